From an optimization exercise on the open Yosys and OpenROAD flow, aimed at small area; shortcuts taken in it are not production practice. In this exercise RTL edits were held to simulation tests only and were not proved equivalent to the original. Runs are listed by start time; runs that overlapped did not see each other's results, and the first one shown may already differ from the original design. Some runs may be left out. An edit can pass the tests and still lose a function that they never use. Power figures rest on the tool's default switching activity, not on a simulated workload. The flow treats the clock pin as an ideal source, which a real chip does not have.

**design.v**
```verilog
`default_nettype none
package day08_pkg;
    localparam int DAY08_COORD_BIT_WIDTH = 32;
    localparam int DAY08_DIMENSIONS      = 3;
    typedef logic [DAY08_COORD_BIT_WIDTH-1:0] coord_t;
    typedef coord_t [0:DAY08_DIMENSIONS-1]    point_t;
    typedef enum logic [1:0] {
        LOAD   = 2'd0,
        STREAM = 2'd1,
        DONE   = 2'd2
    } state_t;
endpackage
`default_nettype wire
`default_nettype none
module day08_point_store #(
    parameter int  DEPTH           = 10,
    parameter int  COORD_BIT_WIDTH = 32,
    parameter int  DIMENSIONS      = 3,
    parameter int  READ_PORTS      = 2,
    localparam int AW              = $clog2(DEPTH),
    localparam int RAW             = AW + 1
) (
    input  logic                                                  clk,
    input  logic                                                  rst_n,
    input  logic                                                  wr_en,
    input  logic [AW-1:0]                                         wr_addr,
    input  logic [0:DIMENSIONS-1][COORD_BIT_WIDTH-1:0]            wr_data,
    input  logic [0:READ_PORTS-1][RAW-1:0]                        rd_addr,
    output logic [0:READ_PORTS-1][0:DIMENSIONS-1][COORD_BIT_WIDTH-1:0] rd_data
);
    logic [0:DIMENSIONS-1][COORD_BIT_WIDTH-1:0] r_mem [0:DEPTH-1];
    always_ff @(posedge clk or negedge rst_n) begin
        if (!rst_n) begin
            for (int i = 0; i < DEPTH; i++) begin
                r_mem[i] <= '0;
            end
        end else if (wr_en) begin
            r_mem[wr_addr] <= wr_data;
        end
    end
    for (genvar g = 0; g < READ_PORTS; g++) begin : g_rd
        assign rd_data[g] = (rd_addr[g] < RAW'(DEPTH)) ? r_mem[rd_addr[g][AW-1:0]] : '0;
    end
endmodule
`default_nettype wire
`default_nettype none
module day08_pair_scheduler
#(
    parameter int  MAX_NODE_COUNT  = 10,
    parameter int  COORD_BIT_WIDTH = day08_pkg::DAY08_COORD_BIT_WIDTH,
    parameter int  DIMENSIONS      = day08_pkg::DAY08_DIMENSIONS,
    parameter int  BATCH_SIZE      = 2,
    localparam int INDEX_BIT_WIDTH = $clog2(MAX_NODE_COUNT)
) (
    input  logic                                                       clk,
    input  logic                                                       rst_n,
    input  logic                                                       load_valid,
    output logic                                                       load_ready,
    input  logic [0:DIMENSIONS-1][COORD_BIT_WIDTH-1:0]                 load_coord,
    input  logic                                                       load_last,
    input  logic                                                       in_ready,
    output logic [0:BATCH_SIZE-1][0:DIMENSIONS-1][COORD_BIT_WIDTH-1:0] batch_coords,
    output logic [0:BATCH_SIZE-1][INDEX_BIT_WIDTH-1:0]                 batch_indices,
    output logic [BATCH_SIZE-1:0]                                      batch_valid,
    output logic                                                       batch_line_end,
    output logic                                                       batch_stream_end,
    output logic [INDEX_BIT_WIDTH:0]                                   node_count,
    output logic                                                       done
);
    localparam int                 C_CNT_W     = INDEX_BIT_WIDTH + 1;
    localparam logic [C_CNT_W-1:0] C_LAST_SLOT = C_CNT_W'(MAX_NODE_COUNT - 1);
    localparam logic [C_CNT_W-1:0] C_BATCH     = C_CNT_W'(BATCH_SIZE);
    localparam logic [C_CNT_W-1:0] C_TWO       = C_CNT_W'(2);
    day08_pkg::state_t                                                     r_state;
    day08_pkg::state_t                                                     w_state_nxt;
    logic [C_CNT_W-1:0]                                         r_node_count;
    logic [C_CNT_W-1:0]                                         w_count_nxt;
    logic [C_CNT_W-1:0]                                         r_ref;
    logic [C_CNT_W-1:0]                                         w_ref_nxt;
    logic [C_CNT_W-1:0]                                         r_cur;
    logic [C_CNT_W-1:0]                                         w_cur_nxt;
    logic [C_CNT_W-1:0]                                         w_n_eff;
    logic                                                       w_wr_en;
    logic                                                       w_present;
    logic                                                       w_clear;
    logic                                                       w_accept;
    logic [0:BATCH_SIZE-1][C_CNT_W-1:0]                         w_rd_addr;
    logic [0:BATCH_SIZE-1][0:DIMENSIONS-1][COORD_BIT_WIDTH-1:0] w_store_data;
    logic [0:BATCH_SIZE-1][0:DIMENSIONS-1][COORD_BIT_WIDTH-1:0] w_slot_coords;
    logic [0:BATCH_SIZE-1][INDEX_BIT_WIDTH-1:0]                 w_slot_index;
    logic [BATCH_SIZE-1:0]                                      w_slot_valid;
    logic                                                       w_line_end;
    logic                                                       w_stream_end;
    logic [0:BATCH_SIZE-1][0:DIMENSIONS-1][COORD_BIT_WIDTH-1:0] r_batch_coords;
    logic [0:BATCH_SIZE-1][INDEX_BIT_WIDTH-1:0]                 r_batch_indices;
    logic [BATCH_SIZE-1:0]                                      r_batch_valid;
    logic                                                       r_batch_line_end;
    logic                                                       r_batch_stream_end;
    assign w_accept = (r_state == day08_pkg::STREAM) && (|r_batch_valid) && in_ready;
    always_comb begin
        w_state_nxt = r_state;
        w_count_nxt = r_node_count;
        w_ref_nxt   = r_ref;
        w_cur_nxt   = r_cur;
        w_n_eff     = r_node_count;
        w_wr_en     = 1'b0;
        w_present   = 1'b0;
        w_clear     = 1'b0;
        case (r_state)
            day08_pkg::LOAD: begin
                if (load_valid) begin
                    w_wr_en     = 1'b1;
                    w_count_nxt = r_node_count + 1'b1;
                    if (load_last || (r_node_count == C_LAST_SLOT)) begin
                        w_state_nxt = day08_pkg::STREAM;
                        w_ref_nxt   = '0;
                        w_cur_nxt   = '0;
                        w_n_eff     = r_node_count + 1'b1;
                        w_present   = 1'b1;
                    end
                end
            end
            day08_pkg::STREAM: begin
                if (w_accept) begin
                    if (r_batch_stream_end) begin
                        w_state_nxt = day08_pkg::DONE;
                        w_clear     = 1'b1;
                    end else begin
                        if (r_batch_line_end) begin
                            w_ref_nxt = r_ref + 1'b1;
                            w_cur_nxt = r_ref + 1'b1;
                        end else begin
                            w_cur_nxt = r_cur + C_BATCH;
                        end
                        w_present = 1'b1;
                    end
                end
            end
            day08_pkg::DONE: begin
            end
            default: begin
                w_state_nxt = day08_pkg::LOAD;
            end
        endcase
    end
    day08_point_store #(
        .DEPTH           (MAX_NODE_COUNT),
        .COORD_BIT_WIDTH (COORD_BIT_WIDTH),
        .DIMENSIONS      (DIMENSIONS),
        .READ_PORTS      (BATCH_SIZE)
    ) u_store (
        .clk     (clk),
        .rst_n   (rst_n),
        .wr_en   (w_wr_en),
        .wr_addr (r_node_count[INDEX_BIT_WIDTH-1:0]),
        .wr_data (load_coord),
        .rd_addr (w_rd_addr),
        .rd_data (w_store_data)
    );
    for (genvar g = 0; g < BATCH_SIZE; g++) begin : g_slot
        assign w_rd_addr[g]     = w_cur_nxt + C_CNT_W'(g);
        assign w_slot_coords[g] = (w_wr_en && (w_rd_addr[g] == r_node_count)) ?
                                  load_coord : w_store_data[g];
        assign w_slot_valid[g]  = (w_rd_addr[g] < w_n_eff);
        assign w_slot_index[g]  = w_rd_addr[g][INDEX_BIT_WIDTH-1:0];
    end
    assign w_line_end   = ((w_cur_nxt + C_BATCH) >= w_n_eff);
    assign w_stream_end = w_line_end && ((w_ref_nxt + C_TWO) >= w_n_eff);
    always_ff @(posedge clk or negedge rst_n) begin
        if (!rst_n) begin
            r_state            <= day08_pkg::LOAD;
            r_node_count       <= '0;
            r_ref              <= '0;
            r_cur              <= '0;
            r_batch_coords     <= '0;
            r_batch_indices    <= '0;
            r_batch_valid      <= '0;
            r_batch_line_end   <= 1'b0;
            r_batch_stream_end <= 1'b0;
        end else begin
            r_state      <= w_state_nxt;
            r_node_count <= w_count_nxt;
            r_ref        <= w_ref_nxt;
            r_cur        <= w_cur_nxt;
            if (w_present) begin
                r_batch_coords     <= w_slot_coords;
                r_batch_indices    <= w_slot_index;
                r_batch_valid      <= w_slot_valid;
                r_batch_line_end   <= w_line_end;
                r_batch_stream_end <= w_stream_end;
            end else if (w_clear) begin
                r_batch_valid      <= '0;
                r_batch_line_end   <= 1'b0;
                r_batch_stream_end <= 1'b0;
            end
        end
    end
    assign load_ready       = (r_state == day08_pkg::LOAD);
    assign done             = (r_state == day08_pkg::DONE);
    assign node_count       = r_node_count;
    assign batch_coords     = r_batch_coords;
    assign batch_indices    = r_batch_indices;
    assign batch_valid      = r_batch_valid;
    assign batch_line_end   = r_batch_line_end;
    assign batch_stream_end = r_batch_stream_end;
endmodule
`default_nettype wire
```
**config.mk**
```make
export PLATFORM = sky130hd
export DESIGN_NAME = day08_pair_scheduler
export DESIGN_NICKNAME = day08_pair_scheduler
export VERILOG_FILES = /design/flow/design.v
export SDC_FILE = /design/flow/constraint.sdc
export NUM_CORES = 4
export LEC_CHECK = 0
export CAP_MARGIN = 20
export CORE_MARGIN = 2
export CORE_UTILIZATION = 35
export SLEW_MARGIN = 20
```
**run.sh**
```bash
#!/bin/bash
# synth_recipe.tcl (not shown) runs the flow's synth.tcl, then flattens the netlist and writes it again
# the make line also repeats each setting of config.mk as NAME=value (left out here)
make -C /OpenROAD-flow-scripts/flow DESIGN_CONFIG=/design/flow/config.mk WORK_HOME=/design/flow/orfs CLKGATE_MAP_FILE= SYNTH_SCRIPT=/design/flow/synth_recipe.tcl finish
```
**constraint.sdc**
```tcl
create_clock -name core_clock -period 5.5 [get_ports {clk}]
set_input_delay 1.1000 -clock core_clock [delete_from_list [all_inputs] [get_ports {clk}]]
set_output_delay 1.1000 -clock core_clock [all_outputs]
set_load 0.01 [all_outputs]
```
==> results of run 1 <==
-- cells in the final DEF (no fill, tap or decap), types with 26 or more instances in the layout --
cell type           n
a222oi_1          170
nor2_1            149
o22ai_1            72
buf_4             199
nand2_1           266
o31ai_1            75
mux2_2            989
a32o_1             41
buf_12             72
clkdlybuf4s50_1   310
a221oi_1           84
clkbuf_1           32
o21ai_0            98
a311oi_1           27
o211ai_1           46
a22oi_1           215
a21oi_1           125
a221o_1            63
nand3_1           142
ha_1               27
a31oi_1           108
clkbuf_16         134
dfrtp_1          1181
a211o_1            26
mux2i_1           108
a22o_1             64
and3_1            159
a2111oi_0          49
a2bb2oi_1          33
-- stage by stage --
stage	cells	worst slack [ns]	hold WS (ns)	instance area, µm²	utilization, %
after floorplan	5188	0.305	0.490	59800	-
after global placement	7391	0.208	0.470	66600	39.3
after detailed placement	7391	0.138	0.464	66600	39.3
after CTS	7615	0.598	0.247	70800	41.7
after global routing	7619	0.407	0.273	70800	41.8
final	7620	0.586	0.248	70800	41.8
-- report_power, final --
part           internal, W  switching (W)  total (W)
Combinational       0.0126         0.0184     0.0309
Sequential          0.0126        0.00332     0.0159
Clock              0.00506        0.00372    0.00878
-- layer usage --
layer | track usage (%) | part of all wire, % | routed length, µm | vias to the layer above
li1 | - | - | - | 20300
met1 | 34.8 | 40 | 94500 | 25700
met2 | 40.1 | 45 | 106000 | 2897
met3 | 5.93 | 9.7 | 22900 | 674
met4 | 14.1 | 5.6 | 13200 | 18
met5 | 0 | 0.047 | 110 | -
-- sequential cells by signal (all words and copies together), names as in the netlist --
| name | cells |
|---|---|
| r_batch_coords | 192 |
| r_batch_valid | 2 |
| r_state | 2 |
| r_batch_stream_end | 1 |
| r_node_count | 5 |
| r_batch_indices | 8 |
| r_batch_line_end | 1 |
| r_ref | 5 |
| r_cur | 5 |
| u_store.r_mem | 960 |
-- worst max-delay path, stage by stage, from the launching register on --
cell,delay [ns]
dfrtp_1,0.51
ha_1,0.39
and4bb_2,0.31
o21a_1,0.27
nor3_1,0.31
ha_1,0.21
inv_1,0.07
a211oi_2,0.52
or3_1,0.22
and2_4,0.23
clkinv_2,0.16
nor4_1,0.49
or3_4,0.27
buf_4,0.47
a221oi_1,0.19
o211ai_1,0.20
-- path summary, 6_finish.rpt --
kind	startpoint	to	slack, ns
setup reg to reg	r_node_count[0]	r_batch_coords[87]	0.59
hold reg to reg	r_batch_indices[1]	r_batch_indices[1]	0.47
hold / removal	rst_n	u_store.r_mem[5][38]	0.25
max in group asynchronous	rst_n	r_batch_coords[150]	3.75
min in group core_clock	r_batch_indices[1]	r_batch_indices[1]	0.47
setup / recovery	r_node_count[0]	r_batch_coords[87]	0.59
-- area by class of cell --
class	count	area share, %
diodes	4	0.0141
clock buffers	188	5.33
clock inverters	36	0.597
inverters	16	0.0936
multi-input cells	3395	39.8
flip-flops and latches	1181	41.7
well taps	2218	3.92
repair buffers	582	8.56
-- kinds of logic (layout without fill, tap and decap cells) --
kind of cell	after synthesis	after routing	synth area share, %
compound gates	1417	1417	18.5
flops	1181	1181	49.4
mux	1098	1098	20.4
simple gates	824	824	6.56
buf+inv	612	822	4.04
fa+ha+maj	32	32	0.669
xor+xnor	24	24	0.374
other cells	0	4	0
==> summary.txt, run 1 <==
Drt
  – DRT iter0 DRCs: 6924
  – Final wirelength: 236000 µm
  – Detailed-route DRC error count: 0
  – Drt via density: 6.51
  – Via count: 49600
  – Pre-antenna DRT Iters: 11
  – Routed Antenna Nets: 0
  – Drt wl/cell: 31.0 µm

Worst setup path
  – Kind of critical path: reg -> reg
  – Reg2Reg Depth: 15
  – Worst setup EP type: flip-flop
  – Startpoint types: flip-flop
  – Critical path required time: 6.19 ns
  – Crit path max fanout: 22
  – Critical path data arrival time: 5.61 ns

STA
  – Hold violation count in the final report: 0
  – RSZ-0062 raised after global routing: false
  – Rel. slew slack: 25.3%
  – Clock skew: 0.0367 ns
  – Worst-Margin Slew: 1.12 ns
  – Fmax: 204 MHz
  – Minimum clock period: 4.91 ns
  – Final number of max-transition violations: 0
  – Final setup violation count: 0
  – TNS Setup: 0 ns
  – Final Cycle Share: 89.3%

Power
  – Power consumption: 0.0556 W
  – Maximum vdd drop: 1380 µV
  – Leakage: 30.8 nW
  – PD cells: 785 nW/µm²

Clock network
  – Bufs on Longest Clock Path: 3
  – CTS tree: built
  – CTS buffer count: 131
  – Clock sinks: 1181
  – Clk Latency, worst-skew pair: 0.80 ns
  – H-tree levels: 4
  – Clock transition at path regs: 0.06 ns
  – Post_cts resized: 0
  – Post-CTS setup buffer count: 0
  – CTS Hold Buffers Added: 0
  – Root buf cell: clkbuf_16

GRT
  – Overall routing resource usage: 26.3%
  – Pin count of the biggest net entering global routing: 182
  – Initial antenna violation count: 14
  – First-pass GRT wire length: 344000 µm
  – Vias in the first global route: 48900
  – GRT overflow: 0

Job
  – Maxcap violations: 0

Die
  – DIE AREA: 174000 µm²
  – Die Ht: 417 µm
  – Ports: 312
  – Row cnt: 151
  – Initial core utilization: 35.3%
  – Core area: 170000 µm²
  – Chip width: 417 µm

Logic synthesis
  – Number of synthesized flops with an enable pin: 0
  – Asr flop ratio synth: 100%
  – Cells after Synth: 5188
  – Post-synthesis register bit count: 1181
  – Ys flop type: dfrtp_1
  – Count leader, synth: dfrtp_1
  – Synth Cell Area: 59800 µm²
  – Syn nets: 5321
  – Seq/Total Area, Yosys: 49.4%
  – Yosys top cell area share: 49.4%
  – Mapped Avg Cell Area: 11.5 µm²
  – Post-synth top cells: 1181 x dfrtp_1, 989 x mux2_2, 464 x clkbuf_1
  – Synth top area cells: dfrtp_1 49%, mux2_2 19%, clkbuf_1 2.9%, a222oi_1 2.8%, a22oi_1 2.7%
  – Warnings from Yosys: 3
  – Post-synth top area cell: dfrtp_1
  – Yosys cell types: 70

Hold path
  – Worst min path class: in -> async

Placed design
  – Detailed Place HPWL: 141000 µm
  – GPL Wtd Cong: 0.865
  – PortBufs: 311

Final layout
  – Filler cell count in the final layout: 15900
  – Multi-input logic area: 28200 µm²
  – Area delta synth->final: 18.4%
  – Seq. cell area: 29600 µm²
  – Final net count: 5440
  – Layout cell share with drive strength beyond 1: 28.4%

Run status
  – Outcome: timing/DRC/antenna clean
==> run 2, diff against run 1 <==
==> design.v (replaced) <==
`default_nettype none
package day08_pkg;
    localparam int DAY08_COORD_BIT_WIDTH = 32;
    localparam int DAY08_DIMENSIONS      = 3;
    typedef logic [DAY08_COORD_BIT_WIDTH-1:0] coord_t;
    typedef coord_t [0:DAY08_DIMENSIONS-1]    point_t;
endpackage
`default_nettype wire
`default_nettype none
module day08_point_store #(
    parameter int  DEPTH      = 10,
    parameter int  POINT_W    = 96,
    localparam int ROWS       = (DEPTH + 1) / 2,
    localparam int RW         = $clog2(ROWS)
) (
    input  logic               clk,
    input  logic [DEPTH-1:0]   wr_en,
    input  logic [POINT_W-1:0] wr_data,
    input  logic [RW-1:0]      rd_even_row,
    input  logic [RW-1:0]      rd_odd_row,
    output logic [POINT_W-1:0] rd_even,
    output logic [POINT_W-1:0] rd_odd
);
    logic [POINT_W-1:0] r_mem [0:DEPTH-1];
    for (genvar i = 0; i < DEPTH; i++) begin : g_ent
        always_ff @(posedge clk) begin
            if (wr_en[i]) r_mem[i] <= wr_data;
        end
    end
    always_comb begin
        rd_even = '0;
        rd_odd  = '0;
        for (int r = 0; r < ROWS; r++) begin
            rd_even = rd_even | ({POINT_W{rd_even_row == RW'(r)}} & r_mem[2*r]);
            if (2*r+1 < DEPTH)
                rd_odd = rd_odd | ({POINT_W{rd_odd_row == RW'(r)}} & r_mem[2*r+1]);
        end
    end
endmodule
`default_nettype wire
`default_nettype none
module day08_pair_scheduler
#(
    parameter int  MAX_NODE_COUNT  = 10,
    parameter int  COORD_BIT_WIDTH = day08_pkg::DAY08_COORD_BIT_WIDTH,
    parameter int  DIMENSIONS      = day08_pkg::DAY08_DIMENSIONS,
    parameter int  BATCH_SIZE      = 2,
    localparam int INDEX_BIT_WIDTH = $clog2(MAX_NODE_COUNT)
) (
    input  logic                                                       clk,
    input  logic                                                       rst_n,
    input  logic                                                       load_valid,
    output logic                                                       load_ready,
    input  logic [0:DIMENSIONS-1][COORD_BIT_WIDTH-1:0]                 load_coord,
    input  logic                                                       load_last,
    input  logic                                                       in_ready,
    output logic [0:BATCH_SIZE-1][0:DIMENSIONS-1][COORD_BIT_WIDTH-1:0] batch_coords,
    output logic [0:BATCH_SIZE-1][INDEX_BIT_WIDTH-1:0]                 batch_indices,
    output logic [BATCH_SIZE-1:0]                                      batch_valid,
    output logic                                                       batch_line_end,
    output logic                                                       batch_stream_end,
    output logic [INDEX_BIT_WIDTH:0]                                   node_count,
    output logic                                                       done
);
    localparam int PW  = DIMENSIONS * COORD_BIT_WIDTH;
    localparam int IW  = INDEX_BIT_WIDTH;
    localparam int CW  = INDEX_BIT_WIDTH + 1;
    localparam int RW  = $clog2((MAX_NODE_COUNT + 1) / 2);
    logic           r_load;
    logic           r_done;
    logic [CW-1:0]  r_node_count;
    logic [IW-1:0]  r_ref;
    logic [IW-1:0]  r_cur;
    logic           w_stream;
    logic           w_wr;
    logic           w_last_load;
    logic [MAX_NODE_COUNT-1:0] w_wr_en;
    logic [CW-1:0]  w_cur1;
    logic [CW-1:0]  w_cur2;
    logic [CW-1:0]  w_ref2;
    logic           w_valid1;
    logic           w_line_end;
    logic           w_stream_end;
    logic           w_accept;
    logic [RW-1:0]  w_even_row;
    logic [RW-1:0]  w_odd_row;
    logic [PW-1:0]  w_even;
    logic [PW-1:0]  w_odd;
    assign w_stream     = !r_load && !r_done;
    assign w_wr         = r_load && load_valid;
    assign w_last_load  = w_wr && (load_last || (r_node_count == CW'(MAX_NODE_COUNT - 1)));
    assign w_cur1       = {1'b0, r_cur} + CW'(1);
    assign w_cur2       = {1'b0, r_cur} + CW'(2);
    assign w_ref2       = {1'b0, r_ref} + CW'(2);
    assign w_valid1     = (w_cur1 < r_node_count);
    assign w_line_end   = (w_cur2 >= r_node_count);
    assign w_stream_end = w_line_end && (w_ref2 >= r_node_count);
    assign w_accept     = w_stream && in_ready;
    for (genvar i = 0; i < MAX_NODE_COUNT; i++) begin : g_we
        assign w_wr_en[i] = w_wr && (r_node_count[IW-1:0] == IW'(i));
    end
    always_ff @(posedge clk or negedge rst_n) begin
        if (!rst_n) begin
            r_load       <= 1'b1;
            r_done       <= 1'b0;
            r_node_count <= '0;
        end else begin
            if (w_wr) begin
                r_node_count <= r_node_count + CW'(1);
            end
            if (w_last_load) begin
                r_load <= 1'b0;
            end
            if (w_accept && w_stream_end) begin
                r_done <= 1'b1;
            end
        end
    end
    always_ff @(posedge clk) begin
        if (w_last_load) begin
            r_ref <= '0;
            r_cur <= '0;
        end else if (w_accept) begin
            if (w_line_end) begin
                r_ref <= r_ref + IW'(1);
                r_cur <= r_ref + IW'(1);
            end else begin
                r_cur <= r_cur + IW'(2);
            end
        end
    end
    assign w_even_row = RW'(w_cur1[CW-1:1]);
    assign w_odd_row  = RW'(r_cur[IW-1:1]);
    day08_point_store #(
        .DEPTH   (MAX_NODE_COUNT),
        .POINT_W (PW)
    ) u_store (
        .clk         (clk),
        .wr_en       (w_wr_en),
        .wr_data     (load_coord),
        .rd_even_row (w_even_row),
        .rd_odd_row  (w_odd_row),
        .rd_even     (w_even),
        .rd_odd      (w_odd)
    );
    assign batch_coords[0]  = r_cur[0] ? w_odd : w_even;
    assign batch_coords[1]  = r_cur[0] ? w_even : w_odd;
    assign batch_indices[0] = r_cur;
    assign batch_indices[1] = w_cur1[IW-1:0];
    assign batch_valid      = {w_stream && w_valid1, w_stream};
    assign batch_line_end   = w_stream && w_line_end;
    assign batch_stream_end = w_stream && w_stream_end;
    assign load_ready       = r_load;
    assign done             = r_done;
    assign node_count       = r_node_count;
endmodule
`default_nettype wire
==> summary.txt, run 2 <==
STA
  – RSZ-0062 raised after global routing: false
  – Final Cycle Share: 94.3% (+4.9 points)
  – Clock skew: 0.0205 ns (-0.0163 ns)
  – Fmax: 193 MHz (-5.2%)
  – Hold violation count in the final report: 0 (unchanged)
  – Hold_ws: 0.512 ns (+0.265 ns)
  – Final number of max-transition violations: 0 (unchanged)
  – Final setup violation count: 0 (unchanged)
  – Worst-Margin Slew: 1.06 ns (-0.0651 ns)
  – Minimum clock period: 5.19 ns (+0.271 ns)
  – Rel. slew slack: 29.7% (+4.3 points)

Die
  – DIE AREA: 113000 µm² (-35%)
  – Chip width: 336 µm (-20%)
  – Initial core utilization: 35.3% (+0.048 points)
  – Die Ht: 336 µm (-20%)
  – Row cnt: 121 (-20%)
  – Core area: 109000 µm² (-36%)
  – Ports: 312 (unchanged)

Job
  – Maxcap violations: 0 (unchanged)

Placed design
  – PortBufs: 311 (unchanged)
  – Inst Count DP: 3945 (-47%)
  – GPL Wtd Cong: 0.803 (-7.2%)
  – Detailed Place HPWL: 60000 µm (-57%)

Hold path
  – Worst min path class: reg -> reg
  – Worst hold start: r_ref[2]

Power
  – P_sw: 0.00973 W (-62%)
  – Maximum vdd drop: 496 µV (-64%)
  – PD cells: 598 nW/µm² (-24%)
  – Internal: 0.0183 W (-40%)
  – Comb pwr share: 46.4% (-9.2 points)
  – Seq pwr share: 29.5% (+0.9 points)
  – Leakage: 15.7 nW (-49%)
  – Net Sw Frac: 34.7% (-11 points)
  – Clock power frac: 24.1% (+8.3 points)

Drt
  – Detailed-route DRC error count: 0 (unchanged)
  – Final wirelength: 104000 µm (-56%)
  – Via count: 22400 (-55%)
  – Routed Antenna Nets: 0 (unchanged)
  – Drt via density: 5.42 (-17%)
  – Drt wl/cell: 25.0 µm (-19%)
  – Pre-antenna DRT Iters: 6 (-5)
  – DRT iter0 DRCs: 2075 (-70%)

Final layout
  – Biggest regs: u_store.r_mem (960), r_node_count (5)
  – Final cell count without fillers: 4133 (-46%)
  – Top reg by flops: u_store.r_mem
  – Largest register FFs: 960 (unchanged)
  – Commonest non-fill, non-tap cell in the layout: edfxtp_1
  – Area delta synth->final: 21.6%
  – Commonest cells after routing, fill and taps aside: 960 x edfxtp_1, 394 x nand2_1, 382 x a22oi_1
  – Multi-input logic area: 8790 µm² (-69%)
  – Filler cell count in the final layout: 9551 (-40%)
  – Ant. Diodes: 0 (-4)
  – Seq. cell area: 29200 µm² (-1.3%)
  – Final net count: 2763 (-49%)
  – Layout cell share with drive strength beyond 1: 12.1% (-16 points)

Worst setup path
  – Worst reg2reg startpoint: r_load
  – CP cell instances: ha_4, ha_1, nor2b_1, o21a_1, o21ai_0, nand2b_1, a2111oi_1, clkdlybuf4s50_1
  – Startpoint types: flip-flop
  – Crit path max fanout: 22 (unchanged)
  – CP Launch Point: r_cur[1]
  – Kind of critical path: reg -> out
  – CP max-delay cell: a2111oi_1
  – Critical path's largest stage delay: 0.76 ns (+0.24 ns)
  – Critical path data arrival time: 4.09 ns (-1.52 ns)
  – Critical path required time: 4.40 ns (-1.79 ns)
  – Worst setup EP type: primary output

Clock network
  – H-tree levels: 3 (-1)
  – Clock sinks: 975 (-17%)
  – Root buf cell: clkbuf_16
  – Clk Latency, worst-skew pair: 0.67 ns (-0.13 ns)
  – Bufs on Longest Clock Path: 3 (unchanged)
  – CTS buffer count: 102 (-22%)
  – CTS Hold Buffers Added: 0 (unchanged)
  – Post-CTS setup buffer count: 0 (unchanged)
  – Clock transition at path regs: 0.06 ns (about the same)
  – CTS tree: built

Logic synthesis
  – Seq/Total Area, Yosys: 75.8% (+26 points)
  – Count leader, synth: edfxtp_1
  – Post-synthesis register bit count: 975 (-17%)
  – Synth top area cells: edfxtp_1 75%, a22oi_1 7.5%, mux4_2 5.6%, nand2_1 3.8%, a21o_1 1.9%
  – Number of synthesized flops with an enable pin: 960 (+960)
  – Mapped Avg Cell Area: 16.6 µm² (+44%)
  – Syn nets: 2444 (-54%)
  – Asr flop ratio synth: 0.718% (-99 points)
  – Post-synth top cells: 960 x edfxtp_1, 394 x nand2_1, 382 x a22oi_1
  – Synth Cell Area: 38500 µm² (-36%)
  – Post-synth top area cell: edfxtp_1
  – Yosys top cell area share: 74.9% (+26 points)
  – Warnings from Yosys: 3 (unchanged)
  – Cells after Synth: 2316 (-55%)
  – Ys flop type: edfxtp_1
  – Yosys cell types: 40 (-43%)

GRT
  – Overall routing resource usage: 18.0% (-8.3 points)
  – Vias in the first global route: 23200 (-53%)
  – Pin count of the biggest net entering global routing: 97 (-47%)
  – First-pass GRT wire length: 151000 µm (-56%)
  – GRT overflow: 0 (unchanged)
  – Initial antenna violation count: 3 (-11)

Run status
  – Outcome: timing/DRC/antenna clean
## run 2: cell types whose count changed after synthesis, moves of 103 or more
cell      delta
dfrtp_1   -1175
a31oi_1    -106
clkbuf_1   -374
nand3_1    -138
a22oi_1    +167
edfxtp_1   +960
and3_1     -154
nand2_1    +119
mux2_2     -986
mux2i_1    -103
nor2_1     -150
a222oi_1   -170
## run 2: layer usage
metal / track usage, % / share of wire [%]
met1: 23.3 / 42
met2: 31.1 / 50
met3: 3.44 / 6.7
met4: 4.50 / 1.7
met5: 0 / 0.026
## run 2: area by class of cell
| cell class | count | area share (%) |
|---|---|---|
| sequential | 975 | 62.3 |
| multi-input combinational | 1179 | 18.8 |
| timing repair buffer | 367 | 8.02 |
| clock buffer | 120 | 5.69 |
| tap | 1414 | 3.78 |
| clock inverter | 68 | 1.31 |
| inverter | 10 | 0.0855 |
## run 2: what timing repair did
item | CTS | global route
hold endpoints to repair | 0 | 0
resized for setup | 1 | 0
setup endpoints to repair | 1 | 0
## run 2: final timing paths
check	end	cells past startpoint	slack (ns)
max in group asynchronous	r_load	1	4.49
min in group asynchronous	r_done	1	0.71
max reg2reg	u_store.r_mem[3][13]	4	2.41
min	r_ref[2]	1	0.51
max	batch_valid[1]	8	0.31
min reg2reg	r_ref[2]	1	0.51
## run 2: logic make-up after synthesis
| kind of cell | count (synthesis) | synth area share (%) |
|---|---|---|
| AOI/OAI and AO/OA | 597 | 11.0 |
| muxes | 104 | 5.80 |
| buffers and inverters | 162 | 1.76 |
| adders and majority gates | 27 | 0.878 |
| DFF | 975 | 75.8 |
| xor gates and xnor gates | 13 | 0.315 |
| and+or+nand+nor | 438 | 4.47 |
## run 2: per-stage QoR
stage | total power, W | setup WS (ns) | util, % | setup TNS [ns] | area (µm²)
CTS | 0.0283 | 0.193 | 42.9 | 0 | 46800
floorplan | 0.0154 | -0.0247 | - | -4.75 | 38500
global route | 0.0293 | 0.0620 | 42.9 | 0 | 46800
finish | 0.0280 | 0.315 | 42.9 | 0 | 46800
global placement | 0.0214 | 0.711 | 39.9 | 0 | 43500
detailed placement | 0.0215 | 0.772 | 39.9 | 0 | 43500
## run 2: worst max-delay path, delay by kind of cell (launching register included)
| kind | cells | cell delay (ns) |
|---|---|---|
| compound gates | 3 | 1.07 |
| fa+ha+maj | 2 | 0.86 |
| buf+inv | 1 | 0.68 |
| flops | 1 | 0.60 |
| simple gates | 2 | 0.21 |
## run 2: power groups by stage
stage	Combinational (W)	Clock, W	Sequential, W
finish	0.0130	0.00674	0.00827
global route	0.0139	0.00717	0.00827
floorplan	0.00696	0	0.00839
CTS	0.0131	0.00689	0.00827
detailed placement	0.0131	0	0.00842
global placement	0.0130	0	0.00842
==> run 3, diff against run 2 <==
--- a/design.v
+++ b/design.v
@@ -12,4 +12,3 @@
     parameter int  POINT_W    = 96,
-    localparam int ROWS       = (DEPTH + 1) / 2,
-    localparam int RW         = $clog2(ROWS)
+    localparam int ROWS       = (DEPTH + 1) / 2
 ) (
@@ -18,4 +17,4 @@
     input  logic [POINT_W-1:0] wr_data,
-    input  logic [RW-1:0]      rd_even_row,
-    input  logic [RW-1:0]      rd_odd_row,
+    input  logic [ROWS-1:0]    rd_even_sel,
+    input  logic [ROWS-1:0]    rd_odd_sel,
     output logic [POINT_W-1:0] rd_even,
@@ -33,5 +32,5 @@
         for (int r = 0; r < ROWS; r++) begin
-            rd_even = rd_even | ({POINT_W{rd_even_row == RW'(r)}} & r_mem[2*r]);
+            rd_even = rd_even | ({POINT_W{rd_even_sel[r]}} & r_mem[2*r]);
             if (2*r+1 < DEPTH)
-                rd_odd = rd_odd | ({POINT_W{rd_odd_row == RW'(r)}} & r_mem[2*r+1]);
+                rd_odd = rd_odd | ({POINT_W{rd_odd_sel[r]}} & r_mem[2*r+1]);
         end
@@ -67,3 +66,3 @@
     localparam int CW  = INDEX_BIT_WIDTH + 1;
-    localparam int RW  = $clog2((MAX_NODE_COUNT + 1) / 2);
+    localparam int ROWS = (MAX_NODE_COUNT + 1) / 2;
     logic           r_load;
@@ -84,4 +83,7 @@
     logic           w_accept;
-    logic [RW-1:0]  w_even_row;
-    logic [RW-1:0]  w_odd_row;
+    logic [ROWS-1:0] r_even_sel;
+    logic [ROWS-1:0] r_odd_sel;
+    logic [ROWS-1:0] w_ref1_even_sel;
+    logic [ROWS-1:0] w_ref1_odd_sel;
+    logic [IW-1:0]   w_ref1;
     logic [PW-1:0]  w_even;
@@ -131,4 +133,21 @@
     end
-    assign w_even_row = RW'(w_cur1[CW-1:1]);
-    assign w_odd_row  = RW'(r_cur[IW-1:1]);
+    assign w_ref1 = r_ref + IW'(1);
+    for (genvar r = 0; r < ROWS; r++) begin : g_sel
+        assign w_ref1_even_sel[r] = ((w_ref1 + IW'(1)) >> 1) == IW'(r);
+        assign w_ref1_odd_sel[r]  = (w_ref1 >> 1) == IW'(r);
+    end
+    always_ff @(posedge clk) begin
+        if (w_last_load) begin
+            r_even_sel <= ROWS'(1);
+            r_odd_sel  <= ROWS'(1);
+        end else if (w_accept) begin
+            if (w_line_end) begin
+                r_even_sel <= w_ref1_even_sel;
+                r_odd_sel  <= w_ref1_odd_sel;
+            end else begin
+                r_even_sel <= r_even_sel << 1;
+                r_odd_sel  <= r_odd_sel << 1;
+            end
+        end
+    end
     day08_point_store #(
@@ -140,4 +159,4 @@
         .wr_data     (load_coord),
-        .rd_even_row (w_even_row),
-        .rd_odd_row  (w_odd_row),
+        .rd_even_sel (r_even_sel),
+        .rd_odd_sel  (r_odd_sel),
         .rd_even     (w_even),
==> summary.txt, run 3 <==
Placed design
  – Detailed Place HPWL: 53500 µm (-11%)
  – PortBufs: 311 (unchanged)
  – Inst Count DP: 3744 (-5.1%)
  – GPL Wtd Cong: 0.777 (-3.2%)

Die
  – Row cnt: 118 (-2.5%)
  – Chip width: 328 µm (-2.1%)
  – Initial core utilization: 35.4% (+0.13 points)
  – Ports: 312 (unchanged)
  – DIE AREA: 108000 µm² (-4.2%)
  – Die Ht: 328 µm (-2.1%)
  – Core area: 104000 µm² (-4.6%)

Final layout
  – Multi-input logic area: 6810 µm² (-23%)
  – Final cell count without fillers: 3928 (-5.0%)
  – Largest register FFs: 960 (unchanged)
  – Commonest cells after routing, fill and taps aside: 960 x edfxtp_1, 311 x clkdlybuf4s50_1, 197 x nor2_1
  – Final net count: 2593 (-6.2%)
  – Area delta synth->final: 21.6% (about the same)
  – Filler cell count in the final layout: 9156 (-4.1%)
  – Commonest non-fill, non-tap cell in the layout: edfxtp_1
  – Seq. cell area: 29400 µm² (+0.80%)
  – Layout cell share with drive strength beyond 1: 7.89% (-4.2 points)
  – Top reg by flops: u_store.r_mem

STA
  – Hold_ws: 0.547 ns (+0.0350 ns)
  – Final number of max-transition violations: 0 (unchanged)
  – Rel. slew slack: 32.6% (+3.0 points)
  – Worst-Margin Slew: 1.00 ns (-0.0512 ns)
  – Minimum clock period: 4.74 ns (-0.441 ns)
  – RSZ-0062 raised after global routing: false
  – Fmax: 211 MHz (+9.3%)
  – Final Cycle Share: 86.3% (-8.0 points)
  – Hold violation count in the final report: 0 (unchanged)
  – TNS Setup: 0 ns (unchanged)
  – Clock skew: 0.0306 ns (+0.0102 ns)
  – Final setup violation count: 0 (unchanged)

Clock network
  – CTS tree: built
  – CTS buffer count: 99 (-2.9%)
  – Post_cts resized: 0 (-1)
  – Clock sinks: 985 (+1.0%)
  – Bufs on Longest Clock Path: 3 (unchanged)
  – Root buf cell: clkbuf_16
  – Clock transition at path regs: 0.06 ns (about the same)
  – H-tree levels: 3 (unchanged)
  – CTS Hold Buffers Added: 0 (unchanged)
  – Clk Latency, worst-skew pair: 0.68 ns (about the same)
  – Post-CTS setup buffer count: 0 (unchanged)

Hold path
  – Hold-critical path depth: 1 (unchanged)
  – Worst min path class: reg -> reg

Logic synthesis
  – Simple-gate share of the synthesized area: 3.99% (-0.49 points)
  – Post-synthesis register bit count: 985 (+1.0%)
  – Count leader, synth: edfxtp_1
  – Number of synthesized flops with an enable pin: 960 (unchanged)
  – Post-synth top area cell: edfxtp_1
  – Yosys top cell area share: 78.3% (+3.4 points)
  – Yosys cell types: 47 (+18%)
  – Asr flop ratio synth: 0.711% (-0.0073 points)
  – Warnings from Yosys: 3 (unchanged)
  – Post-synth top cells: 960 x edfxtp_1, 197 x nor2_1, 196 x a31oi_1
  – Cells after Synth: 2186 (-5.6%)
  – Largest family of logic cells by synthesized area: compound AO/OA/AOI/OAI gates
  – Post-synthesis xor/xnor area fraction: 0.282% (-0.033 points)
  – Proportion of synthesized area in mux cells: 0.0272% (-5.8 points)
  – Synth top area cells: edfxtp_1 78%, a222oi_1 5.2%, a22oi_1 3.9%, a31oi_1 3.3%, nor2_1 2.0%
  – Adder-cell area share of the yosys netlist: 0.917% (+0.039 points)
  – Syn nets: 2314 (-5.3%)
  – Synth Cell Area: 36800 µm² (-4.3%)
  – Compound-Gate Fraction of Synth Area: 13.2% (+2.2 points)
  – Mapped Avg Cell Area: 16.8 µm² (+1.4%)
  – Ys flop type: edfxtp_1
  – Seq/Total Area, Yosys: 79.7% (+3.9 points)

GRT
  – First-pass GRT wire length: 141000 µm (-6.8%)
  – GRT overflow: 0 (unchanged)
  – Overall routing resource usage: 17.3% (-0.71 points)
  – Initial antenna violation count: 4 (+1)
  – Pin count of the biggest net entering global routing: 97 (unchanged)
  – Vias in the first global route: 22100 (-4.5%)

Drt
  – Pre-antenna DRT Iters: 9 (+3)
  – Final wirelength: 95700 µm (-7.6%)
  – Drt via density: 5.58 (+3.0%)
  – Drt wl/cell: 24.4 µm (-2.7%)
  – Detailed-route DRC error count: 0 (unchanged)
  – DRT iter0 DRCs: 2435 (+17%)
  – Via count: 21900 (-2.1%)
  – Routed Antenna Nets: 0 (unchanged)

Worst setup path
  – Startpoint types: flip-flop
  – Crit path max fanout: 51 (+130%)
  – Kind of critical path: reg -> out
  – Worst setup EP type: primary output
  – Critical path data arrival time: 3.64 ns (-0.45 ns)
  – Critical path required time: 4.40 ns (about the same)
  – Reg2Reg Depth: 7 (+3)

Run status
  – Outcome: timing/DRC/antenna clean

Power
  – Maximum vdd drop: 344 µV (-31%)
  – Leakage: 14.3 nW (-8.5%)
  – PD cells: 513 nW/µm² (-14%)
  – Power consumption: 0.0230 W (-18%)

Job
  – Maxcap violations: 0 (unchanged)
-- run 3: cell types whose count changed in the layout (fill, tap and decap cells not counted), sizes merged, moves of 22 or more --
cell / before / now
nand2: 394 / 109
a22oi: 382 / 192
mux4: 95 / 0
a21oi: 101 / 15
a21o: 98 / 1
a31oi: 2 / 196
nor2: 9 / 197
buf: 56 / 34
a222oi: 0 / 192
-- run 3: final timing paths --
kind | startpoint | to | slack, ns
setup / recovery | r_cur[0] | batch_stream_end | 0.76
hold / removal | r_load | r_load | 0.55
setup reg to reg | r_cur[0] | r_odd_sel[3] | 2.68
hold reg to reg | r_load | r_load | 0.55
max in group asynchronous | rst_n | r_load | 4.46
min in group asynchronous | rst_n | r_node_count[4] | 0.72
-- run 3: critical path, cell delays in order, from the launching register on --
cell,delay [ns]
dfxtp_4,0.68
inv_6,0.27
ha_1,0.36
nand2b_1,0.13
a21oi_1,0.18
o21a_1,0.57
nor3_1,0.12
nor2b_1,0.16
clkdlybuf4s50_1,0.48
-- run 3: layout make-up --
class | instances | area share [%]
diodes | 1 | 0.00559
well taps | 1380 | 3.86
repair buffers | 345 | 7.97
clock inverters | 64 | 1.50
flip-flops and latches | 985 | 65.7
multi-input cells | 1024 | 15.2
clock buffers | 119 | 5.70
inverters | 10 | 0.0950
-- run 3: routing by layer --
metal  GRT usage, %  share of wire (%)
met5              0              0.045
met4           5.24                2.2
met2           29.8                 49
met1           22.4                 41
met3           2.94                6.8
-- run 3: cells by family after synthesis --
kind of cell,Yosys count
compound gates,626
xor+xnor,11
fa+ha+maj,27
buf+inv,177
flops,985
mux,1
simple gates,359
-- run 3: power breakdown --
| part | total, W | switching, W | internal [W] |
|---|---|---|---|
| Clock | 0.00665 | 0.00273 | 0.00392 |
| Sequential | 0.00926 | 0.000935 | 0.00832 |
| Combinational | 0.00707 | 0.00392 | 0.00315 |
| Total | 0.0230 | 0.00759 | 0.0154 |
-- run 3: stage by stage --
step	setup slack (ns)	utilization (%)	instance area (µm²)
6_report	0.756	43.1	44800
5_1_grt	0.495	43.1	44800
4_1_cts	0.680	43.1	44800
3_5_place_dp	1.44	40.0	41600
3_3_place_gp	1.28	40.0	41600
2_1_floorplan	-2.94	-	36800
==> run 4, diff against run 3 <==
==> flow/run.sh (new file) <==
#!/bin/bash
# Standard layout, with two changes to the cells it picks:
#  - port buffers are buf_1 (the default picks a 10 um2 delay buffer);
#  - the clock tree uses clkbuf_16 sink buffers on larger sink clusters and
#    no dummy loads.
set -euo pipefail
export BUFFER_PORTS_ARGS="-buffer_cell sky130_fd_sc_hd__buf_1"
export CTS_ARGS="-sink_clustering_enable -repair_clock_nets -dont_use_dummy_load -buf_list sky130_fd_sc_hd__clkbuf_16 -sink_clustering_size 30 -sink_clustering_max_diameter 80"
bash standard.sh > make_finish.log 2>&1
==> standard.sh (new file) <==
#!/bin/bash
# synth_recipe.tcl (not shown) runs the flow's synth.tcl, then flattens the netlist and writes it again
# the make line also repeats each setting of config.mk as NAME=value (left out here)
make -C /OpenROAD-flow-scripts/flow DESIGN_CONFIG=/design/flow/config.mk WORK_HOME=/design/flow/orfs CLKGATE_MAP_FILE= SYNTH_SCRIPT=/design/flow/synth_recipe.tcl "${@:-finish}"
removed: run.sh
==> summary.txt, run 4 <==
Die
  – Ports: 312 (unchanged)
  – Row cnt: 118 (unchanged)
  – DIE AREA: 108000 µm² (unchanged)
  – Die Ht: 328 µm (unchanged)
  – Chip width: 328 µm (unchanged)
  – Core area: 104000 µm² (unchanged)
  – Initial core utilization: 35.4% (unchanged)

Hold path
  – Worst min path class: in -> async

GRT
  – Pin count of the biggest net entering global routing: 123 (+27%)
  – Vias in the first global route: 22200 (+0.30%)
  – GRT overflow: 0 (unchanged)
  – Initial antenna violation count: 2 (-2)
  – First-pass GRT wire length: 138000 µm (-1.7%)
  – Overall routing resource usage: 16.9% (-0.46 points)

Logic synthesis
  – Number of synthesized flops with an enable pin: 960 (unchanged)
  – Mapped Avg Cell Area: 16.8 µm² (unchanged)
  – Synth Cell Area: 36800 µm² (unchanged)
  – Count leader, synth: edfxtp_1
  – Warnings from Yosys: 3 (unchanged)
  – Yosys cell types: 47 (unchanged)
  – Syn nets: 2314 (unchanged)
  – Ys flop type: edfxtp_1
  – Post-synth top area cell: edfxtp_1
  – Yosys top cell area share: 78.3% (unchanged)
  – Synth top area cells: edfxtp_1 78%, a222oi_1 5.2%, a22oi_1 3.9%, a31oi_1 3.3%, nor2_1 2.0%
  – Post-synth top cells: 960 x edfxtp_1, 197 x nor2_1, 196 x a31oi_1
  – Post-synthesis register bit count: 985 (unchanged)
  – Seq/Total Area, Yosys: 79.7% (unchanged)
  – Asr flop ratio synth: 0.711% (unchanged)
  – Cells after Synth: 2186 (unchanged)

Clock network
  – CTS Hold Buffers Added: 0 (unchanged)
  – Root buf cell: clkbuf_16
  – Clock sinks: 985 (unchanged)
  – CTS buffer count: 46 (-54%)
  – Bufs on Longest Clock Path: 3 (unchanged)
  – Post_cts resized: 0 (unchanged)
  – CTS tree: built
  – Clk Latency, worst-skew pair: 0.64 ns (-0.04 ns)
  – Clock transition at path regs: 0.08 ns (+0.02 ns)
  – Post-CTS setup buffer count: 0 (unchanged)
  – H-tree levels: 2 (-1)

STA
  – Hold violation count in the final report: 0 (unchanged)
  – Rel. slew slack: 34.6% (+2.0 points)
  – TNS Setup: 0 ns (unchanged)
  – RSZ-0062 raised after global routing: false
  – Worst-Margin Slew: 0.981 ns (-0.0232 ns)
  – Final number of max-transition violations: 0 (unchanged)
  – Minimum clock period: 4.59 ns (-0.158 ns)
  – Fmax: 218 MHz (+3.5%)
  – Final worst slack: 0.915 ns (+0.158 ns)
  – Clock skew: 0.0614 ns (+0.0308 ns)
  – Final Cycle Share: 83.4% (-2.9 points)
  – Final setup violation count: 0 (unchanged)

Final layout
  – Final cell count without fillers: 3790 (-3.5%)
  – Layout cell share with drive strength beyond 1: 4.44% (-3.4 points)
  – Top reg by flops: u_store.r_mem
  – Area delta synth->final: 10.7%
  – Commonest non-fill, non-tap cell in the layout: edfxtp_1
  – Final net count: 2539 (-2.1%)
  – Post-Layout Inst Area: 40800 µm² (-9.0%)
  – Filler cell count in the final layout: 9510 (+3.9%)
  – Largest register FFs: 960 (unchanged)
  – Commonest cells after routing, fill and taps aside: 960 x edfxtp_1, 311 x buf_1, 197 x nor2_1

Drt
  – Via count: 21500 (-2.0%)
  – Final wirelength: 93300 µm (-2.5%)
  – Routed Antenna Nets: 0 (unchanged)
  – Drt wl/cell: 24.6 µm (+1.0%)
  – Detailed-route DRC error count: 0 (unchanged)
  – Pre-antenna DRT Iters: 8 (-1)
  – DRT iter0 DRCs: 3029 (+24%)
  – Drt via density: 5.67 (+1.5%)

Worst setup path
  – CP max-delay cell: dfxtp_4
  – CP cell instances: inv_6, ha_1, nand2b_1, a21oi_1, o21a_1, nor3_1, nor2b_1, buf_1
  – Reg2Reg Depth: 7 (unchanged)
  – Worst path depth: 8 (unchanged)
  – Worst setup EP type: primary output
  – Startpoint types: flip-flop
  – Family with the most delay on the worst path: flip-flops
  – Critical path buffers and inverters: 2 (unchanged)
  – Critical path data arrival time: 3.49 ns (-0.15 ns)
  – Critical path required time: 4.40 ns (about the same)
  – Crit path max fanout: 74 (+45%)
  – Critical path's largest stage delay: 0.79 ns (+0.11 ns)
  – Kind of critical path: reg -> out

Placed design
  – Inst Count DP: 3743 (-0.027%)
  – Dpl ws: 1.51 ns (+0.0729 ns)
  – PortBufs: 311 (unchanged)
  – GPL Wtd Cong: 0.789 (+1.6%)
  – Detailed Place HPWL: 53000 µm (-0.86%)
  – Post-DP Area: 39600 µm² (-4.7%)

Power
  – Comb pwr share: 31.6% (+0.8 points)
  – P_sw: 0.00694 W (-8.6%)
  – Maximum vdd drop: 268 µV (-22%)
  – Power consumption: 0.0187 W (-19%)
  – Net Sw Frac: 37.2% (+4.2 points)
  – Clock power frac: 19.3% (-9.6 points)
  – Leakage: 12.4 nW (-13%)
  – Internal: 0.0117 W (-24%)
  – PD cells: 458 nW/µm² (-11%)
  – Seq pwr share: 49.1% (+8.8 points)

Job
  – Maxcap violations: 0 (unchanged)

Run status
  – Outcome: timing/DRC/antenna clean
run 4: cell types whose count changed in the layout (fill, tap and decap cells not counted), moves of 2 or more:
cell / before / now
inv_6: 5 / 1
clkinv_2: 15 / 0
clkinv_4: 3 / 0
clkdlybuf4s50_1: 311 / 0
buf_1: 0 / 311
clkbuf_1: 20 / 0
clkbuf_16: 99 / 46
clkinv_8: 2 / 0
bufinv_16: 13 / 0
clkinv_1: 24 / 0
clkinvlp_4: 3 / 0
run 4: power by group through the flow:
stage                     Sequential [W]  Combinational, W  Clock, W
after floorplan                  0.00850           0.00415         0
after global placement           0.00942           0.00578         0
after detailed placement         0.00935           0.00595         0
after CTS                        0.00918           0.00597   0.00371
after global routing             0.00921           0.00650   0.00395
final                            0.00915           0.00590   0.00360
run 4: final cells by class:
class / instances / area, µm² / area share [%]
inverter: 10 / 42.5 / 0.104
antenna: 1 / 2.50 / 0.00614
tap: 1380 / 1730 / 4.24
sequential: 985 / 29400 / 72.1
clock buffer: 46 / 1150 / 2.82
multi-input combinational: 1024 / 6810 / 16.7
timing repair buffer: 344 / 1620 / 3.98
run 4: metal layers:
metal  track usage [%]  up-vias  wire length [µm]
met5                 0        -                13
met4              3.40        2              1390
met3              2.23       87              6420
met2              30.6      858             47700
met1              21.6    11000             37700
li1                  -     9494                 -
run 4: logic make-up (layout without fill, tap and decap cells):
kind of cell             Yosys count  in the layout  share of synthesized area, %
AO/OA/AOI/OAI                    626            626                          13.2
flip-flops                       985            985                          79.7
XOR/XNOR                          11             11                         0.282
multiplexers                       1              1                        0.0272
adder cells (fa/ha/maj)           27             27                         0.917
other                              0              1                             0
AND/OR/NAND/NOR                  359            359                          3.99
buffers and inverters            177            400                          1.85
run 4: per-stage QoR:
step           util, %  hold slack, ns
6_report          39.2           0.394
5_1_grt           39.2           0.383
4_1_cts           39.2           0.351
3_5_place_dp      38.1           0.534
3_3_place_gp      38.1           0.509
2_1_floorplan        -           0.488
run 4: final timing paths:
kind | from | endpoint | slack [ns]
setup / recovery | r_cur[0] | batch_stream_end | 0.91
hold / removal | rst_n | r_node_count[0] | 0.39
setup reg to reg | r_cur[0] | r_odd_sel[3] | 2.42
hold reg to reg | r_node_count[4] | r_node_count[4] | 0.55
max in group asynchronous | rst_n | r_load | 4.77
min in group core_clock | r_node_count[4] | r_node_count[4] | 0.55
==> run 5, diff against run 4 <==
--- a/design.v
+++ b/design.v
@@ -67,25 +67,27 @@
     localparam int ROWS = (MAX_NODE_COUNT + 1) / 2;
-    logic           r_load;
-    logic           r_done;
-    logic [CW-1:0]  r_node_count;
-    logic [IW-1:0]  r_ref;
-    logic [IW-1:0]  r_cur;
-    logic           w_stream;
-    logic           w_wr;
-    logic           w_last_load;
-    logic [MAX_NODE_COUNT-1:0] w_wr_en;
-    logic [CW-1:0]  w_cur1;
-    logic [CW-1:0]  w_cur2;
-    logic [CW-1:0]  w_ref2;
-    logic           w_valid1;
-    logic           w_line_end;
-    logic           w_stream_end;
-    logic           w_accept;
+    logic            r_load;
+    logic            r_done;
+    logic [CW-1:0]   r_node_count;
+    logic [IW-1:0]   r_ref;
+    logic            r_par;
     logic [ROWS-1:0] r_even_sel;
     logic [ROWS-1:0] r_odd_sel;
+    logic            w_stream;
+    logic            w_wr;
+    logic            w_last_load;
+    logic [MAX_NODE_COUNT-1:0] w_wr_en;
+    logic [IW-2:0]   w_even_row;
+    logic [IW-2:0]   w_odd_row;
+    logic [IW-1:0]   w_idx0;
+    logic [IW-1:0]   w_idx1;
+    logic [CW-1:0]   w_ref2;
+    logic            w_valid1;
+    logic            w_line_end;
+    logic            w_stream_end;
+    logic            w_accept;
+    logic [IW-1:0]   w_ref1;
     logic [ROWS-1:0] w_ref1_even_sel;
     logic [ROWS-1:0] w_ref1_odd_sel;
-    logic [IW-1:0]   w_ref1;
-    logic [PW-1:0]  w_even;
-    logic [PW-1:0]  w_odd;
+    logic [PW-1:0]   w_even;
+    logic [PW-1:0]   w_odd;
     assign w_stream     = !r_load && !r_done;
@@ -93,7 +95,15 @@
     assign w_last_load  = w_wr && (load_last || (r_node_count == CW'(MAX_NODE_COUNT - 1)));
-    assign w_cur1       = {1'b0, r_cur} + CW'(1);
-    assign w_cur2       = {1'b0, r_cur} + CW'(2);
+    always_comb begin
+        w_even_row = '0;
+        w_odd_row  = '0;
+        for (int r = 0; r < ROWS; r++) begin
+            w_even_row = w_even_row | ({(IW-1){r_even_sel[r]}} & (IW-1)'(r));
+            w_odd_row  = w_odd_row  | ({(IW-1){r_odd_sel[r]}}  & (IW-1)'(r));
+        end
+    end
+    assign w_idx0       = {w_odd_row, r_par};
+    assign w_idx1       = {w_even_row, !r_par};
     assign w_ref2       = {1'b0, r_ref} + CW'(2);
-    assign w_valid1     = (w_cur1 < r_node_count);
-    assign w_line_end   = (w_cur2 >= r_node_count);
+    assign w_valid1     = ({1'b0, w_idx0} + CW'(1) < r_node_count);
+    assign w_line_end   = ({1'b0, w_idx0} + CW'(2) >= r_node_count);
     assign w_stream_end = w_line_end && (w_ref2 >= r_node_count);
@@ -120,15 +130,2 @@
     end
-    always_ff @(posedge clk) begin
-        if (w_last_load) begin
-            r_ref <= '0;
-            r_cur <= '0;
-        end else if (w_accept) begin
-            if (w_line_end) begin
-                r_ref <= r_ref + IW'(1);
-                r_cur <= r_ref + IW'(1);
-            end else begin
-                r_cur <= r_cur + IW'(2);
-            end
-        end
-    end
     assign w_ref1 = r_ref + IW'(1);
@@ -140,2 +137,4 @@
         if (w_last_load) begin
+            r_ref      <= '0;
+            r_par      <= 1'b0;
             r_even_sel <= ROWS'(1);
@@ -144,2 +143,4 @@
             if (w_line_end) begin
+                r_ref      <= w_ref1;
+                r_par      <= w_ref1[0];
                 r_even_sel <= w_ref1_even_sel;
@@ -164,6 +165,6 @@
     );
-    assign batch_coords[0]  = r_cur[0] ? w_odd : w_even;
-    assign batch_coords[1]  = r_cur[0] ? w_even : w_odd;
-    assign batch_indices[0] = r_cur;
-    assign batch_indices[1] = w_cur1[IW-1:0];
+    assign batch_coords[0]  = r_par ? w_odd : w_even;
+    assign batch_coords[1]  = r_par ? w_even : w_odd;
+    assign batch_indices[0] = w_idx0;
+    assign batch_indices[1] = w_idx1;
     assign batch_valid      = {w_stream && w_valid1, w_stream};
==> summary.txt, run 5 <==
GRT
  – Pin count of the biggest net entering global routing: 97 (-21%)
  – Overall routing resource usage: 17.1% (+0.24 points)
  – Vias in the first global route: 21500 (-3.2%)
  – Initial antenna violation count: 9 (+7)
  – GRT overflow: 0 (unchanged)
  – First-pass GRT wire length: 138000 µm (-0.46%)

STA
  – Hold violation count in the final report: 0 (unchanged)
  – Final setup violation count: 0 (unchanged)
  – Final number of max-transition violations: 0 (unchanged)
  – Rel. slew slack: 35.2% (+0.55 points)
  – RSZ-0062 raised after global routing: false
  – Final worst slack: 1.02 ns (+0.109 ns)
  – Worst-Margin Slew: 0.973 ns (-0.00820 ns)
  – Final Cycle Share: 81.4% (-2.0 points)
  – Minimum clock period: 4.48 ns (-0.109 ns)
  – Clock skew: 0.0701 ns (+0.00867 ns)
  – Fmax: 223 MHz (+2.4%)

Logic synthesis
  – Post-synthesis register bit count: 981 (-0.41%)
  – Warnings from Yosys: 3 (unchanged)
  – Number of synthesized flops with an enable pin: 960 (unchanged)
  – Synth top area cells: edfxtp_1 79%, a222oi_1 5.2%, a22oi_1 3.9%, a31oi_1 3.3%, nor2_1 2.0%
  – Post-synth top cells: 960 x edfxtp_1, 199 x nor2_1, 195 x a31oi_1
  – Ys flop type: edfxtp_1
  – Asr flop ratio synth: 0.714% (+0.0029 points)
  – Mapped Avg Cell Area: 16.9 µm² (+0.59%)
  – Post-synth top area cell: edfxtp_1
  – Seq/Total Area, Yosys: 79.8% (+0.086 points)
  – Cells after Synth: 2165 (-0.96%)
  – Syn nets: 2290 (-1.0%)
  – Yosys top cell area share: 78.6% (+0.30 points)
  – Yosys cell types: 49 (+4.3%)
  – Count leader, synth: edfxtp_1
  – Synth Cell Area: 36700 µm² (-0.38%)

Clock network
  – Root buf cell: clkbuf_16
  – CTS buffer count: 45 (-2.2%)
  – Post_cts resized: 0 (unchanged)
  – CTS tree: built
  – Clock transition at path regs: 0.09 ns (about the same)
  – H-tree levels: 2 (unchanged)
  – Bufs on Longest Clock Path: 3 (unchanged)
  – CTS Hold Buffers Added: 0 (unchanged)
  – Post-CTS setup buffer count: 0 (unchanged)
  – Clk Latency, worst-skew pair: 0.65 ns (about the same)
  – Clock sinks: 981 (-0.41%)

Power
  – Leakage: 12.2 nW (-2.2%)
  – PD cells: 466 nW/µm² (+1.9%)
  – Maximum vdd drop: 284 µV (+5.8%)
  – Power consumption: 0.0189 W (+1.5%)

Drt
  – Drt wl/cell: 25.2 µm (+2.5%)
  – Routed Antenna Nets: 0 (unchanged)
  – Final wirelength: 95200 µm (+2.1%)
  – Pre-antenna DRT Iters: 8 (unchanged)
  – Via count: 21500 (-0.10%)
  – Detailed-route DRC error count: 0 (unchanged)
  – DRT iter0 DRCs: 2520 (-17%)
  – Drt via density: 5.69 (+0.32%)

Die
  – Row cnt: 118 (unchanged)
  – DIE AREA: 107000 µm² (-0.38%)
  – Core area: 104000 µm² (-0.14%)
  – Initial core utilization: 35.3% (-0.085 points)
  – Die Ht: 328 µm (-0.19%)
  – Chip width: 328 µm (-0.19%)
  – Ports: 312 (unchanged)

Worst setup path
  – Critical path data arrival time: 3.38 ns (-0.11 ns)
  – Family with the most delay on the worst path: buffers and inverters
  – Most used cell, CP: buf_4
  – Critical path's largest stage delay: 0.76 ns (-0.03 ns)
  – Critical path required time: 4.40 ns (about the same)
  – Reg2Reg Depth: 4 (-3)
  – Critical path buffers and inverters: 3 (+1)
  – Crit path max fanout: 51 (-31%)
  – R2r setup slk: 2.44 ns (+0.02 ns)
  – CP max-delay cell: buf_4
  – Reg-to-reg endpoint: u_store.r_mem[4][11]
  – Worst reg2reg startpoint: r_load
  – Kind of critical path: reg -> out
  – Startpoint types: flip-flop
  – CP cell instances: buf_4, buf_4, a222oi_1, a31oi_1, buf_1
  – Worst setup EP type: primary output
  – Worst path depth: 5 (-3)

Final layout
  – Layout cell share with drive strength beyond 1: 4.77% (+0.32 points)
  – Top reg by flops: u_store.r_mem
  – Final cell count without fillers: 3774 (-0.42%)
  – Final net count: 2519 (-0.79%)
  – Area delta synth->final: 10.7% (about the same)
  – Commonest non-fill, non-tap cell in the layout: edfxtp_1
  – Filler cell count in the final layout: 9417 (-0.98%)
  – Largest register FFs: 960 (unchanged)
  – Commonest cells after routing, fill and taps aside: 960 x edfxtp_1, 311 x buf_1, 199 x nor2_1

Hold path
  – Worst min path class: in -> async

Placed design
  – Dpl ws: 1.70 ns (+0.185 ns)
  – Detailed Place HPWL: 53500 µm (+0.96%)
  – PortBufs: 311 (unchanged)
  – Inst Count DP: 3727 (-0.43%)
  – GPL Wtd Cong: 0.750 (-5.0%)

Run status
  – Outcome: timing/DRC/antenna clean

Job
  – Maxcap violations: 0 (unchanged)
==> run 5: final cells by class <==
cell class / instances / area [µm²] / share of cell area, %
multi-input cells: 1008 / 6770 / 16.7
inverters: 11 / 46.3 / 0.114
repair buffers: 347 / 1610 / 3.97
well taps: 1380 / 1730 / 4.25
diodes: 2 / 5.00 / 0.0123
flip-flops and latches: 981 / 29300 / 72.2
clock buffers: 45 / 1130 / 2.77
==> run 5: metrics by stage <==
stage | setup TNS [ns] | cell area, µm² | hold slack (ns) | util (%)
after global routing | 0 | 40600 | 0.342 | 39.1
after global placement | 0 | 39500 | 0.524 | 38.0
after detailed placement | 0 | 39500 | 0.526 | 38.0
final | 0 | 40600 | 0.351 | 39.1
after CTS | 0 | 40600 | 0.316 | 39.1
after floorplan | -2.85 | 36700 | 0.528 | -
==> run 5: logic make-up after synthesis <==
| family | count (synthesis) | share of synthesized area [%] |
|---|---|---|
| flip-flops | 981 | 79.8 |
| adder cells (fa/ha/maj) | 25 | 0.849 |
| buffers and inverters | 176 | 1.89 |
| multiplexers | 2 | 0.0580 |
| AO/OA/AOI/OAI | 601 | 13.0 |
| AND/OR/NAND/NOR | 367 | 4.12 |
| XOR/XNOR | 13 | 0.310 |
==> run 5: how the worst max path moves through the flow <==
| stage | slack [ns] | from | end |
|---|---|---|---|
| global route | 0.83 | r_odd_sel[1] | batch_stream_end |
| detailed placement | 1.70 | r_odd_sel[1] | batch_coords[170] |
| finish | 1.02 | r_odd_sel[3] | batch_coords[191] |
| floorplan | -0.01 | load_valid | u_store.r_mem[9][0] |
| CTS | 0.98 | r_odd_sel[1] | batch_stream_end |
| global placement | 1.66 | r_odd_sel[1] | batch_stream_end |
==> run 5: power by group <==
part	leakage [nW]	switching, W	internal, W
combinational	2.78	0.00460	0.00208
sequential	8.84	0.000420	0.00826
clock	0.555	0.00210	0.00147
total	12.2	0.00712	0.0118
==> run 5: layer usage <==
metal / routed length, µm / vias up / part of all wire (%) / track usage [%]
met2: 49000 / 848 / 51 / 30.5
met1: 37000 / 11000 / 39 / 21.1
met3: 6860 / 124 / 7.2 / 3.22
met4: 2330 / 14 / 2.4 / 4.91
li1: - / 9426 / - / -
met5: 90 / - / 0.095 / 0
==> run 5: worst reg2reg max path, cell delays in order, from the launching register on <==
cell,delay (ns)
dfstp_2,0.60
nand2_1,0.24
nor2_1,0.45
and3_4,0.79
buf_12,0.53
==> run 6, diff against run 5 <==
--- a/config.mk
+++ b/config.mk
@@ -9,3 +9,3 @@
 export CORE_MARGIN = 2
-export CORE_UTILIZATION = 35
+export CORE_UTILIZATION = 65
 export SLEW_MARGIN = 20
==> summary.txt, run 6 <==
Run status
  – Outcome: timing/DRC/antenna clean

Die
  – Row cnt: 87 (-26%)
  – Initial core utilization: 65.4% (+30 points)
  – DIE AREA: 58400 µm² (-46%)
  – Ports: 312 (unchanged)
  – Die Ht: 242 µm (-26%)
  – Chip width: 242 µm (-26%)
  – Core area: 56100 µm² (-46%)

Logic synthesis
  – Warnings from Yosys: 3 (unchanged)
  – Post-synthesis register bit count: 981 (unchanged)
  – Synth top area cells: edfxtp_1 79%, a222oi_1 5.2%, a22oi_1 3.9%, a31oi_1 3.3%, nor2_1 2.0%
  – Mapped Avg Cell Area: 16.9 µm² (unchanged)
  – Asr flop ratio synth: 0.714% (unchanged)
  – Ys flop type: edfxtp_1
  – Syn nets: 2290 (unchanged)
  – Count leader, synth: edfxtp_1
  – Post-synth top area cell: edfxtp_1
  – Cells after Synth: 2165 (unchanged)
  – Yosys cell types: 49 (unchanged)
  – Number of synthesized flops with an enable pin: 960 (unchanged)
  – Synth Cell Area: 36700 µm² (unchanged)
  – Seq/Total Area, Yosys: 79.8% (unchanged)
  – Post-synth top cells: 960 x edfxtp_1, 199 x nor2_1, 195 x a31oi_1
  – Yosys top cell area share: 78.6% (unchanged)

Placed design
  – Dpl ws: 1.52 ns (-0.174 ns)
  – PortBufs: 311 (unchanged)
  – GPL Wtd Cong: 0.826 (+10%)
  – Detailed Place HPWL: 48000 µm (-10%)

Final layout
  – Final net count: 2512 (-0.28%)
  – Final core occ: 70.7% (+32 points)
  – Multi-input logic area: 6760 µm² (about the same)
  – Layout cell share with drive strength beyond 1: 4.44% (-0.32 points)
  – Area delta synth->final: 7.99%
  – Filler cell count in the final layout: 3662 (-61%)
  – Commonest cells after routing, fill and taps aside: 960 x edfxtp_1, 311 x buf_1, 199 x nor2_1
  – Largest register FFs: 960 (unchanged)
  – Commonest non-fill, non-tap cell in the layout: edfxtp_1
  – Seq. cell area: 29300 µm² (unchanged)
  – Top reg by flops: u_store.r_mem

Clock network
  – Post_cts resized: 0 (unchanged)
  – Clock sinks: 981 (unchanged)
  – Post-CTS setup buffer count: 0 (unchanged)
  – H-tree levels: 2 (unchanged)
  – Clk Latency, worst-skew pair: 0.63 ns (-0.02 ns)
  – CTS buffer count: 40 (-11%)
  – Clock transition at path regs: 0.09 ns (about the same)
  – Bufs on Longest Clock Path: 3 (unchanged)
  – Root buf cell: clkbuf_16
  – CTS tree: built
  – CTS Hold Buffers Added: 0 (unchanged)

Worst setup path
  – Startpoint types: flip-flop
  – Worst setup EP type: primary output
  – Critical path's largest stage delay: 0.62 ns (-0.14 ns)
  – Most used cell, CP: ha_1
  – Critical path buffers and inverters: 2 (-1)
  – CP cell instances: buf_12, ha_1, ha_1, nor2b_1, o21a_1, o21ai_0, nand2b_1, a2111oi_0, buf_1
  – Kind of critical path: reg -> out
  – Critical path required time: 4.40 ns (about the same)
  – Critical path data arrival time: 3.44 ns (+0.06 ns)
  – Crit path max fanout: 201 (+290%)
  – CP max-delay cell: buf_12
  – Family with the most delay on the worst path: buffers and inverters

Drt
  – Drt via density: 6.91 (+22%)
  – Via count: 21700 (+1.2%)
  – Detailed-route DRC error count: 0 (unchanged)
  – Drt wl/cell: 27.6 µm (+9.4%)
  – DRT iter0 DRCs: 2992 (+19%)
  – Final wirelength: 86800 µm (-8.9%)
  – Pre-antenna DRT Iters: 9 (+1)
  – Routed Antenna Nets: 0 (unchanged)

STA
  – Final number of max-transition violations: 0 (unchanged)
  – Final worst slack: 0.960 ns (-0.0627 ns)
  – Minimum clock period: 4.54 ns (+0.0627 ns)
  – Fmax: 220 MHz (-1.4%)
  – Clock skew: 0.0847 ns (+0.0147 ns)
  – Final Cycle Share: 82.5% (+1.1 points)
  – Worst-Margin Slew: 1.15 ns (+0.177 ns)
  – RSZ-0062 raised after global routing: false
  – Final setup violation count: 0 (unchanged)
  – Rel. slew slack: 23.1% (-12 points)
  – Hold violation count in the final report: 0 (unchanged)

GRT
  – Pin count of the biggest net entering global routing: 202 (+110%)
  – Overall routing resource usage: 29.4% (+12 points)
  – Initial antenna violation count: 5 (-4)
  – Vias in the first global route: 21300 (-0.87%)
  – GRT overflow: 0 (unchanged)
  – First-pass GRT wire length: 130000 µm (-5.8%)

Hold path
  – Worst min path class: in -> async

Power
  – Leakage: 12.1 nW (-0.66%)
  – Maximum vdd drop: 495 µV (+75%)
  – PD cells: 469 nW/µm² (+0.51%)

Job
  – Maxcap violations: 0 (unchanged)
-- run 6: cell counts after synthesis --
Identical to the previous run, type by type.
-- run 6: path summary, 6_finish.rpt --
check	startpoint	end	slack [ns]	cells past startpoint
setup / recovery	r_ref[0]	batch_valid[1]	0.96	9
hold / removal	rst_n	r_done	0.41	1
setup reg to reg	r_load	u_store.r_mem[2][82]	2.51	4
hold reg to reg	r_load	r_load	0.54	1
max in group asynchronous	rst_n	r_node_count[3]	4.77	1
min in group core_clock	r_load	r_load	0.54	1
-- run 6: worst register-to-register path, cell delays in order (launching register included) --
cell and delay, ns:
dfstp_2 0.60, nand2_1 0.25, nor3_1 0.42, and2_4 0.86, buf_4 0.52
-- run 6: routing by layer --
layer | wire (µm) | global-route usage [%]
met1 | 34200 | 41.4
met2 | 42200 | 48.0
met3 | 7970 | 5.03
met4 | 2440 | 8.97
met5 | 46 | 0
-- run 6: per-stage QoR --
stage / cells / cell area, µm² / power (W) / hold WS, ns / setup TNS, ns
3_3_place_gp: 3101 / 38600 / 0.0152 / 0.522 / 0
4_1_cts: 3141 / 39600 / 0.0186 / 0.383 / 0
6_report: 3142 / 39600 / 0.0186 / 0.407 / 0
2_1_floorplan: 2165 / 36700 / 0.0128 / 0.528 / -2.85
5_1_grt: 3142 / 39600 / 0.0194 / 0.402 / 0
3_5_place_dp: 3101 / 38600 / 0.0153 / 0.526 / 0
-- run 6: cell families (layout without fill, tap and decap cells) --
| kind of cell | after synthesis | count (layout) | synth area share (%) |
|---|---|---|---|
| and+or+nand+nor | 367 | 367 | 4.12 |
| DFF | 981 | 981 | 79.8 |
| adders and majority gates | 25 | 25 | 0.849 |
| xor gates and xnor gates | 13 | 13 | 0.310 |
| muxes | 2 | 2 | 0.0580 |
| AOI/OAI and AO/OA | 601 | 601 | 13.0 |
| other | 0 | 1 | 0 |
| buffers and inverters | 176 | 396 | 1.89 |
-- run 6: final cells by class --
cell class / count / area share [%]
Clock buffer: 40 / 2.53
Inverter: 11 / 0.117
Tap cell: 756 / 2.39
Timing Repair Buffer: 345 / 3.87
Sequential cell: 981 / 74.0
Multi-Input combinational cell: 1008 / 17.1
Antenna cell: 1 / 0.00632
-- run 6: report_power, final --
group / switching [W] / leakage, nW / total (W) / internal, W
clock network: 0.00204 / 0.493 / 0.00335 / 0.00132
registers: 0.000750 / 8.84 / 0.00901 / 0.00826
logic: 0.00417 / 2.76 / 0.00620 / 0.00203
total: 0.00696 / 12.1 / 0.0186 / 0.0116
==> run 7, diff against run 6 <==
--- a/config.mk
+++ b/config.mk
@@ -10,2 +10,4 @@
 export CORE_UTILIZATION = 65
+export GPL_ROUTABILITY_DRIVEN = 0
+export GPL_TIMING_DRIVEN = 0
 export SLEW_MARGIN = 20
==> summary.txt, run 7 <==
Run status
  – Outcome: timing/DRC/antenna clean

Clock network
  – Clk Latency, worst-skew pair: 0.62 ns (about the same)
  – Root buf cell: clkbuf_16
  – CTS Hold Buffers Added: 0 (unchanged)
  – Clock sinks: 981 (unchanged)
  – CTS buffer count: 40 (unchanged)
  – Clock transition at path regs: 0.10 ns (about the same)
  – Post-CTS setup buffer count: 0 (unchanged)
  – Bufs on Longest Clock Path: 3 (unchanged)
  – CTS tree: built
  – Post_cts resized: 0 (unchanged)
  – H-tree levels: 2 (unchanged)

Power
  – Net Sw Frac: 38.6% (+1.1 points)
  – Leakage: 12.4 nW (+2.7%)
  – Seq pwr share: 43.3% (-5.2 points)
  – Comb pwr share: 39.0% (+5.6 points)
  – Power consumption: 0.0191 W (+3.2%)
  – Maximum vdd drop: 319 µV (-36%)
  – P_sw: 0.00740 W (+6.3%)
  – Clock power frac: 17.7% (-0.4 points)
  – PD cells: 473 nW/µm² (+0.89%)
  – Internal: 0.0118 W (+1.3%)

Logic synthesis
  – Mapped Avg Cell Area: 16.9 µm² (unchanged)
  – Post-synth top area cell: edfxtp_1
  – Asr flop ratio synth: 0.714% (unchanged)
  – Post-synthesis register bit count: 981 (unchanged)
  – Ys flop type: edfxtp_1
  – Warnings from Yosys: 3 (unchanged)
  – Number of synthesized flops with an enable pin: 960 (unchanged)
  – Seq/Total Area, Yosys: 79.8% (unchanged)
  – Yosys top cell area share: 78.6% (unchanged)
  – Syn nets: 2290 (unchanged)
  – Count leader, synth: edfxtp_1
  – Cells after Synth: 2165 (unchanged)
  – Synth top area cells: edfxtp_1 79%, a222oi_1 5.2%, a22oi_1 3.9%, a31oi_1 3.3%, nor2_1 2.0%
  – Yosys cell types: 49 (unchanged)
  – Post-synth top cells: 960 x edfxtp_1, 199 x nor2_1, 195 x a31oi_1
  – Synth Cell Area: 36700 µm² (unchanged)

Die
  – Chip width: 242 µm (unchanged)
  – Initial core utilization: 65.4% (unchanged)
  – Row cnt: 87 (unchanged)
  – Core area: 56100 µm² (unchanged)
  – Ports: 312 (unchanged)
  – DIE AREA: 58400 µm² (unchanged)
  – Die Ht: 242 µm (unchanged)

Worst setup path
  – Critical path data arrival time: 4.21 ns (+0.77 ns)
  – Kind of critical path: reg -> out
  – Critical path required time: 4.40 ns (about the same)
  – Startpoint types: flip-flop
  – Crit path max fanout: 11 (-95%)
  – Worst setup EP type: primary output

STA
  – TNS Setup: 0 ns (unchanged)
  – Clock skew: 0.0616 ns (-0.0232 ns)
  – Minimum clock period: 5.31 ns (+0.771 ns)
  – Final number of max-transition violations: 0 (unchanged)
  – Final setup violation count: 0 (unchanged)
  – Worst-Margin Slew: 1.11 ns (-0.0354 ns)
  – Hold violation count in the final report: 0 (unchanged)
  – Final Cycle Share: 96.6% (+14 points)
  – Fmax: 188 MHz (-15%)
  – RSZ-0062 raised after global routing: false
  – Rel. slew slack: 25.7% (+2.6 points)

Drt
  – Pre-antenna DRT Iters: 9 (unchanged)
  – Met2 WL: 45600 µm (+8.2%)
  – Detailed-route wire length on metal 1: 35800 µm (+4.9%)
  – Routed Antenna Nets: 0 (unchanged)
  – Routed length on met3: 8460 µm (+6.1%)
  – Detailed-route DRC error count: 0 (unchanged)
  – DRT iter0 DRCs: 3543 (+18%)
  – Via count: 22600 (+4.3%)
  – Final wirelength: 92700 µm (+6.9%)
  – Highest Signal Layer: met5
  – Drt wl/cell: 28.0 µm (+1.5%)
  – Drt via density: 6.84 (-0.98%)

Placed design
  – Inst Count DP: 3265 (+5.3%)
  – Post-DP Area: 39500 µm² (+2.3%)
  – PortBufs: 311 (unchanged)
  – Detailed Place HPWL: 59700 µm (+25%)

GRT
  – Vias in the first global route: 22100 (+3.6%)
  – Pin count of the biggest net entering global routing: 47 (-77%)
  – Overall routing resource usage: 31.4% (+1.9 points)
  – Initial antenna violation count: 7 (+2)
  – GRT overflow: 0 (unchanged)
  – First-pass GRT wire length: 137000 µm (+5.4%)

Final layout
  – Top reg by flops: u_store.r_mem
  – Area delta synth->final: 10.4%
  – Final net count: 2676 (+6.5%)
  – Final cell count without fillers: 3308 (+5.3%)
  – Layout cell share with drive strength beyond 1: 4.32% (-0.13 points)
  – Commonest non-fill, non-tap cell in the layout: edfxtp_1
  – Post-Layout Inst Area: 40500 µm² (+2.2%)
  – Largest register FFs: 960 (unchanged)
  – Commonest cells after routing, fill and taps aside: 960 x edfxtp_1, 319 x buf_1, 199 x nor2_1

Hold path
  – Worst min path class: in -> async

Job
  – Maxcap violations: 0 (unchanged)
==> run 7: logic make-up after synthesis <==
group / after synthesis / share of synthesized area (%)
flip-flops: 981 / 79.8
AO/OA/AOI/OAI: 601 / 13.0
AND/OR/NAND/NOR: 367 / 4.12
buffers and inverters: 176 / 1.89
adder cells (fa/ha/maj): 25 / 0.849
XOR/XNOR: 13 / 0.310
multiplexers: 2 / 0.0580
==> run 7: path summary, 6_finish.rpt <==
check	from	to	slack, ns	cells past startpoint
max in group asynchronous	rst_n	r_load	4.76	1
min in group core_clock	r_load	r_load	0.54	1
min	rst_n	r_node_count[0]	0.40	1
max reg2reg	r_ref[0]	r_odd_sel[1]	1.69	11
max	r_ref[0]	batch_stream_end	0.19	11
min reg2reg	r_load	r_load	0.54	1
==> run 7: cell type report <==
cell class | instances | area (µm²)
sequential | 981 | 29300
fill | 3622 | 15500
multi-input combinational | 1008 | 6760
timing repair buffer | 344 | 1810
clock buffer | 40 | 1000
tap | 756 | 946
buffer | 165 | 662
inverter | 11 | 41.3
antenna | 3 | 7.51
==> run 7: power by group through the flow <==
stage	combinational (W)	sequential (W)	clock [W]
final	0.00747	0.00828	0.00339
after global routing	0.00802	0.00829	0.00366
after CTS	0.00741	0.00828	0.00341
after detailed placement	0.00739	0.00845	0
after global placement	0.00729	0.00845	0
after floorplan	0.00441	0.00844	0
==> run 7: per-layer routing <==
metal,vias up,GRT usage [%]
li1,9772,-
met1,11400,44.3
met2,1253,51.1
met3,159,4.93
met4,12,10.1
met5,-,0
==> run 7: per-stage QoR <==
step	setup slack (ns)	util (%)	hold slack [ns]
after floorplan	-0.0148	-	0.528
final	0.190	72.3	0.395
after global placement	-3.40	69.2	0.521
after CTS	0.237	72.2	0.384
after detailed placement	0.843	70.5	0.529
after global routing	0.0333	72.3	0.399
==> run 7: critical path, cell delays in order (launching register included) <==
cell,delay (ns)
dfxtp_1,0.40
buf_2,0.30
inv_1,0.15
clkbuf_2,0.58
clkbuf_1,0.57
ha_1,0.35
nand2b_1,0.18
maj3_2,0.35
a221oi_4,0.38
nor3_1,0.09
nor2b_1,0.14
buf_1,0.14
==> run 8, diff against run 7 <==
--- a/config.mk
+++ b/config.mk
@@ -9,5 +9,3 @@
 export CORE_MARGIN = 2
-export CORE_UTILIZATION = 65
-export GPL_ROUTABILITY_DRIVEN = 0
-export GPL_TIMING_DRIVEN = 0
+export CORE_UTILIZATION = 80
 export SLEW_MARGIN = 20
==> summary.txt, run 8 <==
Run status
  – Outcome: timing/DRC/antenna clean

Final layout
  – Commonest non-fill, non-tap cell in the layout: edfxtp_1
  – Post-Layout Inst Area: 39400 µm² (-2.8%)
  – Commonest cells after routing, fill and taps aside: 960 x edfxtp_1, 311 x buf_1, 199 x nor2_1
  – Largest register FFs: 960 (unchanged)
  – Top reg by flops: u_store.r_mem
  – Final core occ: 87.0% (+15 points)
  – Layout cell share with drive strength beyond 1: 4.25% (-0.070 points)
  – Final net count: 2506 (-6.4%)
  – Area delta synth->final: 7.33%
  – Final cell count without fillers: 2980 (-9.9%)

Logic synthesis
  – Synth Cell Area: 36700 µm² (unchanged)
  – Number of synthesized flops with an enable pin: 960 (unchanged)
  – Count leader, synth: edfxtp_1
  – Ys flop type: edfxtp_1
  – Post-synth top cells: 960 x edfxtp_1, 199 x nor2_1, 195 x a31oi_1
  – Syn nets: 2290 (unchanged)
  – Mapped Avg Cell Area: 16.9 µm² (unchanged)
  – Asr flop ratio synth: 0.714% (unchanged)
  – Post-synthesis register bit count: 981 (unchanged)
  – Yosys top cell area share: 78.6% (unchanged)
  – Warnings from Yosys: 3 (unchanged)
  – Synth top area cells: edfxtp_1 79%, a222oi_1 5.2%, a22oi_1 3.9%, a31oi_1 3.3%, nor2_1 2.0%
  – Seq/Total Area, Yosys: 79.8% (unchanged)
  – Yosys cell types: 49 (unchanged)
  – Cells after Synth: 2165 (unchanged)
  – Post-synth top area cell: edfxtp_1

Worst setup path
  – Most used cell, CP: nor2_1
  – Critical path buffers and inverters: 1 (-4)
  – Kind of critical path: reg -> out
  – Critical path data arrival time: 3.46 ns (-0.75 ns)
  – Crit path max fanout: 48 (+37)
  – Critical path's largest stage delay: 0.80 ns (+0.22 ns)
  – Worst setup EP type: primary output
  – Startpoint types: flip-flop
  – Critical path required time: 4.40 ns (about the same)
  – R2r setup slk: 2.38 ns (+0.69 ns)
  – CP max-delay cell: dfxtp_4
  – CP cell instances: nor2_1, nor2_1, xor2_1, ha_1, and3_1, a221oi_4, nor3_1, nor2b_1, buf_1
  – Family with the most delay on the worst path: simple AND/OR/NAND/NOR gates

STA
  – Final number of max-transition violations: 0 (unchanged)
  – Minimum clock period: 4.56 ns (-0.752 ns)
  – RSZ-0062 raised after global routing: false
  – Fmax: 219 MHz (+16%)
  – Clock skew: 0.0716 ns (+0.0100 ns)
  – Final Cycle Share: 82.9% (-14 points)
  – Final setup violation count: 0 (unchanged)
  – Worst-Margin Slew: 1.21 ns (+0.0957 ns)
  – Rel. slew slack: 19.4% (-6.4 points)
  – Hold violation count in the final report: 0 (unchanged)

Drt
  – Final wirelength: 89300 µm (-3.7%)
  – Drt wl/cell: 30.0 µm (+6.9%)
  – DRT iter0 DRCs: 4038 (+14%)
  – Detailed-route wire length on metal 1: 29200 µm (-19%)
  – Drt via density: 7.71 (+13%)
  – Met2 WL: 44800 µm (-1.6%)
  – Routed length on met3: 11900 µm (+41%)
  – Via count: 23000 (+1.5%)
  – Pre-antenna DRT Iters: 10 (+1)
  – Routed Antenna Nets: 0 (unchanged)
  – Highest Signal Layer: met5
  – Detailed-route DRC error count: 0 (unchanged)

Power
  – Maximum vdd drop: 417 µV (+31%)
  – Leakage: 12.1 nW (-2.9%)
  – PD cells: 474 nW/µm² (+0.26%)

Job
  – Maxcap violations: 0 (unchanged)

Clock network
  – Clk Latency, worst-skew pair: 0.63 ns (about the same)
  – CTS Hold Buffers Added: 0 (unchanged)
  – Post-CTS setup buffer count: 0 (unchanged)
  – H-tree levels: 2 (unchanged)
  – Clock transition at path regs: 0.10 ns (about the same)
  – CTS buffer count: 39 (-2.5%)
  – Clock sinks: 981 (unchanged)
  – Post_cts resized: 0 (unchanged)
  – Root buf cell: clkbuf_16
  – Bufs on Longest Clock Path: 3 (unchanged)
  – CTS tree: built

Placed design
  – Detailed Place HPWL: 48200 µm (-19%)
  – Inst Count DP: 2939 (-10%)
  – Post-DP Area: 38400 µm² (-2.9%)
  – PortBufs: 311 (unchanged)
  – GPL Wtd Cong: 0.790

Die
  – Row cnt: 78 (-10%)
  – Die Ht: 218 µm (-9.7%)
  – Initial core utilization: 81.0% (+16 points)
  – Chip width: 218 µm (-9.7%)
  – Core area: 45300 µm² (-19%)
  – DIE AREA: 47600 µm² (-18%)
  – Ports: 312 (unchanged)

GRT
  – Initial antenna violation count: 2 (-5)
  – First-pass GRT wire length: 132000 µm (-3.6%)
  – Pin count of the biggest net entering global routing: 201 (+330%)
  – Overall routing resource usage: 37.5% (+6.1 points)
  – Vias in the first global route: 22900 (+3.9%)
  – GRT overflow: 0 (unchanged)

Hold path
  – Worst min path class: in -> async
-- run 8: cell counts after synthesis --
No cell type changed its count.
-- run 8: layer usage --
metal  track usage (%)  vias to the layer above
li1                  -                     9408
met1              48.9                    11200
met2              62.5                     2107
met3              8.03                      288
met4              15.7                        2
met5                 0                        -
-- run 8: final timing paths --
kind	from	endpoint	cells after the start
setup reg to reg	r_load	u_store.r_mem[4][6]	4
hold reg to reg	r_node_count[4]	r_node_count[4]	1
setup / recovery	r_odd_sel[2]	batch_stream_end	9
hold / removal	rst_n	r_done	1
min in group core_clock	r_node_count[4]	r_node_count[4]	1
max in group asynchronous	rst_n	r_load	1
-- run 8: layout make-up --
cell class	count	area, µm²
inverters	11	46.3
fillers	1877	5910
repair buffers	340	1510
well taps	600	751
flip-flops and latches	981	29300
multi-input cells	1008	6770
clock buffers	39	976
diodes	1	2.50
-- run 8: stage by stage --
stage / hold WS [ns] / setup slack [ns] / power (W) / setup TNS (ns)
5_1_grt: 0.463 / 0.764 / 0.0193 / 0
3_3_place_gp: 0.509 / 1.65 / 0.0150 / 0
2_1_floorplan: 0.528 / -0.0148 / 0.0128 / -2.85
6_report: 0.440 / 0.941 / 0.0187 / 0
4_1_cts: 0.426 / 0.971 / 0.0185 / 0
3_5_place_dp: 0.522 / 1.61 / 0.0153 / 0
-- run 8: cell families after synthesis --
logic type / count (synthesis) / share of synthesized area [%]
DFF: 981 / 79.8
AOI/OAI and AO/OA: 601 / 13.0
and+or+nand+nor: 367 / 4.12
buffers and inverters: 176 / 1.89
muxes: 2 / 0.0580
xor gates and xnor gates: 13 / 0.310
adders and majority gates: 25 / 0.849
-- run 8: where the power goes --
part	switching, W	internal, W
combinational	0.00430	0.00202
clock	0.00200	0.00128
sequential	0.000792	0.00826
==> run 9, diff against run 8 <==
==> run.sh (new file) <==
#!/bin/bash
# synth_recipe.tcl (not shown) runs the flow's synth.tcl, then flattens the netlist and writes it again
# the make line also repeats each setting of config.mk as NAME=value (left out here)
make -C /OpenROAD-flow-scripts/flow DESIGN_CONFIG=/design/flow/config.mk WORK_HOME=/design/flow/orfs CLKGATE_MAP_FILE= SYNTH_SCRIPT=/design/flow/synth_recipe.tcl finish
--- a/config.mk
+++ b/config.mk
@@ -10,2 +10,5 @@
 export CORE_UTILIZATION = 80
+export CTS_BUF_LIST = sky130_fd_sc_hd__clkbuf_16
+export CTS_CLUSTER_DIAMETER = 80
+export CTS_CLUSTER_SIZE = 30
 export SLEW_MARGIN = 20
removed: flow/run.sh
removed: standard.sh
==> summary.txt, run 9 <==
Drt
  – Drt wl/cell: 34.1 µm (+14%)
  – DRT iter0 DRCs: 5770 (+43%)
  – Drt via density: 8.17 (+6.0%)
  – Final wirelength: 102000 µm (+14%)
  – Detailed-route DRC error count: 0 (unchanged)
  – Via count: 24500 (+6.5%)
  – Pre-antenna DRT Iters: 11 (+1)
  – Routed Antenna Nets: 0 (unchanged)

Die
  – Die Ht: 218 µm (unchanged)
  – DIE AREA: 47600 µm² (unchanged)
  – Ports: 312 (unchanged)
  – Chip width: 218 µm (unchanged)
  – Core area: 45300 µm² (unchanged)
  – Row cnt: 78 (unchanged)
  – Initial core utilization: 81.0% (unchanged)

Worst setup path
  – Crit path max fanout: 67 (+40%)
  – Reg-to-reg endpoint: u_store.r_mem[2][7]
  – CP Launch Point: r_odd_sel[1]
  – Startpoint types: flip-flop
  – Worst reg2reg startpoint: r_load
  – Reg2Reg Depth: 4 (unchanged)
  – Critical path required time: 4.40 ns (about the same)
  – Worst setup EP type: primary output
  – Critical path data arrival time: 3.84 ns (+0.38 ns)
  – Kind of critical path: reg -> out
  – R2r setup slk: 2.48 ns (+0.10 ns)
  – Critical path's largest stage delay: 0.84 ns (+0.04 ns)
  – CP cell instances: buf_4, a22oi_1, nand2_1, nor2_1, a31oi_1, clkdlybuf4s50_1
  – CP endpoint: batch_coords[116]
  – CP max-delay cell: buf_4

Power
  – PD cells: 502 nW/µm² (+6.0%)
  – Leakage: 13.0 nW (+7.9%)
  – Power consumption: 0.0208 W (+12%)
  – Maximum vdd drop: 444 µV (+6.3%)

Logic synthesis
  – Count leader, synth: edfxtp_1
  – Simple-gate share of the synthesized area: 4.12% (unchanged)
  – Syn nets: 2290 (unchanged)
  – Compound-Gate Fraction of Synth Area: 13.0% (unchanged)
  – Seq/Total Area, Yosys: 79.8% (unchanged)
  – Post-synth top cells: 960 x edfxtp_1, 199 x nor2_1, 195 x a31oi_1
  – Asr flop ratio synth: 0.714% (unchanged)
  – Yosys cell types: 49 (unchanged)
  – Proportion of synthesized area in mux cells: 0.0580% (unchanged)
  – Number of synthesized flops with an enable pin: 960 (unchanged)
  – Largest family of logic cells by synthesized area: compound AO/OA/AOI/OAI gates
  – Cells after Synth: 2165 (unchanged)
  – Post-synth top area cell: edfxtp_1
  – Yosys top cell area share: 78.6% (unchanged)
  – Post-synthesis xor/xnor area fraction: 0.310% (unchanged)
  – Synth top area cells: edfxtp_1 79%, a222oi_1 5.2%, a22oi_1 3.9%, a31oi_1 3.3%, nor2_1 2.0%
  – Synth Cell Area: 36700 µm² (unchanged)
  – Warnings from Yosys: 3 (unchanged)
  – Mapped Avg Cell Area: 16.9 µm² (unchanged)
  – Adder-cell area share of the yosys netlist: 0.849% (unchanged)
  – Post-synthesis register bit count: 981 (unchanged)
  – Ys flop type: edfxtp_1

Hold path
  – Worst min path class: reg -> reg
  – Worst hold start: r_load

Final layout
  – Post-Layout Inst Area: 41500 µm² (+5.3%)
  – Area delta synth->final: 13.0%
  – Layout cell share with drive strength beyond 1: 4.43% (+0.19 points)
  – Final net count: 2508 (+0.080%)
  – Largest register FFs: 960 (unchanged)
  – Top reg by flops: u_store.r_mem
  – Commonest cells after routing, fill and taps aside: 960 x edfxtp_1, 311 x clkdlybuf4s50_1, 199 x nor2_1
  – Final cell count without fillers: 2993 (+0.44%)
  – Filler cell count in the final layout: 1421 (-24%)
  – Commonest non-fill, non-tap cell in the layout: edfxtp_1

STA
  – RSZ-0062 raised after global routing: false
  – Hold violation count in the final report: 0 (unchanged)
  – Rel. slew slack: 22.7% (+3.3 points)
  – Worst-Margin Slew: 1.16 ns (-0.0525 ns)
  – Final Cycle Share: 89.8% (+6.9 points)
  – Minimum clock period: 4.94 ns (+0.379 ns)
  – Final number of max-transition violations: 0 (unchanged)
  – Clock skew: 0.0267 ns (-0.0449 ns)
  – Fmax: 203 MHz (-7.7%)
  – TNS Setup: 0 ns (unchanged)
  – Final setup violation count: 0 (unchanged)

Placed design
  – Post-DP Area: 40400 µm² (+5.2%)
  – Inst Count DP: 2942 (+0.10%)
  – GPL Wtd Cong: 0.836 (+5.8%)
  – Detailed Place HPWL: 53400 µm (+11%)
  – PortBufs: 311 (unchanged)

GRT
  – Overall routing resource usage: 42.8% (+5.3 points)
  – Pin count of the biggest net entering global routing: 201 (unchanged)
  – GRT overflow: 0 (unchanged)
  – Initial antenna violation count: 2 (unchanged)
  – Vias in the first global route: 23800 (+4.0%)
  – First-pass GRT wire length: 148000 µm (+13%)

Clock network
  – H-tree levels: 2 (unchanged)
  – Bufs on Longest Clock Path: 3 (unchanged)
  – CTS tree: built
  – Post-CTS setup buffer count: 0 (unchanged)
  – Clock sinks: 981 (unchanged)
  – Clock transition at path regs: 0.12 ns (+0.02 ns)
  – CTS Hold Buffers Added: 0 (unchanged)
  – Clk Latency, worst-skew pair: 0.62 ns (about the same)
  – CTS buffer count: 38 (-2.6%)
  – Post_cts resized: 0 (unchanged)
  – Root buf cell: clkbuf_16

Run status
  – Outcome: timing/DRC/antenna clean

Job
  – Maxcap violations: 0 (unchanged)
## run 9: cell counts after synthesis
Identical to the previous run, type by type.
## run 9: worst min-delay path by stage
stage	endpoint	slack, ns	cells past startpoint
4_1_cts	r_load	0.55	1
3_3_place_gp	r_node_count[4]	0.52	1
3_5_place_dp	r_load	0.54	1
5_1_grt	r_load	0.56	1
2_1_floorplan	r_load	0.53	1
6_report	r_load	0.55	1
## run 9: logic make-up after synthesis
logic type                 Yosys count
DFF                                981
adders and majority gates           25
xor gates and xnor gates            13
buffers and inverters              176
AOI/OAI and AO/OA                  601
muxes                                2
and+or+nand+nor                    367
## run 9: area by class of cell
cell class	instances	area, µm²	share of cell area, %
multi-input cells	1008	6760	16.3
diodes	1	2.50	0.00603
clock buffers	39	976	2.35
flip-flops and latches	981	29300	70.7
well taps	600	751	1.81
clock inverters	10	95.1	0.229
repair buffers	343	3510	8.47
inverters	11	46.3	0.112
## run 9: metrics by stage
stage | utilization (%) | hold slack [ns] | setup slack (ns)
CTS | 91.5 | 0.548 | 0.667
detailed placement | 89.1 | 0.536 | 1.36
global route | 91.6 | 0.559 | 0.510
floorplan | - | 0.528 | -0.0148
finish | 91.6 | 0.550 | 0.562
global placement | 89.1 | 0.524 | 1.51
## run 9: power by group
group / internal [W] / total, W / switching [W]
Clock: 0.00139 / 0.00348 / 0.00209
Sequential: 0.00826 / 0.00893 / 0.000667
Combinational: 0.00360 / 0.00843 / 0.00483
Total: 0.0133 / 0.0208 / 0.00758
## run 9: critical path, delay by kind of cell, from the launching register on
kind | cells | cell delay (ns)
buf+inv | 2 | 1.52
compound gates | 2 | 0.70
flops | 1 | 0.69
simple gates | 2 | 0.22
## run 9: metal layers
| metal | part of all wire [%] | vias to the layer above | track usage (%) |
|---|---|---|---|
| met5 | 0.013 | - | 0 |
| met4 | 4.9 | 2 | 18.9 |
| met3 | 15 | 495 | 9.62 |
| met2 | 49 | 2970 | 69.6 |
| met1 | 31 | 11600 | 56.9 |
| li1 | - | 9426 | - |

==> what the ideal ports hide <==
In the flow no input, the clock included, has a driving cell. The finished layouts below were timed again as built, in two steps.
Step 1 (the two cells are an assumption about what drives the block):
set clk [get_ports {clk}]
set_driving_cell -lib_cell sky130_fd_sc_hd__clkbuf_16 $clk
set_driving_cell -lib_cell sky130_fd_sc_hd__buf_2 [delete_from_list [all_inputs] $clk]
Step 2 adds t to the input delays and takes it off the output delays; t is the mean of the earliest and latest rising clock arrival at the registers after step 1. Input paths then give back, and output paths get back, about the clock's delay inside the block.
a / b / c = ideal ports / drivers / drivers and shift; a / b = the first two.
run	t (ns)	slack for setup (ns)	clock arrival spread, ns	worst data-port slew with drivers (ns)
run 1	0.863	0.586 / 0.586 / 0.082	0.040 / 0.040	0.21
run 2	0.724	0.315 / 0.251 / 0.976	0.029 / 0.029	0.16
run 3	0.730	0.756 / 0.692 / 1.422	0.036 / 0.036	0.14
run 4	0.669	0.915 / 0.849 / 1.519	0.062 / 0.063	0.16
run 5	0.674	1.023 / 0.962 / 1.636	0.070 / 0.070	0.14
run 6	0.653	0.960 / 0.898 / 1.551	0.085 / 0.084	0.11
run 7	0.652	0.190 / 0.127 / 0.779	0.062 / 0.062	0.11
run 8	0.649	0.941 / 0.882 / 1.531	0.072 / 0.072	0.09
run 9	0.667	0.562 / 0.503 / 1.170	0.035 / 0.035	0.08
After both steps every run listed still meets setup and hold. The setup slack of run 1, which loses most, moves by 0.000 ns with the drivers and by -0.504 ns with both steps.
